This is an optimization exercise on Yosys and OpenROAD, whose aim is a short achievable clock period and few clock cycles, not a production implementation. In this exercise RTL edits were held to simulation tests only and were not proved equivalent to the original. Runs are listed by start time; runs that overlapped did not see each other's results, and the first one shown may already differ from the original design. The series may have gaps, and a smaller design here may also do less where the tests do not look. No activity file was given, so power comes from the tool's default toggle rates.

[flow/constraint.sdc]
create_clock -name core_clock -period 8.0 [get_ports {clk}]
set_input_delay 1.6000 -clock core_clock [delete_from_list [all_inputs] [get_ports {clk}]]
set_output_delay 1.6000 -clock core_clock [all_outputs]
set_load 0.01 [all_outputs]
[flow/design.v]
`default_nettype none
package mipsPkg;
	typedef union packed {
		struct packed {
			logic [5:0]                      opcode;
			logic [5-1:0] rs;
			logic [5-1:0] rt;
			logic [5-1:0] rd;
			logic [5-1:0]    shamt;
			logic [5:0]                      funct;
		} rType;
		struct packed {
			logic [5:0]                      opcode;
			logic [5-1:0] rs;
			logic [5-1:0] rt;
			logic [15:0]                     imm16;
		} iType;
		struct packed {
			logic [5:0]  opcode;
			logic [25:0] target26;
		} jType;
	} instrWord_t;
	typedef enum logic [2:0] {
		ALU_AND = 3'b000,
		ALU_OR  = 3'b001,
		ALU_ADD = 3'b010,
		ALU_LUI = 3'b011,
		ALU_NOR = 3'b100,
		ALU_XOR = 3'b101,
		ALU_SUB = 3'b110,
		ALU_SLT = 3'b111
	} aluOp_t;
	typedef enum logic [1:0] {
		SHIFT_SLL = 2'b00,
		SHIFT_SRL = 2'b01,
		SHIFT_SRA = 2'b10
	} shiftOp_t;
	typedef struct packed {
		logic     regWrite;
		logic     regDst;    
		logic     aluSrc;    
		logic     branch;
		logic     memWrite;
		logic     memToReg;
		logic     jump;
		aluOp_t   aluOp;
		logic     useShift;  
		shiftOp_t shiftOp;
	} ctrlSig_t;
	typedef struct packed {
		ctrlSig_t                        ctrl;
		logic [32-1:0]     srcA;
		logic [32-1:0]     regB;
		logic [32-1:0]     signImm;
		logic [5-1:0] rt;
		logic [5-1:0] rd;
		logic [5-1:0]    shamt;
	} decExec_t;
	typedef struct packed {
		logic                            regWrite;
		logic                            memWrite;
		logic                            memToReg;
		logic [32-1:0]     execOut;
		logic [32-1:0]     writeData;
		logic [5-1:0] writeReg;
	} execMem_t;
endpackage
`default_nettype wire
`timescale 1ns/10ps
`default_nettype none
module controlDecoder (
	input  wire logic [5:0]       opcode,
	input  wire logic [5:0]       funct,
	output mipsPkg::ctrlSig_t     ctrl
);
	always_comb begin
		ctrl = '0;  
		case (opcode)
			6'b000000: begin
				ctrl.regWrite = 1'b1;
				ctrl.regDst = 1'b1;
				case (funct)
					6'b100000: ctrl.aluOp = mipsPkg::ALU_ADD;
					6'b100010: ctrl.aluOp = mipsPkg::ALU_SUB;
					6'b100100: ctrl.aluOp = mipsPkg::ALU_AND;
					6'b100101:  ctrl.aluOp = mipsPkg::ALU_OR;
					6'b100111: ctrl.aluOp = mipsPkg::ALU_NOR;
					6'b100110: ctrl.aluOp = mipsPkg::ALU_XOR;
					6'b101010: ctrl.aluOp = mipsPkg::ALU_SLT;
					6'b000000: begin
						ctrl.useShift = 1'b1;
						ctrl.shiftOp = mipsPkg::SHIFT_SLL;
					end
					6'b000010: begin
						ctrl.useShift = 1'b1;
						ctrl.shiftOp = mipsPkg::SHIFT_SRL;
					end
					6'b000011: begin
						ctrl.useShift = 1'b1;
						ctrl.shiftOp = mipsPkg::SHIFT_SRA;
					end
					default: ctrl = '0;
				endcase
			end
			6'b100011: begin
				ctrl.regWrite = 1'b1;
				ctrl.aluSrc = 1'b1;
				ctrl.memToReg = 1'b1;
				ctrl.aluOp = mipsPkg::ALU_ADD;  
			end
			6'b101011: begin
				ctrl.aluSrc = 1'b1;
				ctrl.memWrite = 1'b1;
				ctrl.aluOp = mipsPkg::ALU_ADD;
			end
			6'b000100: ctrl.branch = 1'b1;  
			6'b001000: begin
				ctrl.regWrite = 1'b1;
				ctrl.aluSrc = 1'b1;
				ctrl.aluOp = mipsPkg::ALU_ADD;
			end
			6'b000010: ctrl.jump = 1'b1;
			6'b001111: begin
				ctrl.regWrite = 1'b1;
				ctrl.aluSrc = 1'b1;
				ctrl.aluOp = mipsPkg::ALU_LUI;
			end
			default: ctrl = '0;
		endcase
	end
endmodule
`default_nettype wire
`timescale 1ns/10ps
`default_nettype none
module hazardUnit (
	input  wire mipsPkg::instrWord_t             instrD,
	input  wire logic                            exRegWrite,
	input  wire logic [5-1:0] exReg,
	input  wire logic                            memRegWrite,
	input  wire logic [5-1:0] memReg,
	input  wire logic                            wbRegWrite,
	input  wire logic [5-1:0] wbReg,
	output logic                                 stall
);
	logic useRs;
	logic useRt;
	logic hazRs;
	logic hazRt;
	always_comb begin
		case (instrD.rType.opcode)
			6'b000000: begin useRs = 1'b1; useRt = 1'b1; end
			6'b101011:    begin useRs = 1'b1; useRt = 1'b1; end
			6'b000100:   begin useRs = 1'b1; useRt = 1'b1; end
			6'b100011:    begin useRs = 1'b1; useRt = 1'b0; end
			6'b001000:  begin useRs = 1'b1; useRt = 1'b0; end
			default:        begin useRs = 1'b0; useRt = 1'b0; end
		endcase
	end
	assign hazRs = (instrD.rType.rs != '0) &&
		((exRegWrite && exReg == instrD.rType.rs) ||
		 (memRegWrite && memReg == instrD.rType.rs) ||
		 (wbRegWrite && wbReg == instrD.rType.rs));
	assign hazRt = (instrD.rType.rt != '0) &&
		((exRegWrite && exReg == instrD.rType.rt) ||
		 (memRegWrite && memReg == instrD.rType.rt) ||
		 (wbRegWrite && wbReg == instrD.rType.rt));
	assign stall = (useRs && hazRs) || (useRt && hazRt);
endmodule
`default_nettype wire
`timescale 1ns/10ps
`default_nettype none
module fetchStage (
	input  wire logic                         clk,
	input  wire logic                         reset,
	input  wire logic                         stall,
	input  wire logic                         branchTaken,
	input  wire logic                         jumpTaken,
	input  wire logic [32-1:0]  branchTarget,
	input  wire logic [32-1:0]  jumpTarget,
	input  wire mipsPkg::instrWord_t          instr,
	output logic [32-1:0]       pc,
	output mipsPkg::instrWord_t               instrD,
	output logic [32-1:0]       pcPlus4D
);
	logic [32-1:0] pcPlus4;
	logic [32-1:0] pcNext;
	assign pcPlus4 = pc + 32'd4;
	assign pcNext = jumpTaken ? jumpTarget :
		branchTaken ? branchTarget : pcPlus4;
	always_ff @(posedge clk or posedge reset) begin
		if (reset) begin
			pc <= '0;
			instrD <= '0;  
			pcPlus4D <= '0;
		end else if (!stall) begin  
			pc <= pcNext;
			instrD <= instr;
			pcPlus4D <= pcPlus4;
		end
	end
endmodule
`default_nettype wire
`timescale 1ns/10ps
`default_nettype none
module decodeStage (
	input  wire logic                            clk,
	input  wire logic                            reset,
	input  wire logic                            stall,
	input  wire mipsPkg::instrWord_t             instrD,
	input  wire logic [32-1:0]     pcPlus4D,
	input  wire mipsPkg::ctrlSig_t               ctrl,
	input  wire logic                            wbRegWrite,
	input  wire logic [5-1:0] wbReg,
	input  wire logic [32-1:0]     wbResult,
	input  wire logic [5-1:0] dispSel,
	output logic [32-1:0]          dispData,
	output logic                                 branchTaken,
	output logic [32-1:0]          branchTarget,
	output logic [32-1:0]          jumpTarget,
	output logic                                 jumpTaken,
	output mipsPkg::decExec_t                    decExec
);
	logic [32-1:0] regFile [0:32-1];
	logic [32-1:0] rdA;
	logic [32-1:0] rdB;
	logic [32-1:0] signImm;
	mipsPkg::decExec_t           decExecNext;
	always_ff @(posedge clk) begin
		if (wbRegWrite)
			regFile[wbReg] <= wbResult;
	end
	assign rdA = (instrD.rType.rs != '0) ? regFile[instrD.rType.rs] : '0;
	assign rdB = (instrD.rType.rt != '0) ? regFile[instrD.rType.rt] : '0;
	assign dispData = (dispSel != '0) ? regFile[dispSel] : '0;  
	assign signImm = {{(32-16){instrD.iType.imm16[15]}}, instrD.iType.imm16};
	assign branchTaken = ctrl.branch && !stall && (rdA == rdB);
	assign branchTarget = pcPlus4D + {signImm[32-3:0], 2'b00};
	assign jumpTaken = ctrl.jump && !stall;
	assign jumpTarget = {pcPlus4D[32-1:28], instrD.jType.target26, 2'b00};
	always_comb begin
		decExecNext.ctrl = ctrl;
		decExecNext.srcA = rdA;
		decExecNext.regB = rdB;
		decExecNext.signImm = signImm;
		decExecNext.rt = instrD.rType.rt;
		decExecNext.rd = instrD.rType.rd;
		decExecNext.shamt = instrD.rType.shamt;
	end
	always_ff @(posedge clk or posedge reset) begin
		if (reset)
			decExec <= '0;  
		else if (stall)
			decExec <= '0;  
		else
			decExec <= decExecNext;
	end
endmodule
`default_nettype wire
`timescale 1ns/10ps
`default_nettype none
module executeStage (
	input  wire logic                clk,
	input  wire logic                reset,
	input  wire mipsPkg::decExec_t   decExec,
	output mipsPkg::execMem_t        execMem
);
	logic [32-1:0] srcB;
	logic [32-1:0] srcBAdd;
	logic [32-1:0] sum;
	logic [32-1:0] aluOut;
	logic [32-1:0] shiftOut;
	mipsPkg::execMem_t           execMemNext;
	assign srcB = decExec.ctrl.aluSrc ? decExec.signImm : decExec.regB;
	assign srcBAdd = decExec.ctrl.aluOp[2] ? ~srcB : srcB;  
	assign sum = decExec.srcA + srcBAdd + {{(32-1){1'b0}}, decExec.ctrl.aluOp[2]};
	always_comb begin
		case (decExec.ctrl.aluOp)
			mipsPkg::ALU_AND: aluOut = decExec.srcA & srcB;
			mipsPkg::ALU_OR:  aluOut = decExec.srcA | srcB;
			mipsPkg::ALU_ADD: aluOut = sum;
			mipsPkg::ALU_LUI: aluOut = {srcB[15:0], 16'h0000};
			mipsPkg::ALU_NOR: aluOut = ~(decExec.srcA | srcB);
			mipsPkg::ALU_XOR: aluOut = decExec.srcA ^ srcB;
			mipsPkg::ALU_SUB: aluOut = sum;
			mipsPkg::ALU_SLT: aluOut = {{(32-1){1'b0}},
				$signed(decExec.srcA) < $signed(srcB)};
			default:          aluOut = '0;
		endcase
	end
	always_comb begin
		case (decExec.ctrl.shiftOp)
			mipsPkg::SHIFT_SLL: shiftOut = decExec.regB << decExec.shamt;
			mipsPkg::SHIFT_SRL: shiftOut = decExec.regB >> decExec.shamt;
			mipsPkg::SHIFT_SRA: shiftOut = $signed(decExec.regB) >>> decExec.shamt;
			default:            shiftOut = '0;
		endcase
	end
	always_comb begin
		execMemNext.regWrite = decExec.ctrl.regWrite;
		execMemNext.memWrite = decExec.ctrl.memWrite;
		execMemNext.memToReg = decExec.ctrl.memToReg;
		execMemNext.execOut = decExec.ctrl.useShift ? shiftOut : aluOut;
		execMemNext.writeData = decExec.regB;  
		execMemNext.writeReg = decExec.ctrl.regDst ? decExec.rd : decExec.rt;
	end
	always_ff @(posedge clk or posedge reset) begin
		if (reset)
			execMem <= '0;
		else
			execMem <= execMemNext;
	end
endmodule
`default_nettype wire
`timescale 1ns/10ps
`default_nettype none
module writebackStage (
	input  wire logic                            clk,
	input  wire logic                            reset,
	input  wire mipsPkg::execMem_t               execMem,
	input  wire logic [32-1:0]     memReadData,
	output logic                                 wbRegWrite,
	output logic [5-1:0]      wbReg,
	output logic [32-1:0]          wbResult
);
	logic                        memToRegW;
	logic [32-1:0] execOutW;
	logic [32-1:0] readDataW;
	always_ff @(posedge clk or posedge reset) begin
		if (reset) begin
			wbRegWrite <= 1'b0;
			memToRegW <= 1'b0;
		end else begin
			wbRegWrite <= execMem.regWrite;
			memToRegW <= execMem.memToReg;
		end
	end
	always_ff @(posedge clk) begin
		wbReg <= execMem.writeReg;
		execOutW <= execMem.execOut;
		readDataW <= memReadData;
	end
	assign wbResult = memToRegW ? readDataW : execOutW;  
endmodule
`default_nettype wire
`timescale 1ns/10ps
`default_nettype none
module mipsCore (
	input  wire logic                            clk,
	input  wire logic                            reset,
	output logic [32-1:0]          pc,
	input  wire logic [32-1:0]     instr,
	output logic                                 memWrite,
	output logic [32-1:0]          memAddr,
	output logic [32-1:0]          memWriteData,
	input  wire logic [32-1:0]     memReadData,
	input  wire logic [5-1:0] dispSel,
	output logic [32-1:0]          dispData
);
	mipsPkg::instrWord_t             instrD;
	mipsPkg::ctrlSig_t               ctrl;
	mipsPkg::decExec_t               decExec;
	mipsPkg::execMem_t               execMem;
	logic [32-1:0]     pcPlus4D;
	logic                            branchTaken;
	logic                            jumpTaken;
	logic [32-1:0]     branchTarget;
	logic [32-1:0]     jumpTarget;
	logic                            wbRegWrite;
	logic [5-1:0] wbReg;
	logic [32-1:0]     wbResult;
	logic                            stall;
	hazardUnit hazardUnit_inst (
		.instrD(instrD),
		.exRegWrite(decExec.ctrl.regWrite),
		.exReg(decExec.ctrl.regDst ? decExec.rd : decExec.rt),
		.memRegWrite(execMem.regWrite),
		.memReg(execMem.writeReg),
		.wbRegWrite(wbRegWrite),
		.wbReg(wbReg),
		.stall(stall)
	);
	controlDecoder controlDecoder_inst (
		.opcode(instrD.rType.opcode),
		.funct(instrD.rType.funct),
		.ctrl(ctrl)
	);
	fetchStage fetchStage_inst (
		.clk(clk),
		.reset(reset),
		.stall(stall),
		.branchTaken(branchTaken),
		.jumpTaken(jumpTaken),
		.branchTarget(branchTarget),
		.jumpTarget(jumpTarget),
		.instr(instr),
		.pc(pc),
		.instrD(instrD),
		.pcPlus4D(pcPlus4D)
	);
	decodeStage decodeStage_inst (
		.clk(clk),
		.reset(reset),
		.stall(stall),
		.instrD(instrD),
		.pcPlus4D(pcPlus4D),
		.ctrl(ctrl),
		.wbRegWrite(wbRegWrite),
		.wbReg(wbReg),
		.wbResult(wbResult),
		.dispSel(dispSel),
		.dispData(dispData),
		.branchTaken(branchTaken),
		.branchTarget(branchTarget),
		.jumpTarget(jumpTarget),
		.jumpTaken(jumpTaken),
		.decExec(decExec)
	);
	executeStage executeStage_inst (
		.clk(clk),
		.reset(reset),
		.decExec(decExec),
		.execMem(execMem)
	);
	assign memWrite = execMem.memWrite;
	assign memAddr = execMem.execOut;
	assign memWriteData = execMem.writeData;
	writebackStage writebackStage_inst (
		.clk(clk),
		.reset(reset),
		.execMem(execMem),
		.memReadData(memReadData),
		.wbRegWrite(wbRegWrite),
		.wbReg(wbReg),
		.wbResult(wbResult)
	);
endmodule
`default_nettype wire
[flow/run.sh]
#!/bin/bash
# synth_recipe.tcl (not shown) runs the flow's synth.tcl, then flattens the netlist and writes it again
# the make line also repeats each setting of config.mk as NAME=value (left out here)
make -C /OpenROAD-flow-scripts/flow DESIGN_CONFIG=/design/flow/config.mk WORK_HOME=/design/flow/orfs CLKGATE_MAP_FILE= SYNTH_SCRIPT=/design/flow/synth_recipe.tcl finish
[flow/config.mk]
export PLATFORM = sky130hd
export DESIGN_NAME = mipsCore
export DESIGN_NICKNAME = mipsCore
export VERILOG_FILES = /design/flow/design.v
export SDC_FILE = /design/flow/constraint.sdc
export NUM_CORES = 4
export LEC_CHECK = 0
export CAP_MARGIN = 20
export CORE_MARGIN = 2
export CORE_UTILIZATION = 45
export SLEW_MARGIN = 20
==> notes.md, run 1 <==
----------------------------------------------------
[Detailed routing]
  Drt wl/cell ... 35.8 µm
  Final ANT Viol Nets ... 0
  Total wire length after detailed routing ... 275000 µm
  Routed via count ... 52300
  DR iter-0 viols ... 6992
  DRC Markers ... 0
  TritonRoute pass-1 iters ... 8
  Post-DR vias/cell ... 6.81

[Worst setup path]
  Startpoint of the worst setup timing path ... dispSel[0]
  Capture point of the worst path ... dispData[11]
  Worst Reg-to-Reg Cells ... 12
  Cell with the most instances on the worst path ... mux4_2
  Crit-path max cell delay ... 0.58 ns
  Kind of critical path ... primary input to primary output
  Total number of cells along the worst setup path ... 7
  Critical Path Fanout Max ... 66
  Arrival time at the worst endpoint ... 5.03 ns
  R2R Path End ... fetchStage_inst.pc[2]
  List of cells traversed by the critical path ... buf_8 > buf_4 > mux4_2 > mux4_2 > mux2i_1 > nor2_1 > clkdlybuf4s50_1
  R2r setup slk ... 2.11 ns
  Worst Setup Start Kind ... primary input
  Critical path buffers and inverters ... 3
  Startpoint of the worst register-to-register path ... fetchStage_inst.instrD[17]
  Standard cell with the maximum stage delay on the critical path ... mux4_2
  Worst Path Required ... 6.40 ns
  Crit path max-delay family ... buffers and inverters
  Worst Setup End Kind ... primary output

[Power and ir drop]
  Sequential cell fraction of total power ... 43.8%
  Net switching power ... 0.00547 W
  Worst-case vdd ir drop ... 0.177 mV
  Logic pwr share ... 18.8%
  Pwr per Cell Area ... 221 mW/mm²
  Switching Fraction ... 28.6%
  Static Leak ... 30.0 nW
  Clock group share of total power ... 37.4%
  Int Pwr ... 0.0136 W

[Floorplan]
  Placement row count ... 152
  Starting utilization of the core area ... 45.2%
  I/O pin count ... 200
  Core region area ... 0.171 mm²
  Die width ... 418 µm
  Overall die height ... 418 µm
  Die Footprint ... 0.175 mm²

[Clock network]
  CTS H-tree lvls ... 4
  Root buffer cell ... clkbuf_16
  Post-cts hold buffer count ... 0
  Skew-Pair Late Insertion Delay ... 0.83 ns
  Resized cells post-CTS ... 0
  Total CTS buffers ... 149
  Count of clock tree sinks ... 1359
  TritonCTS clock tree ... built
  Post-CTS Setup Repair Bufs ... 0
  Largest buffer count on any clock path ... 3
  Clock transition time at the flip-flop clock pins of the worst setup and hold paths ... 0.06 ns

[Cells and area]
  Number of inserted filler cells in the final layout ... 14100
  Most common library cell in the layout ignoring fill and taps ... edfxtp_1
  Combined area of the multi-input logic cells ... 0.0361 mm²
  Leading cell types in the layout, fill and taps excluded ... edfxtp_1, mux4_2, nor2_1
  Post-Layout Inst Area ... 0.0865 mm²
  Area of all sequential standard cells ... 0.0388 mm²
  Layout cell share with drive strength beyond 1 ... 25.2%
  Post-layout nets ... 5547
  Area grow syn2layout ... 12.0%

[Timing]
  Post-Route Hold Slack ... 0.347 ns
  Number of max-slew violations in the final report ... 0
  Post-Route Setup TNS ... 0 ns
  Shortest clock period the worst path allows after layout ... 6.63 ns
  Final critical-path share of the clock period ... 82.9%
  Final setup violation count ... 0
  Unrepaired setup endpoints after global routing ... no
  Clk_skew ... 0.0379 ns
  Actual slew at the worst max-slew pin ... 1.20 ns
  Number of hold-slack violations in the final timing report ... 0
  Crit path setup slack, layout ... 1.37 ns
  Max Clk Rate ... 0.151 GHz
  Worst slew slack as a fraction of its limit ... 19.1%

[Run status]
  Run status ... timing/DRC/antenna clean

[Synthesis]
  Count of flip-flops with a built-in enable after synthesis ... 1024
  Synth Cell Area ... 0.0772 mm²
  Ranking of synthesized cells by area ... edfxtp_1, mux4_2, dfrtp_1, mux2i_1, ha_1
  Area leader, netlist ... edfxtp_1
  Netlist cell types ... 80
  Part of the Yosys area used for sequential elements ... 50.2%
  YS warnings ... 6
  Area share of the largest cell type after synthesis ... 39.8%
  Flip-flop and latch count after synthesis ... 1359
  Fraction of synthesis flops using an asynchronous set or reset pin ... 19.6%
  Synthesized instance count ... 5268
  Post-Synthesis Mean Instance Area ... 14.7 µm²
  Primary FF master, synth ... edfxtp_1

[GRT]
  Global-route wire length before repair ... 387000 µm
  Maximum number of pins on one net before global-route repair ... 139
  Final global-route overflow total ... 0
  Total routing usage reported by global routing ... 31.4%
  Initial antenna violation count ... 9
  Via count of the first global-routing pass ... 51500

[Placed design]
  HPWL after detailed placement ... 172000 µm
  Final Wtd Congestion ... 0.979
  Place WS ... 1.34 ns
  Placed inst area ... 0.0814 mm²
  I/O Buffers ... 199

[Run]
  Count of maximum capacitance violations ... 0

[Worst hold path]
  Kind of path behind the tightest hold check ... flip-flop to flip-flop

----------------------------------------------------
## routing by layer
metal	vias to the layer above	global-route usage, %	share of wire (%)
li1	21200	-	-
met2	3223	50.1	47
met3	725	7.48	11
met4	6	17.3	6.4
met5	-	0	0.025
met1	27100	39.5	36
## cell type report
cell class	count	share of cell area [%]
flip-flops and latches	1359	44.9
inverters	111	0.488
well taps	2233	3.23
diodes	4	0.0116
clock buffers	181	4.54
repair buffers	359	3.89
multi-input cells	3338	41.7
clock inverters	93	1.26
## registers in the layout (all words and copies together) (netlist names)
register                        flops
decodeStage_inst.decExec           96
decodeStage_inst.regFile         1024
executeStage_inst.execMem          72
fetchStage_inst.instrD             32
fetchStage_inst.pc                 32
fetchStage_inst.pcPlus4D           32
writebackStage_inst.execOutW       32
writebackStage_inst.memToRegW       1
writebackStage_inst.readDataW      32
writebackStage_inst.wbReg           5
writebackStage_inst.wbRegWrite      1
## power by group through the flow
stage | sequential (W) | combinational, W | clock (W)
3_3_place_gp | 0.00850 | 0.00351 | 0
3_5_place_dp | 0.00850 | 0.00355 | 0
4_1_cts | 0.00836 | 0.00357 | 0.00722
2_1_floorplan | 0.00832 | 0.00237 | 0
6_report | 0.00836 | 0.00359 | 0.00714
5_1_grt | 0.00838 | 0.00386 | 0.00750
## cell usage after synthesis, types with 68 or more instances
cell type and count:
a21oi_1 200, a22oi_1 121, buf_1 68, buf_4 112, clkbuf_1 222, dfrtp_1 266
dfxtp_1 69, edfxtp_1 1024, ha_1 156, inv_1 104, mux2i_1 256, mux4_2 825
nand2_1 231, nor2_1 394, nor2b_1 69, o21ai_0 154, o22ai_1 69, xnor2_1 115
## worst min-delay path by stage
stage / start / end / depth (start not counted)
after floorplan: decodeStage_inst.decExec[118] / executeStage_inst.execMem[69] / 0
after global placement: decodeStage_inst.decExec[118] / executeStage_inst.execMem[69] / 0
after detailed placement: decodeStage_inst.decExec[118] / executeStage_inst.execMem[69] / 0
after CTS: executeStage_inst.execMem[69] / writebackStage_inst.memToRegW / 0
after global routing: decodeStage_inst.decExec[119] / executeStage_inst.execMem[70] / 0
final: executeStage_inst.execMem[69] / writebackStage_inst.memToRegW / 0
## kinds of logic (layout without fill, tap and decap cells)
logic type                 count (synthesis)  count (layout)  synth area share, %
other                                      0               4                    0
adders and majority gates                158             158                 2.58
DFF                                     1359            1359                 50.2
AOI/OAI and AO/OA                        845             845                 7.18
buffers and inverters                    571             744                 3.49
xor gates and xnor gates                 174             174                 1.97
and+or+nand+nor                         1014            1014                 6.21
muxes                                   1147            1147                 28.3
## metrics by stage
step	cells	power [W]	utilization (%)
finish	7678	0.0191	50.6
global route	7675	0.0197	50.6
CTS	7674	0.0191	50.6
detailed placement	7400	0.0121	47.6
global placement	7399	0.0120	47.6
floorplan	5268	0.0107	-
Testbench counts, summed over its fixed seeds: cycles 19,029.
==> run 2: changes to the inputs <==
==> flow/design.v (replaced) <==
`default_nettype none
package mipsPkg;
	typedef union packed {
		struct packed {
			logic [5:0]                      opcode;
			logic [5-1:0] rs;
			logic [5-1:0] rt;
			logic [5-1:0] rd;
			logic [5-1:0]    shamt;
			logic [5:0]                      funct;
		} rType;
		struct packed {
			logic [5:0]                      opcode;
			logic [5-1:0] rs;
			logic [5-1:0] rt;
			logic [15:0]                     imm16;
		} iType;
		struct packed {
			logic [5:0]  opcode;
			logic [25:0] target26;
		} jType;
	} instrWord_t;
	typedef enum logic [2:0] {
		ALU_AND = 3'b000,
		ALU_OR  = 3'b001,
		ALU_ADD = 3'b010,
		ALU_LUI = 3'b011,
		ALU_NOR = 3'b100,
		ALU_XOR = 3'b101,
		ALU_SUB = 3'b110,
		ALU_SLT = 3'b111
	} aluOp_t;
	typedef enum logic [1:0] {
		SHIFT_SLL = 2'b00,
		SHIFT_SRL = 2'b01,
		SHIFT_SRA = 2'b10
	} shiftOp_t;
	typedef struct packed {
		logic     regWrite;
		logic     regDst;    
		logic     aluSrc;    
		logic     branch;
		logic     memWrite;
		logic     memToReg;
		logic     jump;
		aluOp_t   aluOp;
		logic     useShift;  
		shiftOp_t shiftOp;
	} ctrlSig_t;
	typedef struct packed {
		ctrlSig_t                        ctrl;
		logic [32-1:0]     srcA;
		logic [32-1:0]     regB;
		logic [32-1:0]     signImm;
		logic [5-1:0] rt;
		logic [5-1:0] rd;
		logic [5-1:0]    shamt;
	} decExec_t;
	typedef struct packed {
		logic                            regWrite;
		logic                            memWrite;
		logic                            memToReg;
		logic [32-1:0]     execOut;
		logic [32-1:0]     writeData;
		logic [5-1:0] writeReg;
	} execMem_t;
endpackage
`default_nettype wire
`timescale 1ns/10ps
`default_nettype none
module mipsCore (
	input  wire logic                            clk,
	input  wire logic                            reset,
	output logic [32-1:0]          pc,
	input  wire logic [32-1:0]     instr,
	output logic                                 memWrite,
	output logic [32-1:0]          memAddr,
	output logic [32-1:0]          memWriteData,
	input  wire logic [32-1:0]     memReadData,
	input  wire logic [5-1:0] dispSel,
	output logic [32-1:0]          dispData
);
	logic [31:0] pcR;
	logic [31:0] irD;
	logic [31:0] pc4D;
	logic [31:0] opA;       
	logic [31:0] opB;       
	logic [31:0] sdE;       
	logic        sdLdE;     
	logic [4:0]  shE;
	logic [31:0] brTgtE;
	logic        eSum, eSub, eAnd, eOr, eXor, eNor, eSlt, eSll, eSrl, eSra;
	logic        eLd, eSt, eBr;
	logic [4:0]  eDst;      
	logic [31:0] mRes;
	logic        mLd;
	logic        mSt;
	logic [31:0] mSd;
	logic [4:0]  mDst;
	logic [31:0] wVal;
	logic [4:0]  wDst;
	logic [31:0] rf [1:31];
	logic [31:0] dispCand [0:7];
	logic [2:0]  dispLo;
	assign pc = pcR;
	assign memWrite = mSt;
	assign memAddr = mRes;
	assign memWriteData = mSd;
	logic [5:0]  op;
	logic [4:0]  rs, rt, rd;
	logic [5:0]  fn;
	logic [31:0] signImm;
	logic        isR, rAlu, rSh, isAddi, isLui, isLw, isSw, isBeq, isJ;
	logic        useRs, useRt, wrD;
	logic [4:0]  dstD;
	assign op = irD[31:26];
	assign rs = irD[25:21];
	assign rt = irD[20:16];
	assign rd = irD[15:11];
	assign fn = irD[5:0];
	assign signImm = {{16{irD[15]}}, irD[15:0]};
	assign isR = (op == 6'b000000);
	assign rAlu = isR && (fn == 6'b100000 || fn == 6'b100010 || fn == 6'b100100 ||
		fn == 6'b100101 || fn == 6'b100111 || fn == 6'b100110 || fn == 6'b101010);
	assign rSh = isR && (fn == 6'b000000 || fn == 6'b000010 || fn == 6'b000011);
	assign isAddi = (op == 6'b001000);
	assign isLui = (op == 6'b001111);
	assign isLw = (op == 6'b100011);
	assign isSw = (op == 6'b101011);
	assign isBeq = (op == 6'b000100);
	assign isJ = (op == 6'b000010);
	assign useRs = rAlu || isAddi || isLw || isSw || isBeq;
	assign useRt = rAlu || rSh || isBeq;
	assign wrD = rAlu || rSh || isAddi || isLui || isLw;
	assign dstD = !wrD ? 5'd0 : (isR ? rd : rt);
	logic stall;
	assign stall = eLd && (eDst != 5'd0) &&
		((useRs && rs == eDst) || (useRt && rt == eDst));
	logic [31:0] aluOut;
	logic [31:0] mVal;
	logic [31:0] rfA, rfB;
	logic [31:0] srcA, srcB;
	assign mVal = mLd ? memReadData : mRes;
	assign rfA = (rs == 5'd0) ? 32'd0 : rf[rs];
	assign rfB = (rt == 5'd0) ? 32'd0 : rf[rt];
	always_comb begin
		if (eDst != 5'd0 && rs == eDst)
			srcA = aluOut;
		else if (mDst != 5'd0 && rs == mDst)
			srcA = mVal;
		else if (wDst != 5'd0 && rs == wDst)
			srcA = wVal;
		else
			srcA = rfA;
		if (eDst != 5'd0 && rt == eDst)
			srcB = aluOut;
		else if (mDst != 5'd0 && rt == mDst)
			srcB = mVal;
		else if (wDst != 5'd0 && rt == wDst)
			srcB = wVal;
		else
			srcB = rfB;
	end
	logic [31:0] bx;
	logic [31:0] sum;
	logic        lt;
	logic        eq;
	logic        brTaken;
	logic [31:0] shOut;
	assign bx = opB ^ {32{eSub}};
	assign sum = opA + bx + {31'd0, eSub};
	assign lt = (opA[31] ^ opB[31]) ? opA[31] : sum[31];
	assign eq = (opA == opB);
	assign brTaken = eBr && eq;
	always_comb begin
		shOut = 32'd0;
		if (eSll) shOut = opB << shE;
		if (eSrl) shOut = opB >> shE;
		if (eSra) shOut = $signed(opB) >>> shE;
	end
	assign aluOut = ({32{eSum}} & sum) |
		({32{eAnd}} & (opA & opB)) |
		({32{eOr}}  & (opA | opB)) |
		({32{eXor}} & (opA ^ opB)) |
		({32{eNor}} & ~(opA | opB)) |
		{31'd0, eSlt & lt} |
		shOut;
	logic [31:0] pcPlus4;
	assign pcPlus4 = pcR + 32'd4;
	always_ff @(posedge clk or posedge reset) begin
		if (reset) begin
			pcR <= 32'd0;
			irD <= 32'd0;
		end else if (brTaken) begin
			pcR <= brTgtE;
			irD <= 32'd0;  
		end else if (!stall) begin
			pcR <= isJ ? {pc4D[31:28], irD[25:0], 2'b00} : pcPlus4;
			irD <= instr;
		end
	end
	always_ff @(posedge clk) begin
		if (!stall)
			pc4D <= pcPlus4;
	end
	always_ff @(posedge clk or posedge reset) begin
		if (reset) begin
			{eSum, eSub, eAnd, eOr, eXor, eNor, eSlt, eSll, eSrl, eSra} <= '0;
			{eLd, eSt, eBr} <= '0;
			eDst <= 5'd0;
			sdLdE <= 1'b0;
		end else if (stall) begin
			{eSum, eSub, eAnd, eOr, eXor, eNor, eSlt, eSll, eSrl, eSra} <= '0;
			{eLd, eSt, eBr} <= '0;
			eDst <= 5'd0;
			sdLdE <= 1'b0;
		end else begin
			eSum <= isAddi || isLui || isLw || isSw ||
				(rAlu && (fn == 6'b100000 || fn == 6'b100010));
			eSub <= rAlu && (fn == 6'b100010 || fn == 6'b101010);
			eAnd <= rAlu && fn == 6'b100100;
			eOr <= rAlu && fn == 6'b100101;
			eXor <= rAlu && fn == 6'b100110;
			eNor <= rAlu && fn == 6'b100111;
			eSlt <= rAlu && fn == 6'b101010;
			eSll <= rSh && fn == 6'b000000;
			eSrl <= rSh && fn == 6'b000010;
			eSra <= rSh && fn == 6'b000011;
			eLd <= isLw;
			eSt <= isSw;
			eBr <= isBeq;
			eDst <= dstD;
			sdLdE <= isSw && eLd && (eDst != 5'd0) && (rt == eDst);
		end
	end
	always_ff @(posedge clk) begin
		opA <= isLui ? 32'd0 : srcA;
		opB <= (isAddi || isLw || isSw) ? signImm :
			isLui ? {irD[15:0], 16'd0} : srcB;
		sdE <= srcB;
		shE <= irD[10:6];
		brTgtE <= pc4D + {signImm[29:0], 2'b00};
	end
	always_ff @(posedge clk or posedge reset) begin
		if (reset) begin
			mLd <= 1'b0;
			mSt <= 1'b0;
			mDst <= 5'd0;
			wDst <= 5'd0;
		end else begin
			mLd <= eLd;
			mSt <= eSt;
			mDst <= eDst;
			wDst <= mDst;
		end
	end
	always_ff @(posedge clk) begin
		mRes <= aluOut;
		mSd <= sdLdE ? memReadData : sdE;
		wVal <= mVal;
	end
	always_ff @(posedge clk) begin
		if (wDst != 5'd0)
			rf[wDst] <= wVal;
	end
	always_ff @(posedge clk) begin
		for (int j = 0; j < 8; j++) begin
			if ({dispSel[4:3], 3'(j)} == 5'd0)
				dispCand[j] <= 32'd0;
			else if (wDst == {dispSel[4:3], 3'(j)})
				dispCand[j] <= wVal;
			else
				dispCand[j] <= rf[{dispSel[4:3], 3'(j)}];
		end
		dispLo <= dispSel[2:0];
	end
	assign dispData = dispCand[dispLo];
endmodule
`default_nettype wire
==> run 2 against run 1 <==
Compared with the run above:
- clock-buffer cell count up 22
- routed wire length up 21%
- non-clock buffer count up 33
- core utilization up 0.055 points
- clock skew down 0.0022 ns
- via count up 19%
- largest cell class is now multi-input combinational cells
==> notes.md, run 2 <==
----------------------------------------------------
[Timing]
  Final setup violation count ... 0
  Shortest clock period the worst path allows after layout ... 6.59 ns
  Number of hold-slack violations in the final timing report ... 0
  Clk_skew ... 0.0357 ns
  Post-Route Setup TNS ... 0 ns
  Crit path setup slack, layout ... 1.41 ns
  Number of max-slew violations in the final report ... 0
  Worst slew slack as a fraction of its limit ... 14.3%
  Unrepaired setup endpoints after global routing ... no
  Actual slew at the worst max-slew pin ... 1.28 ns
  Max Clk Rate ... 0.152 GHz
  Final critical-path share of the clock period ... 82.4%

[Synthesis]
  Post-Synthesis Mean Instance Area ... 13.4 µm²
  Area leader, netlist ... edfxtp_1
  Primary FF master, synth ... edfxtp_1
  Top-count cell post-synth ... edfxtp_1
  Flip-flop and latch count after synthesis ... 1417
  Synthesized instance count ... 6075
  Ranking of synthesized cells by area ... edfxtp_1, mux4_2, dfxtp_1, mux2i_1, dfrtp_1
  Post-synthesis compound-gate area fraction ... 10.4%
  Fraction of synthesis flops using an asynchronous set or reset pin ... 6.70%
  Share of synthesized cell area in full adder, half adder and majority cells ... 2.06%
  Mux cell area share after synthesis ... 26.9%
  Part of the Yosys area used for sequential elements ... 48.4%
  Fraction of the mapped netlist area in simple logic gates ... 7.05%
  Netlist cell types ... 103
  Commonest cells in the synthesized netlist ... edfxtp_1, mux4_2, nand2_1
  YS warnings ... 2
  Dominant combinational cell family by area after synthesis ... multiplexers
  Area share of the largest cell type after synthesis ... 38.9%
  Synth Cell Area ... 0.0815 mm²
  Count of flip-flops with a built-in enable after synthesis ... 1056
  Xor and xnor fraction of the mapped netlist area ... 1.44%

[Worst setup path]
  Worst Setup End Kind ... primary output
  Crit-path max cell delay ... 0.73 ns
  Cell with the most instances on the worst path ... a21oi_1
  Critical Path Fanout Max ... 40
  Worst Setup Start Kind ... flip-flop
  List of cells traversed by the critical path ... inv_4 > nor2_1 > buf_4 > a22oi_1 > o22ai_1 > a21oi_1 > a21oi_1 > clkdlybuf4s50_1
  Worst Path Required ... 6.40 ns
  Arrival time at the worst endpoint ... 4.99 ns
  Standard cell with the maximum stage delay on the critical path ... nor2_1
  Kind of critical path ... flip-flop to primary output

[Floorplan]
  I/O pin count ... 200
  Overall die height ... 429 µm
  Starting utilization of the core area ... 45.2%
  Die width ... 429 µm
  Core region area ... 0.180 mm²
  Placement row count ... 156
  Die Footprint ... 0.184 mm²

[Cells and area]
  Number of inserted filler cells in the final layout ... 15300
  Layout cell share with drive strength beyond 1 ... 23.0%
  Largest register by flop count ... rf
  Leading cell types in the layout, fill and taps excluded ... edfxtp_1, mux4_2, nand2_1
  Post-Layout Inst Area ... 0.0913 mm²
  Post-layout nets ... 6341
  Area grow syn2layout ... 12.1%
  Largest register FFs ... 1024
  Most common library cell in the layout ignoring fill and taps ... edfxtp_1

[Power and ir drop]
  Worst-case vdd ir drop ... 0.156 mV
  Pwr per Cell Area ... 217 mW/mm²
  Static Leak ... 32.4 nW

[GRT]
  Final global-route overflow total ... 0
  Initial antenna violation count ... 10
  Maximum number of pins on one net before global-route repair ... 103
  Total routing usage reported by global routing ... 35.5%
  Global-route wire length before repair ... 464000 µm
  Via count of the first global-routing pass ... 59900

[Placed design]
  Place WS ... 2.46 ns
  Final Wtd Congestion ... 0.999
  I/O Buffers ... 199
  Placed inst area ... 0.0860 mm²
  HPWL after detailed placement ... 213000 µm

[Clock network]
  Count of clock tree sinks ... 1417
  Root buffer cell ... clkbuf_16
  Largest buffer count on any clock path ... 3
  Clock transition time at the flip-flop clock pins of the worst setup and hold paths ... 0.06 ns
  CTS H-tree lvls ... 4
  Skew-Pair Late Insertion Delay ... 0.84 ns
  TritonCTS clock tree ... built
  Total CTS buffers ... 157
  Resized cells post-CTS ... 0
  Post-cts hold buffer count ... 0
  Post-CTS Setup Repair Bufs ... 0

[Run]
  Count of maximum capacitance violations ... 0

[Detailed routing]
  Final ANT Viol Nets ... 0
  Total wire length after detailed routing ... 333000 µm
  Post-DR vias/cell ... 7.19
  TritonRoute pass-1 iters ... 6
  Routed via count ... 62100
  DRC Markers ... 0
  Drt wl/cell ... 38.6 µm
  DR iter-0 viols ... 10000

[Run status]
  Run status ... timing/DRC/antenna clean

[Worst hold path]
  Kind of path behind the tightest hold check ... flip-flop to flip-flop

----------------------------------------------------
run 2: changes by cell type after synthesis, sizes merged, moves of 45 or more:
| cell | before | now |
|---|---|---|
| dfxtp | 69 | 266 |
| dfrtp | 266 | 95 |
| mux4 | 825 | 756 |
| o211ai | 14 | 79 |
| a21oi | 200 | 296 |
| a221oi | 5 | 149 |
| nor2 | 394 | 349 |
| clkbuf | 222 | 301 |
| nand2 | 231 | 529 |
| mux2i | 256 | 366 |
| xnor2 | 115 | 64 |
run 2: layer usage:
| metal | up-vias | track usage, % | share of wire [%] |
|---|---|---|---|
| met4 | 10 | 24.3 | 8.1 |
| met1 | 31500 | 43.9 | 35 |
| met3 | 1128 | 9.82 | 12 |
| li1 | 24500 | - | - |
| met5 | - | 0 | 0.021 |
| met2 | 4873 | 54.3 | 45 |
run 2: path summary, 6_finish.rpt:
kind,depth (start not counted),start,endpoint,slack [ns]
min in group asynchronous,2,reset,mDst[3],1.20
max in group asynchronous,3,reset,mLd,5.55
max reg2reg,8,irD[18],sdE[21],3.33
min,0,pc4D[0],brTgtE[0],0.34
min reg2reg,0,pc4D[0],brTgtE[0],0.34
max,8,dispLo[0],dispData[22],1.41
run 2: logic make-up (layout without fill, tap and decap cells):
kind of cell,after synthesis,count (layout)
buffers and inverters,643,805
AO/OA/AOI/OAI,1235,1235
XOR/XNOR,134,134
adder cells (fa/ha/maj),133,133
AND/OR/NAND/NOR,1280,1280
flip-flops,1417,1417
multiplexers,1232,1232
other,1,33
run 2: worst max-delay path, delay by kind of cell (launching register included):
family | cells | cell delay, ns
compound gates | 4 | 1.11
buf+inv | 3 | 1.53
flops | 1 | 0.71
simple gates | 1 | 0.73
run 2: metrics by stage:
step | util [%] | cells | total power [W] | hold slack, ns
2_1_floorplan | - | 6106 | 0.0109 | 0.323
3_3_place_gp | 47.7 | 8347 | 0.0123 | 0.328
3_5_place_dp | 47.7 | 8347 | 0.0123 | 0.336
4_1_cts | 50.6 | 8637 | 0.0198 | 0.349
5_1_grt | 50.6 | 8638 | 0.0204 | 0.351
6_report | 50.6 | 8639 | 0.0198 | 0.345
run 2: layout make-up:
class,count,area [µm²],share of cell area (%)
multi-input cells,4046,39500,43.2
flip-flops and latches,1417,39500,43.2
clock buffers,203,4320,4.73
repair buffers,392,3590,3.93
well taps,2370,2970,3.25
clock inverters,87,1000,1.09
inverters,123,470,0.515
diodes,1,2.50,0.00274
run 2: power breakdown:
part | total (W) | internal (W) | switching, W
sequential | 0.00872 | 0.00825 | 0.000463
combinational | 0.00355 | 0.00149 | 0.00206
clock | 0.00758 | 0.00441 | 0.00317
Testbench counts for the RTL of run 2, summed over its fixed seeds: cycles 12,933.
==> run 3: changes to the inputs <==
--- a/flow/design.v
+++ b/flow/design.v
@@ -99,9 +99,8 @@
 	logic [4:0]  mDst;
 	logic [31:0] wVal;
 	logic [4:0]  wDst;
-	logic [31:0] rf [1:31];
-	logic [31:0] dispCand [0:7];
-	logic [2:0]  dispLo;
+	logic [31:0][31:0] rf;
+	logic [31:0] dispR;
 	assign pc = pcR;
 	assign memWrite = mSt;
 	assign memAddr = mRes;
@@ -133,6 +132,8 @@
 	assign useRt = rAlu || rSh || isBeq;
 	assign wrD = rAlu || rSh || isAddi || isLui || isLw;
 	assign dstD = !wrD ? 5'd0 : (isR ? rd : rt);
+	logic subD;
+	assign subD = rAlu && (fn == 6'b100010 || fn == 6'b101010);
 	logic stall;
 	assign stall = eLd && (eDst != 5'd0) &&
 		((useRs && rs == eDst) || (useRt && rt == eDst));
@@ -141,8 +142,8 @@
 	logic [31:0] rfA, rfB;
 	logic [31:0] srcA, srcB;
 	assign mVal = mLd ? memReadData : mRes;
-	assign rfA = (rs == 5'd0) ? 32'd0 : rf[rs];
-	assign rfB = (rt == 5'd0) ? 32'd0 : rf[rt];
+	assign rfA = rf[rs];
+	assign rfB = rf[rt];
 	always_comb begin
 		if (eDst != 5'd0 && rs == eDst)
 			srcA = aluOut;
@@ -161,15 +162,13 @@
 		else
 			srcB = rfB;
 	end
-	logic [31:0] bx;
 	logic [31:0] sum;
 	logic        lt;
 	logic        eq;
 	logic        brTaken;
 	logic [31:0] shOut;
-	assign bx = opB ^ {32{eSub}};
-	assign sum = opA + bx + {31'd0, eSub};
-	assign lt = (opA[31] ^ opB[31]) ? opA[31] : sum[31];
+	assign sum = opA + opB + {31'd0, eSub};
+	assign lt = (opA[31] == opB[31]) ? opA[31] : sum[31];
 	assign eq = (opA == opB);
 	assign brTaken = eBr && eq;
 	always_comb begin
@@ -217,7 +216,7 @@
 		end else begin
 			eSum <= isAddi || isLui || isLw || isSw ||
 				(rAlu && (fn == 6'b100000 || fn == 6'b100010));
-			eSub <= rAlu && (fn == 6'b100010 || fn == 6'b101010);
+			eSub <= subD;
 			eAnd <= rAlu && fn == 6'b100100;
 			eOr <= rAlu && fn == 6'b100101;
 			eXor <= rAlu && fn == 6'b100110;
@@ -236,7 +235,7 @@
 	always_ff @(posedge clk) begin
 		opA <= isLui ? 32'd0 : srcA;
 		opB <= (isAddi || isLw || isSw) ? signImm :
-			isLui ? {irD[15:0], 16'd0} : srcB;
+			isLui ? {irD[15:0], 16'd0} : (srcB ^ {32{subD}});
 		sdE <= srcB;
 		shE <= irD[10:6];
 		brTgtE <= pc4D + {signImm[29:0], 2'b00};
@@ -259,21 +258,19 @@
 		mSd <= sdLdE ? memReadData : sdE;
 		wVal <= mVal;
 	end
-	always_ff @(posedge clk) begin
-		if (wDst != 5'd0)
-			rf[wDst] <= wVal;
-	end
-	always_ff @(posedge clk) begin
-		for (int j = 0; j < 8; j++) begin
-			if ({dispSel[4:3], 3'(j)} == 5'd0)
-				dispCand[j] <= 32'd0;
-			else if (wDst == {dispSel[4:3], 3'(j)})
-				dispCand[j] <= wVal;
-			else
-				dispCand[j] <= rf[{dispSel[4:3], 3'(j)}];
-		end
-		dispLo <= dispSel[2:0];
-	end
-	assign dispData = dispCand[dispLo];
+	assign rf[0] = 32'd0;
+	for (genvar r = 1; r < 32; r++) begin : g_rf
+		always_ff @(posedge clk) begin
+			if (wDst == 5'(r))
+				rf[r] <= wVal;
+		end
+	end
+	always_ff @(posedge clk) begin
+		if (dispSel != 5'd0 && dispSel == wDst)
+			dispR <= wVal;
+		else
+			dispR <= rf[dispSel];
+	end
+	assign dispData = dispR;
 endmodule
 `default_nettype wire
--- a/flow/config.mk
+++ b/flow/config.mk
@@ -5,7 +5,9 @@
 export SDC_FILE = /design/flow/constraint.sdc
 export NUM_CORES = 4
 export LEC_CHECK = 0
+export ABC_CLOCK_PERIOD_IN_PS = 3000
 export CAP_MARGIN = 20
 export CORE_MARGIN = 2
 export CORE_UTILIZATION = 45
+export SETUP_SLACK_MARGIN = 5
 export SLEW_MARGIN = 20
==> run 3 against run 2 <==
Compared with the run above:
- sequential share of layout area decreased by 3.1 points
- sequential power is 2.9% lower
- total power grew 0.64%
- still clean
- critical path depth increased by 2
- core utilization is 5.4 points higher
- fmax up 86%
- critical path type is now flip-flop to flip-flop
- clock power shrank 7.1%
- global-route usage down 0.46 points
- routed wire length decreased by 2.7%
==> notes.md, run 3 <==
----------------------------------------------------
[Run status]
  Run status ... timing/DRC/antenna clean

[Worst setup path]
  Worst Setup Start Kind ... flip-flop
  R2r setup slk ... 4.45 ns
  Worst Setup End Kind ... flip-flop
  Arrival time at the worst endpoint ... 4.27 ns
  Worst Path Required ... 8.72 ns
  Worst Reg-to-Reg Cells ... 10
  List of cells traversed by the critical path ... buf_16 > inv_2 > nor2_1 > nor2_1 > o22ai_1 > o21ai_1 > o21ai_0 > o21ai_1 > mux2_2 > o41ai_2
  Standard cell with the maximum stage delay on the critical path ... dfrtp_4
  R2R Path End ... opB[20]
  Crit-path max cell delay ... 0.55 ns
  Kind of critical path ... flip-flop to flip-flop
  Critical Path Fanout Max ... 45
  Startpoint of the worst register-to-register path ... irD[17]

[Placed design]
  Final Wtd Congestion ... 0.963
  HPWL after detailed placement ... 181000 µm
  I/O Buffers ... 199
  Place WS ... 3.15 ns

[GRT]
  Maximum number of pins on one net before global-route repair ... 72
  Final global-route overflow total ... 0
  Via count of the first global-routing pass ... 56300
  Global-route wire length before repair ... 434000 µm
  Initial antenna violation count ... 19
  Total routing usage reported by global routing ... 35.1%

[Synthesis]
  Netlist cell types ... 96
  Top-count cell post-synth ... edfxtp_1
  Synthesized instance count ... 5457
  Flip-flop and latch count after synthesis ... 1380
  Synth Cell Area ... 0.0780 mm²
  Primary FF master, synth ... edfxtp_1
  Part of the Yosys area used for sequential elements ... 49.2%
  Area leader, netlist ... edfxtp_1
  Count of flip-flops with a built-in enable after synthesis ... 1024
  Commonest cells in the synthesized netlist ... edfxtp_1, mux4_2, nor2_1
  Ranking of synthesized cells by area ... edfxtp_1, mux4_2, dfxtp_1, dfrtp_1, mux2i_1
  Post-Synthesis Mean Instance Area ... 14.3 µm²
  YS warnings ... 1
  Area share of the largest cell type after synthesis ... 39.4%
  Fraction of synthesis flops using an asynchronous set or reset pin ... 6.88%

[Timing]
  Unrepaired setup endpoints after global routing ... yes
  Clk_skew ... 0.0355 ns
  Actual slew at the worst max-slew pin ... 1.05 ns
  Post-Route Setup TNS ... 0 ns
  Number of hold-slack violations in the final timing report ... 0
  Post-Route Hold Slack ... 0.343 ns
  Worst slew slack as a fraction of its limit ... 29.9%
  Crit path setup slack, layout ... 4.45 ns
  Number of max-slew violations in the final report ... 0
  Shortest clock period the worst path allows after layout ... 3.55 ns
  Final critical-path share of the clock period ... 44.3%
  Max Clk Rate ... 0.282 GHz
  Final setup violation count ... 0

[Floorplan]
  Overall die height ... 420 µm
  I/O pin count ... 200
  Core region area ... 0.172 mm²
  Die Footprint ... 0.177 mm²
  Placement row count ... 152
  Starting utilization of the core area ... 45.3%
  Die width ... 420 µm

[Worst hold path]
  Kind of path behind the tightest hold check ... flip-flop to flip-flop
  Cells on Worst Hold Path ... 0
  HP Start ... pc4D[0]
  Hold endpoint ... brTgtE[0]

[Cells and area]
  Largest register by flop count ... rf
  Layout cell share with drive strength beyond 1 ... 42.6%
  Final Util ... 56.1%
  Leading cell types in the layout, fill and taps excluded ... edfxtp_1, mux4_2, buf_4
  Post-layout nets ... 6136
  Largest register FFs ... 992
  Most common library cell in the layout ignoring fill and taps ... edfxtp_1
  Area grow syn2layout ... 23.7%

[Clock network]
  Largest buffer count on any clock path ... 3
  Post-cts hold buffer count ... 0
  Skew-Pair Late Insertion Delay ... 0.83 ns
  Count of clock tree sinks ... 1380
  Root buffer cell ... clkbuf_16
  Total CTS buffers ... 151
  Clock transition time at the flip-flop clock pins of the worst setup and hold paths ... 0.06 ns
  CTS H-tree lvls ... 4
  TritonCTS clock tree ... built

[Detailed routing]
  Total wire length after detailed routing ... 324000 µm
  Drt wl/cell ... 38.5 µm
  DR iter-0 viols ... 9955
  Routed via count ... 59600
  Final ANT Viol Nets ... 0
  Post-DR vias/cell ... 7.08
  TritonRoute pass-1 iters ... 6
  DRC Markers ... 0

[Power and ir drop]
  Pwr per Cell Area ... 207 mW/mm²
  Worst-case vdd ir drop ... 0.230 mV
  Static Leak ... 34.3 nW

[Run]
  Count of maximum capacitance violations ... 0

----------------------------------------------------
## run 3: cell count changes after synthesis, moves of 46 or more
cell	before	now
a22oi_1	107	35
a221oi_1	149	35
mux4_2	756	855
nand2_1	529	313
mux2_2	110	190
o211ai_1	79	33
mux2i_1	366	231
a22o_1	15	80
## run 3: layout make-up
class | count | area [µm²]
fillers | 13700 | 75500
multi-input cells | 3487 | 39900
flip-flops and latches | 1380 | 38700
repair buffers | 814 | 9500
clock buffers | 207 | 4280
well taps | 2310 | 2890
clock inverters | 74 | 623
inverters | 132 | 528
diodes | 7 | 17.5
repair inverters | 2 | 15.0
## run 3: kinds of logic after synthesis
| kind of cell | after synthesis | share of synthesized area (%) |
|---|---|---|
| XOR/XNOR | 122 | 1.37 |
| buffers and inverters | 595 | 3.20 |
| flip-flops | 1380 | 49.2 |
| AO/OA/AOI/OAI | 998 | 8.43 |
| adder cells (fa/ha/maj) | 97 | 1.59 |
| AND/OR/NAND/NOR | 983 | 5.67 |
| multiplexers | 1282 | 30.6 |
## run 3: how the worst max path moves through the flow
| stage | start | endpoint | slack (ns) | cells after the start |
|---|---|---|---|---|
| after floorplan | dispSel[0] | dispR[11] | 4.66 | 7 |
| after global placement | dispSel[1] | dispR[22] | 3.12 | 9 |
| after detailed placement | dispSel[1] | dispR[15] | 3.15 | 9 |
| after CTS | eSub | opB[20] | 4.51 | 12 |
| after global routing | eSub | opB[26] | 4.45 | 12 |
| final | irD[17] | opB[20] | 4.45 | 10 |
## run 3: repair_timing
action | CTS | global route
endpoints found under the hold margin | 0 | 0
gates resized for setup | 1157 | 271
setup buffers | 214 | 170
endpoints found under the setup margin | 673 | 259
gates cloned | 51 | 40
pin swaps | 98 | 121
## run 3: per-layer routing
metal	track usage (%)	wire length (µm)	part of all wire (%)	vias to the layer above
met2	53.8	146000	45	4721
li1	-	-	-	23200
met5	0	125	0.039	-
met1	45.4	113000	35	30600
met3	9.45	42000	13	1092
met4	19.2	23500	7.2	22
## run 3: power by group
group	internal (W)	switching (W)	total (W)
clock	0.00399	0.00306	0.00704
combinational	0.00203	0.00243	0.00446
sequential	0.00810	0.000369	0.00847
total	0.0141	0.00586	0.0200
## run 3: metrics by stage
stage,power (W),instances,instance area (µm²)
final,0.0200,8413,96400
after global routing,0.0205,8409,96400
after CTS,0.0196,8196,92900
after detailed placement,0.0120,7650,82500
after global placement,0.0120,7649,82500
after floorplan,0.0107,5457,78400
## run 3: critical path: cells and delay by family (launching register included)
kind / cells / cell delay, ns
AO/OA/AOI/OAI: 5 / 1.35
buffers and inverters: 2 / 0.74
flip-flops: 1 / 0.55
multiplexers: 1 / 0.39
AND/OR/NAND/NOR: 2 / 0.27
Testbench counts for the RTL of run 3, summed over its fixed seeds: cycles 12,933.
==> run 4: changes to the inputs <==
--- a/flow/design.v
+++ b/flow/design.v
@@ -109,7 +109,7 @@
 	logic [4:0]  rs, rt, rd;
 	logic [5:0]  fn;
 	logic [31:0] signImm;
-	logic        isR, rAlu, rSh, isAddi, isLui, isLw, isSw, isBeq, isJ;
+	logic        isR, rAlu, rSh, isAddi, isLui, isLw, isSw, isBeq, isBr, isJ;
 	logic        useRs, useRt, wrD;
 	logic [4:0]  dstD;
 	assign op = irD[31:26];
@@ -126,7 +126,8 @@
 	assign isLui = (op == 6'b001111);
 	assign isLw = (op == 6'b100011);
 	assign isSw = (op == 6'b101011);
-	assign isBeq = (op == 6'b000100);
+	assign isBeq = (op == 6'b000100) && (rs != rt);
+	assign isBr = (op == 6'b000100) && (rs == rt);
 	assign isJ = (op == 6'b000010);
 	assign useRs = rAlu || isAddi || isLw || isSw || isBeq;
 	assign useRt = rAlu || rSh || isBeq;
@@ -185,6 +186,8 @@
 		{31'd0, eSlt & lt} |
 		shOut;
 	logic [31:0] pcPlus4;
+	logic [31:0] brTgtD;
+	assign brTgtD = pc4D + {signImm[29:0], 2'b00};
 	assign pcPlus4 = pcR + 32'd4;
 	always_ff @(posedge clk or posedge reset) begin
 		if (reset) begin
@@ -194,7 +197,7 @@
 			pcR <= brTgtE;
 			irD <= 32'd0;  
 		end else if (!stall) begin
-			pcR <= isJ ? {pc4D[31:28], irD[25:0], 2'b00} : pcPlus4;
+			pcR <= isJ ? {pc4D[31:28], irD[25:0], 2'b00} : isBr ? brTgtD : pcPlus4;
 			irD <= instr;
 		end
 	end
@@ -238,7 +241,7 @@
 			isLui ? {irD[15:0], 16'd0} : (srcB ^ {32{subD}});
 		sdE <= srcB;
 		shE <= irD[10:6];
-		brTgtE <= pc4D + {signImm[29:0], 2'b00};
+		brTgtE <= brTgtD;
 	end
 	always_ff @(posedge clk or posedge reset) begin
 		if (reset) begin
==> run 4 against run 3 <==
Compared with the run above:
- fmax is 2.8% higher
- still clean
- global-route usage is 0.65 points higher
- worst setup slack better by 0.095 ns
- critical path depth is 2 higher
- core utilization is 0.38 points higher
- sequential share of layout area is 0.20 points lower
- non-clock buffer count is 19 lower
- clock-buffer cell count is 12 higher
- final cell count is 1.2% lower
- clock power hardly changed
==> notes.md, run 4 <==
----------------------------------------------------
[Run status]
  Run status ... timing/DRC/antenna clean

[Synthesis]
  Area leader, netlist ... edfxtp_1
  Xor and xnor fraction of the mapped netlist area ... 1.44%
  Top-count cell post-synth ... edfxtp_1
  Count of flip-flops with a built-in enable after synthesis ... 1024
  Ranking of synthesized cells by area ... edfxtp_1, mux4_2, dfxtp_1, dfrtp_1, mux2i_1
  Share of synthesized cell area in full adder, half adder and majority cells ... 1.58%
  Synthesized instance count ... 5378
  Area share of the largest cell type after synthesis ... 39.4%
  YS warnings ... 1
  Mux cell area share after synthesis ... 31.0%
  Synth Cell Area ... 0.0780 mm²
  Fraction of synthesis flops using an asynchronous set or reset pin ... 6.88%
  Netlist cell types ... 102
  Dominant combinational cell family by area after synthesis ... multiplexers
  Part of the Yosys area used for sequential elements ... 49.2%
  Post-synthesis compound-gate area fraction ... 8.39%
  Post-Synthesis Mean Instance Area ... 14.5 µm²
  Commonest cells in the synthesized netlist ... edfxtp_1, mux4_2, nor2_1
  Primary FF master, synth ... edfxtp_1
  Fraction of the mapped netlist area in simple logic gates ... 5.25%
  Flip-flop and latch count after synthesis ... 1380

[GRT]
  Total routing usage reported by global routing ... 35.7%
  Via count of the first global-routing pass ... 56500
  Maximum number of pins on one net before global-route repair ... 74
  Final global-route overflow total ... 0
  Global-route wire length before repair ... 440000 µm
  Initial antenna violation count ... 11

[Timing]
  Number of max-slew violations in the final report ... 0
  Final setup violation count ... 0
  Clk_skew ... 0.0415 ns
  Shortest clock period the worst path allows after layout ... 3.45 ns
  Number of hold-slack violations in the final timing report ... 0
  Unrepaired setup endpoints after global routing ... yes
  Final critical-path share of the clock period ... 43.1%
  Crit path setup slack, layout ... 4.55 ns
  Worst slew slack as a fraction of its limit ... 21.0%
  Actual slew at the worst max-slew pin ... 1.18 ns
  Post-Route Setup TNS ... 0 ns
  Max Clk Rate ... 0.290 GHz

[Detailed routing]
  Post-DR vias/cell ... 7.09
  Total wire length after detailed routing ... 324000 µm
  Drt wl/cell ... 38.9 µm
  TritonRoute pass-1 iters ... 8
  DRC Markers ... 0
  Final ANT Viol Nets ... 0
  Routed via count ... 58900
  DR iter-0 viols ... 9011

[Clock network]
  Skew-Pair Late Insertion Delay ... 0.85 ns
  Count of clock tree sinks ... 1380
  CTS H-tree lvls ... 4
  Clock transition time at the flip-flop clock pins of the worst setup and hold paths ... 0.07 ns
  Total CTS buffers ... 149
  TritonCTS clock tree ... built
  Largest buffer count on any clock path ... 3
  Root buffer cell ... clkbuf_16

[Cells and area]
  Largest register FFs ... 992
  Area grow syn2layout ... 24.4%
  Post-layout nets ... 6036
  Layout cell share with drive strength beyond 1 ... 44.4%
  Most common library cell in the layout ignoring fill and taps ... edfxtp_1
  Post-Layout Inst Area ... 0.0971 mm²
  Largest register by flop count ... rf
  Leading cell types in the layout, fill and taps excluded ... edfxtp_1, mux4_2, buf_4

[Power and ir drop]
  Logic pwr share ... 22.7%
  Net switching power ... 0.00590 W
  Clock group share of total power ... 35.1%
  Int Pwr ... 0.0141 W
  Overall power of the completed layout ... 0.0200 W
  Switching Fraction ... 29.4%
  Worst-case vdd ir drop ... 0.217 mV
  Static Leak ... 34.6 nW
  Pwr per Cell Area ... 206 mW/mm²
  Sequential cell fraction of total power ... 42.2%

[Worst hold path]
  Kind of path behind the tightest hold check ... flip-flop to flip-flop
  Cells on Worst Hold Path ... 0
  HP Start ... eSt
  Hold endpoint ... mSt

[Floorplan]
  Overall die height ... 420 µm
  Starting utilization of the core area ... 45.4%
  I/O pin count ... 200
  Placement row count ... 152
  Die Footprint ... 0.177 mm²
  Core region area ... 0.172 mm²
  Die width ... 420 µm

[Worst setup path]
  Startpoint of the worst register-to-register path ... irD[16]
  Worst Setup End Kind ... flip-flop
  Worst Reg-to-Reg Cells ... 12
  Kind of critical path ... flip-flop to flip-flop
  R2r setup slk ... 4.55 ns
  Worst Path Required ... 8.71 ns
  R2R Path End ... opB[9]
  Arrival time at the worst endpoint ... 4.16 ns
  Worst Setup Start Kind ... flip-flop
  Critical Path Fanout Max ... 5

[Placed design]
  HPWL after detailed placement ... 181000 µm
  Final Wtd Congestion ... 1.03
  I/O Buffers ... 199
  Place WS ... 3.26 ns
  Placed inst area ... 0.0825 mm²

[Run]
  Count of maximum capacitance violations ... 0

----------------------------------------------------
-- run 4: cell count changes after synthesis, sizes merged, moves of 26 or more --
| cell | before | now |
|---|---|---|
| a21oi | 265 | 313 |
| clkbuf | 268 | 237 |
| a31oi | 46 | 17 |
| o22ai | 58 | 30 |
| buf | 195 | 222 |
| nor2 | 350 | 324 |
-- run 4: how the worst max path moves through the flow --
stage                     depth (start not counted)  startpoint        end  slack (ns)
after global placement                            9  dispSel[0]  dispR[11]        3.21
after CTS                                        12        eSub    opB[20]        4.57
after detailed placement                          9  dispSel[0]   dispR[4]        3.26
final                                            12     irD[16]     opB[9]        4.55
after floorplan                                   7  dispSel[0]  dispR[11]        4.55
after global routing                             14      opA[0]    opB[24]        4.52
-- run 4: routing by layer --
layer  wire length, µm  share of wire [%]  vias up  GRT usage, %
li1                  -                  -    22900             -
met1            109000                 34    30400          43.5
met2            150000                 46     4521          56.1
met3             38300                 12     1112          9.34
met4             26000                8.0       10          23.8
met5                50              0.015        -             0
-- run 4: cells by family (layout without fill, tap and decap cells) --
group	after synthesis	in the layout
simple gates	914	915
fa+ha+maj	97	97
other cells	0	7
flops	1380	1380
mux	1289	1289
buf+inv	574	1190
xor+xnor	128	128
compound gates	996	996
-- run 4: repair_timing --
action	4_1_cts	5_1_grt
gates cloned	69	18
setup buffers	268	102
endpoints found under the setup margin	582	263
gates resized for setup	1354	268
pin swaps	139	121
hold buffers	0	0
-- run 4: per-stage QoR --
| stage | hold slack [ns] | instances | util (%) |
|---|---|---|---|
| 2_1_floorplan | 0.331 | 5378 | - |
| 3_3_place_gp | 0.351 | 7566 | 47.9 |
| 3_5_place_dp | 0.336 | 7570 | 48.0 |
| 4_1_cts | 0.360 | 8185 | 55.1 |
| 5_1_grt | 0.368 | 8307 | 56.5 |
| 6_report | 0.349 | 8312 | 56.5 |
-- run 4: critical path, cell delays in order, from the launching register on --
cell and delay (ns):
dfrtp_4 0.52, buf_6 0.14, buf_12 0.13, buf_12 0.13, buf_12 0.14, mux4_2 0.42, mux4_2 0.55, mux2i_4 0.34
o21ai_2 0.09, o211a_1 0.13, a21o_1 0.19, xnor2_1 0.15, o21ai_2 0.37
-- run 4: power groups by stage --
stage | registers (W) | clock network (W) | logic [W]
final | 0.00845 | 0.00704 | 0.00455
after global routing | 0.00847 | 0.00735 | 0.00475
after CTS | 0.00844 | 0.00706 | 0.00417
after detailed placement | 0.00866 | 0 | 0.00331
after global placement | 0.00865 | 0 | 0.00331
after floorplan | 0.00847 | 0 | 0.00224
-- run 4: cell type report --
type / instances / area (µm²)
flip-flops and latches: 1380 / 38700
fillers: 13400 / 74900
inverters: 115 / 470
repair buffers: 795 / 9740
clock inverters: 59 / 606
clock buffers: 219 / 4300
well taps: 2310 / 2890
diodes: 7 / 17.5
repair inverters: 2 / 17.5
multi-input cells: 3425 / 40300
Testbench counts for the RTL of run 4, summed over its fixed seeds: cycles 12,756.
==> run 5: changes to the inputs <==
--- a/flow/config.mk
+++ b/flow/config.mk
@@ -5,9 +5,9 @@
 export SDC_FILE = /design/flow/constraint.sdc
 export NUM_CORES = 4
 export LEC_CHECK = 0
-export ABC_CLOCK_PERIOD_IN_PS = 3000
 export CAP_MARGIN = 20
 export CORE_MARGIN = 2
 export CORE_UTILIZATION = 45
+export PLACE_DENSITY = 0.65
 export SETUP_SLACK_MARGIN = 5
 export SLEW_MARGIN = 20
==> run 5 against run 4 <==
Compared with the run above:
- combinational power is essentially flat
- register-to-register slack got worse by 0.11 ns
- clock skew down 0.0050 ns
- routed wire length down 2.4%
- core utilization decreased by 0.54 points
- non-clock buffer count decreased by 35
- total power grew 1.4%
- synthesized area unchanged
- global-route usage down 0.77 points
- clock-buffer cell count down 23
- hold slack better by 0.0076 ns
- synthesized cell count unchanged
- critical path type unchanged
- largest cell class unchanged
- highest routed layer unchanged
==> notes.md, run 5 <==
----------------------------------------------------
[Run status]
  Run status ... timing/DRC/antenna clean

[Placed design]
  I/O Buffers ... 199
  Final Wtd Congestion ... 0.997
  HPWL after detailed placement ... 179000 µm

[Floorplan]
  Core region area ... 0.172 mm²
  Starting utilization of the core area ... 45.4%
  Overall die height ... 420 µm
  I/O pin count ... 200
  Die Footprint ... 0.177 mm²
  Die width ... 420 µm
  Placement row count ... 152

[Timing]
  Actual slew at the worst max-slew pin ... 1.15 ns
  Worst slew slack as a fraction of its limit ... 23.3%
  Number of max-slew violations in the final report ... 0
  Clk_skew ... 0.0366 ns
  Number of hold-slack violations in the final timing report ... 0
  Post-Route Hold Slack ... 0.357 ns
  Post-Route Setup TNS ... 0 ns
  Final setup violation count ... 0
  Shortest clock period the worst path allows after layout ... 3.56 ns
  Final critical-path share of the clock period ... 44.5%
  Max Clk Rate ... 0.281 GHz
  Unrepaired setup endpoints after global routing ... yes

[Worst hold path]
  HP Start ... eSt
  Kind of path behind the tightest hold check ... flip-flop to flip-flop
  Cells on Worst Hold Path ... 0

[Detailed routing]
  Drt wl/cell ... 38.2 µm
  DR iter-0 viols ... 9156
  TritonRoute pass-1 iters ... 9
  Post-DR vias/cell ... 7.08
  Final ANT Viol Nets ... 0
  Total wire length after detailed routing ... 316000 µm
  Routed via count ... 58600
  DRC Markers ... 0

[Worst setup path]
  Startpoint of the worst register-to-register path ... eSub
  Worst Setup End Kind ... flip-flop
  Worst Setup Start Kind ... flip-flop
  R2r setup slk ... 4.44 ns
  Arrival time at the worst endpoint ... 4.26 ns
  Worst Reg-to-Reg Cells ... 14
  Worst Path Required ... 8.70 ns
  Critical Path Fanout Max ... 3
  Startpoint of the worst setup timing path ... eSub
  Kind of critical path ... flip-flop to flip-flop

[Power and ir drop]
  Logic pwr share ... 22.3%
  Static Leak ... 34.2 nW
  Sequential cell fraction of total power ... 41.7%
  Switching Fraction ... 29.1%
  Net switching power ... 0.00592 W
  Int Pwr ... 0.0144 W
  Pwr per Cell Area ... 211 mW/mm²
  Clock group share of total power ... 36.0%
  Worst-case vdd ir drop ... 0.223 mV

[Clock network]
  TritonCTS clock tree ... built
  Largest buffer count on any clock path ... 3
  Count of clock tree sinks ... 1380
  CTS H-tree lvls ... 4
  Total CTS buffers ... 149
  Clock transition time at the flip-flop clock pins of the worst setup and hold paths ... 0.07 ns
  Root buffer cell ... clkbuf_16
  Skew-Pair Late Insertion Delay ... 0.83 ns

[GRT]
  Maximum number of pins on one net before global-route repair ... 76
  Global-route layer with the greatest usage ... met2
  Final global-route overflow total ... 0
  Total routing usage reported by global routing ... 34.9%
  Via count of the first global-routing pass ... 56500
  Routing usage on met1 ... 42.8%
  Initial antenna violation count ... 6
  Global-route wire length before repair ... 432000 µm
  GR Util met2 ... 54.5%
  Global routing usage on met3 ... 8.55%

[Run]
  Count of maximum capacitance violations ... 0

[Synthesis]
  Netlist cell types ... 102
  Area share of the largest cell type after synthesis ... 39.4%
  Synth Cell Area ... 0.0780 mm²
  Count of flip-flops with a built-in enable after synthesis ... 1024
  Post-Synthesis Mean Instance Area ... 14.5 µm²
  Top-count cell post-synth ... edfxtp_1
  Synthesized instance count ... 5378
  Ranking of synthesized cells by area ... edfxtp_1, mux4_2, dfxtp_1, dfrtp_1, mux2i_1
  Flip-flop and latch count after synthesis ... 1380
  YS warnings ... 1
  Part of the Yosys area used for sequential elements ... 49.2%
  Area leader, netlist ... edfxtp_1
  Primary FF master, synth ... edfxtp_1
  Commonest cells in the synthesized netlist ... edfxtp_1, mux4_2, nor2_1
  Fraction of synthesis flops using an asynchronous set or reset pin ... 6.88%

[Cells and area]
  Largest register by flop count ... rf
  Layout cell share with drive strength beyond 1 ... 43.5%
  Post-layout nets ... 6002
  Most common library cell in the layout ignoring fill and taps ... edfxtp_1
  Leading cell types in the layout, fill and taps excluded ... edfxtp_1, mux4_2, buf_4
  Area grow syn2layout ... 23.2%
  Largest register FFs ... 992

----------------------------------------------------
[run 5: cell counts after synthesis]
No cell type changed its count.
[run 5: power groups by stage]
stage	sequential, W	combinational [W]	clock (W)
3_5_place_dp	0.00868	0.00332	0
4_1_cts	0.00847	0.00415	0.00733
5_1_grt	0.00849	0.00472	0.00761
2_1_floorplan	0.00847	0.00224	0
3_3_place_gp	0.00867	0.00330	0
6_report	0.00848	0.00453	0.00731
[run 5: path summary, 6_finish.rpt]
kind,to
min,mSt
min in group asynchronous,pcR[0]
min reg2reg,mSt
max reg2reg,opB[25]
max,opB[25]
max in group asynchronous,pcR[4]
[run 5: layer usage]
layer	part of all wire, %	routed length, µm
met1	33	105000
met2	46	145000
met3	12	38500
met4	8.8	27800
met5	0.0082	26
[run 5: kinds of logic (layout without fill, tap and decap cells)]
kind of cell	Yosys count	after routing	synth area share, %
xor gates and xnor gates	128	128	1.44
buffers and inverters	574	1155	3.22
and+or+nand+nor	914	918	5.25
DFF	1380	1380	49.2
adders and majority gates	97	97	1.58
muxes	1289	1289	31.0
other	0	6	0
AOI/OAI and AO/OA	996	996	8.39
[run 5: critical path: stages (launching register included)]
cell,delay [ns]
dfrtp_1,0.43
fa_2,0.40
buf_4,0.15
buf_6,0.11
a211oi_4,0.26
o211ai_1,0.11
buf_4,0.17
nand3_4,0.09
a211oi_4,0.07
o311a_4,0.36
or3_1,0.35
a311o_1,0.42
a22o_1,0.28
xnor2_1,0.15
o21ai_1,0.07
[run 5: cell type report]
type | instances | area, µm²
inverters | 115 | 469
diodes | 6 | 15.0
fillers | 13300 | 75800
multi-input cells | 3428 | 40000
well taps | 2310 | 2890
clock buffers | 196 | 4240
clock inverters | 84 | 897
repair buffers | 760 | 8890
flip-flops and latches | 1380 | 38700
[run 5: metrics by stage]
step	utilization (%)	setup WS, ns	total power (W)	instances	cell area, µm²
final	55.9	4.44	0.0203	8279	96100
after global routing	55.9	4.41	0.0208	8275	96100
after CTS	54.5	4.46	0.0199	8135	93800
after detailed placement	47.9	3.13	0.0120	7570	82400
after global placement	47.9	3.10	0.0120	7570	82400
after floorplan	-	4.55	0.0107	5378	78300
[run 5: timing repair]
action	in CTS	in global routing
endpoints found under the setup margin	438	315
cloned	50	17
hold buffers	0	0
pin swaps	116	129
gates resized for setup	1274	225
setup buffers	235	120
==> run 6: changes to the inputs <==
--- a/flow/config.mk
+++ b/flow/config.mk
@@ -7,7 +7,6 @@
 export LEC_CHECK = 0
 export CAP_MARGIN = 20
 export CORE_MARGIN = 2
-export CORE_UTILIZATION = 45
-export PLACE_DENSITY = 0.65
+export CORE_UTILIZATION = 52
 export SETUP_SLACK_MARGIN = 5
 export SLEW_MARGIN = 20
==> run 6 against run 5 <==
Compared with the run above:
- first-iteration DRC count is 2.7% higher
- still clean on timing, DRC and antenna
- register-to-register slack better by 0.05 ns
- critical endpoint is now opB[8]
- clock power is 3.3% higher
- fmax is 1.3% higher
- sequential cell count stayed put
- hold slack better by 0.019 ns
- total power is 1.6% higher
- via count is 0.76% higher
- critical path depth is 1 lower
==> notes.md, run 6 <==
----------------------------------------------------
[Run status]
  Run status ... timing/DRC/antenna clean

[Cells and area]
  Post-layout nets ... 6058
  Most common library cell in the layout ignoring fill and taps ... edfxtp_1
  Leading cell types in the layout, fill and taps excluded ... edfxtp_1, mux4_2, buf_4
  Largest register FFs ... 992
  Area grow syn2layout ... 24.3%
  Number of inserted filler cells in the final layout ... 10700
  Largest register by flop count ... rf
  Layout cell share with drive strength beyond 1 ... 43.2%

[Detailed routing]
  DR iter-0 viols ... 9403
  Top Layer Used ... met5
  Met3 WL post-DR ... 42000 µm
  Post-DR vias/cell ... 7.35
  Drt wl/cell ... 40.8 µm
  DRC Markers ... 0
  Met2 WL post-DR ... 147000 µm
  Wire length the detailed router placed on met1 ... 113000 µm
  TritonRoute pass-1 iters ... 8
  Routed via count ... 59100
  Final ANT Viol Nets ... 0
  Total wire length after detailed routing ... 328000 µm

[Worst setup path]
  Worst Setup Start Kind ... flip-flop
  Standard cell with the maximum stage delay on the critical path ... mux4_2
  Arrival time at the worst endpoint ... 4.20 ns
  Critical Path Fanout Max ... 6
  Critical path buffers and inverters ... 5
  Cell with the most instances on the worst path ... buf_12
  List of cells traversed by the critical path ... buf_12 > buf_4 > buf_12 > buf_16 > buf_12 > mux4_2 > mux4_2 > mux2i_4 > o21ai_0 > o21ai_0 > a21oi_2 > xnor2_1 > o21ai_1
  Kind of critical path ... flip-flop to flip-flop
  Worst Path Required ... 8.69 ns
  Crit-path max cell delay ... 0.53 ns
  Crit path max-delay family ... multiplexers
  Worst Setup End Kind ... flip-flop

[Timing]
  Number of max-slew violations in the final report ... 0
  Post-Route Setup TNS ... 0 ns
  Worst slew slack as a fraction of its limit ... 17.1%
  Unrepaired setup endpoints after global routing ... yes
  Number of hold-slack violations in the final timing report ... 0
  Max Clk Rate ... 0.285 GHz
  Shortest clock period the worst path allows after layout ... 3.51 ns
  Final critical-path share of the clock period ... 43.9%
  Final setup violation count ... 0
  Clk_skew ... 0.0492 ns
  Actual slew at the worst max-slew pin ... 1.24 ns
  Crit path setup slack, layout ... 4.49 ns

[Synthesis]
  Synth Cell Area ... 0.0780 mm²
  Area share of the largest cell type after synthesis ... 39.4%
  Count of flip-flops with a built-in enable after synthesis ... 1024
  Flip-flop and latch count after synthesis ... 1380
  Ranking of synthesized cells by area ... edfxtp_1, mux4_2, dfxtp_1, dfrtp_1, mux2i_1
  Netlist cell types ... 102
  Post-Synthesis Mean Instance Area ... 14.5 µm²
  Synthesized instance count ... 5378
  Part of the Yosys area used for sequential elements ... 49.2%
  Fraction of synthesis flops using an asynchronous set or reset pin ... 6.88%
  Primary FF master, synth ... edfxtp_1
  Area leader, netlist ... edfxtp_1
  YS warnings ... 1
  Top-count cell post-synth ... edfxtp_1
  Commonest cells in the synthesized netlist ... edfxtp_1, mux4_2, nor2_1

[Clock network]
  Skew-Pair Late Insertion Delay ... 0.82 ns
  Root buffer cell ... clkbuf_16
  CTS H-tree lvls ... 4
  Clock transition time at the flip-flop clock pins of the worst setup and hold paths ... 0.06 ns
  TritonCTS clock tree ... built
  Total CTS buffers ... 153
  Largest buffer count on any clock path ... 3
  Count of clock tree sinks ... 1380

[Power and ir drop]
  Worst-case vdd ir drop ... 0.188 mV
  Pwr per Cell Area ... 213 mW/mm²
  Static Leak ... 34.7 nW

[Run]
  Count of maximum capacitance violations ... 0

[GRT]
  Maximum number of pins on one net before global-route repair ... 70
  Final global-route overflow total ... 0
  Initial antenna violation count ... 9
  Via count of the first global-routing pass ... 55900
  Total routing usage reported by global routing ... 41.6%
  Global-route wire length before repair ... 441000 µm

[Floorplan]
  Starting utilization of the core area ... 52.2%
  I/O pin count ... 200
  Die Footprint ... 0.153 mm²
  Placement row count ... 142
  Overall die height ... 391 µm
  Die width ... 391 µm
  Core region area ... 0.149 mm²

[Placed design]
  Place WS ... 3.40 ns
  I/O Buffers ... 199
  Final Wtd Congestion ... 1.02
  HPWL after detailed placement ... 181000 µm

[Worst hold path]
  Kind of path behind the tightest hold check ... flip-flop to flip-flop

----------------------------------------------------
[run 6: cell counts after synthesis]
Identical to the previous run, type by type.
[run 6: cell type report]
cell class	count	area (µm²)	area share, %
tap	2016	2520	2.60
inverter	115	460	0.475
sequential	1380	38700	39.9
timing repair buffer	810	9800	10.1
clock buffer	195	4240	4.37
antenna	5	12.5	0.0129
timing repair inverter	2	17.5	0.0181
clock inverter	90	1100	1.14
multi-input combinational	3428	40200	41.4
[run 6: worst paths after layout]
kind,startpoint,to,slack (ns),cells after the start
worst min-delay path,pc4D[0],brTgtE[0],0.38,0
worst min register to register,pc4D[0],brTgtE[0],0.38,0
min in group asynchronous,reset,irD[22],1.25,2
max in group asynchronous,reset,pcR[4],5.59,3
worst max register to register,irD[16],opB[8],4.49,13
worst max-delay path,irD[16],opB[8],4.49,13
[run 6: what timing repair did]
item / CTS / global route
hold buffers: 0 / 0
setup endpoints to repair: 573 / 294
resized for setup: 1175 / 248
cloned: 66 / 26
setup buffers: 254 / 124
pin swaps: 137 / 137
[run 6: kinds of logic (layout without fill, tap and decap cells)]
family / after synthesis / count (layout) / share of synthesized area, %
DFF: 1380 / 1380 / 49.2
muxes: 1289 / 1289 / 31.0
AOI/OAI and AO/OA: 996 / 996 / 8.39
and+or+nand+nor: 914 / 918 / 5.25
buffers and inverters: 574 / 1212 / 3.22
xor gates and xnor gates: 128 / 128 / 1.44
adders and majority gates: 97 / 97 / 1.58
other: 0 / 5 / 0
[run 6: per-stage QoR]
step / hold slack (ns) / area [µm²] / utilization, % / total power (W) / std cells
after floorplan: 0.331 / 78300 / - / 0.0107 / 5378
after global placement: 0.350 / 82100 / 54.9 / 0.0120 / 7279
after detailed placement: 0.363 / 82200 / 55.0 / 0.0120 / 7281
after CTS: 0.378 / 94300 / 63.1 / 0.0202 / 7886
after global routing: 0.388 / 97000 / 64.9 / 0.0211 / 8036
final: 0.376 / 97000 / 64.9 / 0.0206 / 8041
[run 6: metal layers]
| layer | global-route usage [%] | vias up |
|---|---|---|
| met5 | 0 | - |
| met4 | 24.9 | 10 |
| met3 | 10.0 | 1134 |
| met2 | 63.4 | 4909 |
| met1 | 54.5 | 30200 |
| li1 | - | 22900 |
[run 6: worst register-to-register path, stage by stage (launching register included)]
cell and delay (ns):
dfrtp_4 0.49, buf_12 0.16, buf_4 0.16, buf_12 0.14, buf_16 0.15, buf_12 0.15
mux4_2 0.42, mux4_2 0.53, mux2i_4 0.34, o21ai_0 0.20, o21ai_0 0.20, a21oi_2 0.17
xnor2_1 0.20, o21ai_1 0.07
[run 6: power breakdown]
group | total (W) | switching [W] | internal, W
Clock | 0.00755 | 0.00312 | 0.00443
Sequential | 0.00843 | 0.000348 | 0.00808
Combinational | 0.00467 | 0.00255 | 0.00211
Total | 0.0206 | 0.00603 | 0.0146

-- static timing again, ports no longer ideal --
The results above use ideal ports. As a check the final layouts listed here were re-extracted and re-timed, cells and wires unchanged. Step 1 assumes that a clkbuf_16 drives the clock port and a buf_2 every other input. Step 2 times the ports against the registers' clock, not the clock port: input delays grow and output delays shrink by t, the midpoint of the rising clock arrivals with the driver on. Slacks: ideal ports / drivers / drivers and shift; pairs: ideal ports / drivers.
| run | t, ns | slack for setup (ns) | worst hold slack (ns) | clock arrival spread, ns |
|---|---|---|---|---|
| run 1 | 0.898 | 1.367 / 1.321 / 1.321 | 0.347 / 0.347 / 0.347 | 0.038 / 0.038 |
| run 2 | 0.917 | 1.410 / 1.317 / 2.233 | 0.345 / 0.345 / 0.345 | 0.039 / 0.039 |
| run 3 | 0.911 | 4.453 / 4.453 / 3.926 | 0.343 / 0.343 / 0.343 | 0.037 / 0.037 |
| run 4 | 0.927 | 4.548 / 4.548 / 3.893 | 0.349 / 0.349 / 0.349 | 0.041 / 0.042 |
| run 5 | 0.911 | 4.440 / 4.440 / 4.003 | 0.357 / 0.357 / 0.357 | 0.040 / 0.040 |
| run 6 | 0.875 | 4.487 / 4.487 / 3.948 | 0.376 / 0.376 / 0.376 | 0.062 / 0.063 |
After both steps every run listed still meets setup and hold. For run 4, which loses most, drivers alone change the setup slack by 0.000 ns; drivers and shift together by -0.655 ns.
